Background: an optimization exercise with open tools, aiming at small area. Do not read the settings as production practice. Where RTL was checked, it was by simulation tests only, not by an equivalence proof against the original. The runs stand in the order in which they began. Some may have run side by side, so a run need not build on the results above it, and the first need not be the original design. Some runs may be left out. An edit can pass the tests and still lose a function that they never use. For runs 2 and 3, only the layout was checked, not whether the RTL still works. Power figures rest on the tool's default switching activity, not on a simulated workload.

`flow/design.v`:
```
package dost_pkg;
    localparam int DEF_TIMER_SLOTS = 16;
    localparam int DEF_TIME_WIDTH  = 32;
    localparam logic [1:0] FUNC_TICK  = 2'd0;
    localparam logic [1:0] FUNC_START = 2'd1;
    localparam logic [1:0] FUNC_STOP  = 2'd2;
    localparam logic KIND_PLAIN  = 1'b0;
    localparam logic KIND_TICKED = 1'b1;
    typedef struct packed {
        logic [1:0]  func;
        logic        timer_kind;
        logic [3:0]  timer_id;
        logic [31:0] duration;
        logic [31:0] delta;
    } t_req;
    typedef struct packed {
        logic        event_kind;
        logic [3:0]  event_id;
        logic [31:0] event_delta;
        logic        last;
    } t_evt;
    typedef struct packed {
        logic expired;
        logic emit;
    } t_unit_res;
endpackage
module dost_unit #(
    parameter int TIME_WIDTH = dost_pkg::DEF_TIME_WIDTH
) (
    input  logic [TIME_WIDTH-1:0] i_base,
    input  logic [TIME_WIDTH-1:0] i_delta,
    input  logic [TIME_WIDTH-1:0] i_duration,
    input  logic                  i_kind,
    output logic [TIME_WIDTH-1:0] o_sum,
    output logic [1:0]            o_res
);
    logic [TIME_WIDTH:0] sum_ext;
    assign sum_ext = {1'b0, i_base} + {1'b0, i_delta};
    assign o_sum   = sum_ext[TIME_WIDTH] ? {TIME_WIDTH{1'b1}} : sum_ext[TIME_WIDTH-1:0];
    dost_pkg::t_unit_res res;
    always_comb begin
        res.expired = (o_sum >= i_duration);
        res.emit    = (i_kind == dost_pkg::KIND_PLAIN) ? res.expired : !res.expired;
    end
    assign o_res = res;
endmodule
module dost_slot_ram #(
    parameter int DEPTH = 32,
    parameter int WIDTH = 32,
    parameter int AW    = (DEPTH > 1) ? $clog2(DEPTH) : 1
) (
    input  logic             i_clk,
    input  logic             i_we,
    input  logic [AW-1:0]    i_waddr,
    input  logic [WIDTH-1:0] i_wdata,
    input  logic [AW-1:0]    i_raddr,
    output logic [WIDTH-1:0] o_rdata
);
    logic [WIDTH-1:0] r_mem [DEPTH];
    logic [WIDTH-1:0] r_rdata;
    always_ff @(posedge i_clk) begin
        if (i_we) begin
            r_mem[i_waddr] <= i_wdata;
        end
        r_rdata <= r_mem[i_raddr];
    end
    assign o_rdata = r_rdata;
endmodule
module deferred_one_shot_timer_array #(
    parameter int TIMER_SLOTS = dost_pkg::DEF_TIMER_SLOTS,
    parameter int TIME_WIDTH  = dost_pkg::DEF_TIME_WIDTH
) (
    input  logic            i_clk,
    input  logic            i_rst_n,
    input  logic            start,
    input  logic [70:0]     i_req,
    output logic            busy,
    output logic            o_strobe,
    output logic [37:0]     o_evt
);
    dost_pkg::t_req req;
    assign req = i_req;
    localparam int ALL_SLOTS = 2 * TIMER_SLOTS;
    localparam int SLOT_IW   = $clog2(ALL_SLOTS);
    localparam int NUM_W     = (TIMER_SLOTS > 1) ? $clog2(TIMER_SLOTS) : 1;
    localparam logic [2:0] ST_IDLE  = 3'd0;
    localparam logic [2:0] ST_APPLY = 3'd1;
    localparam logic [2:0] ST_WALK  = 3'd2;
    localparam logic [2:0] ST_DRAIN = 3'd3;
    localparam logic [2:0] ST_FLUSH = 3'd4;
    function automatic logic [SLOT_IW-1:0] f_slot(input logic kind,
                                                  input logic [NUM_W-1:0] num);
        logic [SLOT_IW-1:0] base;
        base = kind ? SLOT_IW'(TIMER_SLOTS) : '0;
        f_slot = base + SLOT_IW'(num);
    endfunction
    logic [2:0]           r_state,  n_state;
    logic [ALL_SLOTS-1:0] r_active, n_active;
    logic [ALL_SLOTS-1:0] r_startp, n_startp;
    logic [ALL_SLOTS-1:0] r_stop,   n_stop;
    logic [ALL_SLOTS-1:0] r_fresh,  n_fresh;
    logic                 r_kind,   n_kind;
    logic [NUM_W-1:0]     r_num,    n_num;
    logic                 r_b_vld,  n_b_vld;
    logic                 r_hold_vld, n_hold_vld;
    logic                 r_strobe, n_strobe;
    logic [TIME_WIDTH-1:0] r_delta, n_delta;
    logic                  r_b_kind;
    logic [NUM_W-1:0]      r_b_num;
    dost_pkg::t_evt        r_hold, n_hold;
    dost_pkg::t_evt        r_out,  n_out;
    logic                  req_go;
    logic                  id_ok;
    logic [NUM_W-1:0]      req_num;
    logic [SLOT_IW-1:0]    req_idx;
    logic [SLOT_IW-1:0]    req_idx0;
    logic [SLOT_IW-1:0]    req_idx1;
    logic                  dur_we;
    logic [TIME_WIDTH-1:0] dur_rdata;
    logic [TIME_WIDTH-1:0] ela_rdata;
    logic [SLOT_IW-1:0]    walk_idx;
    logic [SLOT_IW-1:0]    b_idx;
    logic [SLOT_IW-1:0]    b_idx0;
    logic [SLOT_IW-1:0]    b_idx1;
    logic                  b_live;
    logic [TIME_WIDTH-1:0] b_base;
    logic [TIME_WIDTH-1:0] b_sum;
    dost_pkg::t_unit_res   b_res;
    dost_pkg::t_evt        b_evt;
    assign req_go   = start && (r_state == ST_IDLE);
    assign id_ok    = (32'(req.timer_id) < 32'(TIMER_SLOTS));
    assign req_num  = NUM_W'(req.timer_id);
    assign req_idx  = f_slot(req.timer_kind, req_num);
    assign req_idx0 = f_slot(dost_pkg::KIND_PLAIN, req_num);
    assign req_idx1 = f_slot(dost_pkg::KIND_TICKED, req_num);
    assign dur_we   = req_go && (req.func == dost_pkg::FUNC_START) && id_ok
                      && !r_active[req_idx] && !r_startp[req_idx];
    assign walk_idx = f_slot(r_kind, r_num);
    assign b_idx    = f_slot(r_b_kind, r_b_num);
    assign b_idx0   = f_slot(dost_pkg::KIND_PLAIN, r_b_num);
    assign b_idx1   = f_slot(dost_pkg::KIND_TICKED, r_b_num);
    assign b_live   = r_b_vld && r_active[b_idx];
    assign b_base   = r_fresh[b_idx] ? '0 : ela_rdata;
    dost_slot_ram #(
        .DEPTH (ALL_SLOTS),
        .WIDTH (TIME_WIDTH),
        .AW    (SLOT_IW)
    ) u_dur_ram (
        .i_clk   (i_clk),
        .i_we    (dur_we),
        .i_waddr (req_idx),
        .i_wdata (TIME_WIDTH'(req.duration)),
        .i_raddr (walk_idx),
        .o_rdata (dur_rdata)
    );
    dost_slot_ram #(
        .DEPTH (ALL_SLOTS),
        .WIDTH (TIME_WIDTH),
        .AW    (SLOT_IW)
    ) u_ela_ram (
        .i_clk   (i_clk),
        .i_we    (b_live),
        .i_waddr (b_idx),
        .i_wdata (b_sum),
        .i_raddr (walk_idx),
        .o_rdata (ela_rdata)
    );
    dost_unit #(
        .TIME_WIDTH (TIME_WIDTH)
    ) u_unit (
        .i_base     (b_base),
        .i_delta    (r_delta),
        .i_duration (dur_rdata),
        .i_kind     (r_b_kind),
        .o_sum      (b_sum),
        .o_res      (b_res)
    );
    always_comb begin
        b_evt.event_kind  = r_b_kind;
        b_evt.event_id    = 4'(r_b_num);
        b_evt.event_delta = (r_b_kind == dost_pkg::KIND_TICKED) ? 32'(r_delta) : 32'd0;
        b_evt.last        = 1'b0;
    end
    always_comb begin
        n_state    = r_state;
        n_active   = r_active;
        n_startp   = r_startp;
        n_stop     = r_stop;
        n_fresh    = r_fresh;
        n_kind     = r_kind;
        n_num      = r_num;
        n_delta    = r_delta;
        n_b_vld    = 1'b0;
        n_hold_vld = r_hold_vld;
        n_hold     = r_hold;
        n_strobe   = 1'b0;
        n_out      = r_out;
        case (r_state)
            ST_IDLE: begin
                if (start) begin
                    case (req.func)
                        dost_pkg::FUNC_TICK: begin
                            n_delta = TIME_WIDTH'(req.delta);
                            n_state = ST_APPLY;
                        end
                        dost_pkg::FUNC_START: begin
                            if (dur_we) begin
                                n_startp[req_idx] = 1'b1;
                            end
                        end
                        dost_pkg::FUNC_STOP: begin
                            if (id_ok) begin
                                n_stop[req_idx0] = r_stop[req_idx0] | r_active[req_idx0];
                                n_stop[req_idx1] = r_stop[req_idx1] | r_active[req_idx1];
                            end
                        end
                        default: begin
                        end
                    endcase
                end
            end
            ST_APPLY: begin
                n_active = (r_active & ~r_stop) | r_startp;
                n_fresh  = r_startp;
                n_stop   = '0;
                n_startp = '0;
                n_kind   = dost_pkg::KIND_PLAIN;
                n_num    = '0;
                n_state  = ST_WALK;
            end
            ST_WALK: begin
                n_b_vld = 1'b1;
                if (r_num == NUM_W'(TIMER_SLOTS - 1)) begin
                    n_num = '0;
                    if (r_kind == dost_pkg::KIND_TICKED) begin
                        n_state = ST_DRAIN;
                    end else begin
                        n_kind = dost_pkg::KIND_TICKED;
                    end
                end else begin
                    n_num = r_num + NUM_W'(1);
                end
            end
            ST_DRAIN: begin
                n_state = ST_FLUSH;
            end
            ST_FLUSH: begin
                if (r_hold_vld) begin
                    n_strobe   = 1'b1;
                    n_out      = r_hold;
                    n_out.last = 1'b1;
                    n_hold_vld = 1'b0;
                end
                n_state = ST_IDLE;
            end
            default: begin
                n_state = ST_IDLE;
            end
        endcase
        if (b_live) begin
            if (b_res.expired) begin
                n_stop[b_idx0] = r_stop[b_idx0] | r_active[b_idx0];
                n_stop[b_idx1] = r_stop[b_idx1] | r_active[b_idx1];
            end
            if (b_res.emit) begin
                if (r_hold_vld) begin
                    n_strobe = 1'b1;
                    n_out    = r_hold;
                end
                n_hold     = b_evt;
                n_hold_vld = 1'b1;
            end
        end
    end
    always_ff @(posedge i_clk) begin
        if (!i_rst_n) begin
            r_state    <= ST_IDLE;
            r_active   <= '0;
            r_startp   <= '0;
            r_stop     <= '0;
            r_fresh    <= '0;
            r_kind     <= dost_pkg::KIND_PLAIN;
            r_num      <= '0;
            r_b_vld    <= 1'b0;
            r_hold_vld <= 1'b0;
            r_strobe   <= 1'b0;
        end else begin
            r_state    <= n_state;
            r_active   <= n_active;
            r_startp   <= n_startp;
            r_stop     <= n_stop;
            r_fresh    <= n_fresh;
            r_kind     <= n_kind;
            r_num      <= n_num;
            r_b_vld    <= n_b_vld;
            r_hold_vld <= n_hold_vld;
            r_strobe   <= n_strobe;
        end
    end
    always_ff @(posedge i_clk) begin
        r_delta  <= n_delta;
        r_b_kind <= r_kind;
        r_b_num  <= r_num;
        r_hold   <= n_hold;
        r_out    <= n_out;
    end
    assign busy     = (r_state != ST_IDLE);
    assign o_strobe = r_strobe;
    assign o_evt    = r_out;
endmodule
```
`flow/run.sh`:
```
#!/bin/bash
# synth_recipe.tcl (not shown) runs the flow's synth.tcl, then flattens the netlist and writes it again
# the make line also repeats each setting of config.mk as NAME=value (left out here)
make -C /OpenROAD-flow-scripts/flow DESIGN_CONFIG=/design/flow/config.mk WORK_HOME=/design/flow/orfs CLKGATE_MAP_FILE= SYNTH_SCRIPT=/design/flow/synth_recipe.tcl finish
```
`flow/config.mk`:
```
export PLATFORM = sky130hd
export DESIGN_NAME = deferred_one_shot_timer_array
export DESIGN_NICKNAME = deferred_one_shot_timer_array
export VERILOG_FILES = /design/flow/design.v
export SDC_FILE = /design/flow/constraint.sdc
export NUM_CORES = 4
export LEC_CHECK = 0
export CAP_MARGIN = 20
export CORE_MARGIN = 2
export CORE_UTILIZATION = 40
export PLACE_DENSITY = 0.6
export SLEW_MARGIN = 20
```
`flow/constraint.sdc`:
```
create_clock -name core_clock -period 12.0 [get_ports {i_clk}]
set_input_delay 2.4000 -clock core_clock [delete_from_list [all_inputs] [get_ports {i_clk}]]
set_output_delay 2.4000 -clock core_clock [all_outputs]
set_load 0.01 [all_outputs]
```
==> results of run 1 <==
## path summary, 6_finish.rpt
| path | endpoint | slack (ns) | cells after the start |
|---|---|---|---|
| worst min register to register | r_fresh[15]$_SDFFE_PN0P_ | 0.45 | 2 |
| worst min-delay path | r_fresh[15]$_SDFFE_PN0P_ | 0.45 | 2 |
| worst max-delay path | r_hold[34]$_DFFE_PP_ | 1.64 | 27 |
| worst max register to register | r_hold[34]$_DFFE_PP_ | 1.64 | 27 |
## area by class of cell
| cell class | instances | area, µm² |
|---|---|---|
| well taps | 3043 | 3810 |
| multi-input cells | 1960 | 24500 |
| clock buffers | 325 | 6480 |
| flip-flops and latches | 2363 | 68500 |
| clock inverters | 118 | 1490 |
| inverters | 58 | 218 |
| fillers | 19400 | 125000 |
| diodes | 6 | 15.0 |
| repair buffers | 226 | 2010 |
## state kept, by name, indices dropped and copies added (netlist names), 37 cells and up
signal           count
u_ela_ram.r_mem   1024
u_dur_ram.r_mem   1024
r_hold              37
r_out               38
## worst reg2reg max path, delay by kind of cell, from the launching register on
family / cells / cell delay, ns
mux: 1 / 0.41
compound gates: 13 / 3.80
flops: 1 / 0.69
buf+inv: 4 / 1.13
simple gates: 6 / 2.67
fa+ha+maj: 3 / 1.24
## stage by stage
step	utilization	total power, mW	instances
after floorplan	-	9.41	4626
after global placement	0.426	9.60	7648
after detailed placement	0.426	9.61	7648
after CTS	0.460	17.0	8091
after global routing	0.460	17.4	8094
final	0.460	16.9	8099
## logic make-up (layout without fill, tap and decap cells)
kind of cell               Yosys count  after routing
DFF                               2363           2363
xor gates and xnor gates            29             29
muxes                              821            821
buffers and inverters              303            727
AOI/OAI and AO/OA                  378            378
other                                0              6
and+or+nand+nor                    654            654
adders and majority gates           78             78
## where the power goes
part,leakage [nW],total (mW),switching (mW),internal (mW)
logic,7.95,0.421,0.297,0.125
clock network,3.86,7.48,3.18,4.29
registers,20.9,9.02,0.0133,9.00
## metal layers
layer / part of all wire / global-route usage / wire length [µm]
met4: 0.023 / 0.0518 / 5750
met1: 0.41 / 0.300 / 105000
met2: 0.49 / 0.348 / 124000
met5: 0.00024 / 0 / 60
met3: 0.074 / 0.0345 / 18800
## cells in the final DEF (no fill, tap or decap), drive strengths merged, types with 65 or more instances in the layout
master,synthesis,final
ha,77,77
dfxtp,246,246
buf,66,116
nor2,147,147
mux2,105,105
clkbuf,179,325
a21oi,128,128
mux4,696,696
edfxtp,2117,2117
clkdlybuf4s50,0,110
and2,76,76
inv,57,65
o21ai,72,72
clkinv,1,80
nand2,264,264
==> out/metrics.csv, run 1 <==
metric,value,unit
status,no timing/DRC/antenna violations,
rsz0062_at_grt,no,
synth_top_flop_cell,edfxtp_1,
drv_slew,0,
synth_top_cell_by_area,edfxtp_1,
fin_ws,1.64,ns
num_rows,177,
path_common_cell,buf_4,
syn_to_final_growth,14.4,%
syn_area,93600,µm²
slowest_delay,0.88,ns
ys_seq_elements,2363,
ys_top_cells_by_area,"edfxtp_1 68%, mux4_2 16%, dfxtp_1 5.3%",
min-delay-start,r_fresh[15]$_SDFFE_PN0P_,
vias_per_cell,5.91,
cp-end-kind,flip-flop,
die-area,238000,µm²
avgSynthCellArea,20.2,µm²
grt_usage,0.213,
wire_per_inst,31.4,µm
crit_path_top_delay_cell,and2_2,
num_io_pins,114,
grt_pass1_wl,360000,µm
synth_cell_types,83,
numPortBuffers,113,
synth_compound_area_frac,0.0267,
path_class,flip-flop to flip-flop,
antenna_found_initial,13,
seq_area_frac_synth,0.732,
worstSkewPairLatency,0.89,ns
crit_start,r_b_num[2]$_DFF_P_,
synth_most_common_cell,edfxtp_1,
hold_class,flip-flop to flip-flop,
worstPathRequired,12.44,ns
synth-adder-area-share,0.0105,
cts_root_buf,clkbuf_16,
dr.pass1.iters,6,
syn-instance-count,4626,
die_y,488,µm
num_vias,47900,
holdWs,0.454,ns
drive_above_1_share,0.270,
path_delay_family,compound AO/OA/AOI/OAI gates,
drc,0,
post_dp_cell_area,99000,µm²
muxShareOfSynthArea,0.183,
dp_slack,1.70,ns
hold_violations,0,
fin_crit_sh,0.863,
htree_levels,4,
cts_tree,done,
ys_warn_count,3,
fin_area,107000,µm²
postCtsSetupBuffers,0,
grt_max_degree,114,
gp_congestion,0.910,
syn_nets,4778,
numCtsBuffers,231,
worst_pin_slew,1.11,ns
cp.arrival,10.80,ns
synth_comb_area_leader,multiplexers,
grt_pass1_vias,47400,
pwr_density_cell,158,nW/µm²
cts_num_sinks,2363,
globalRoute.totalOverflow,0,
coreArea,233000,µm²
wirelength,254000,µm
ant_nets,0,
leakage,32.7,nW
relSlewSlack,0.255,
clockBufferDepth,3,
synth-edff-count,2117,
netlist.area_leader.share,0.679,
synth_xor_area_frac,0.00271,
place_hpwl,131000,µm
tns,0,ns
fin_skew,0.0768,ns
period_needed,10.36,ns
fmax,96.5,MHz
nets,4992,
netlist_top_cells_count,"2117 x edfxtp_1, 679 x mux4_2, 264 x nand2_1, 246 x dfxtp_1, 179 x clkbuf_1",
finalSetupViolations,0,
postSynth.asyncResetShare,0,
drt_iter0_drc,5845,
clk_pin_slew_worst_paths,0.06,ns
critPathLaunchType,flip-flop,
irDropWorstVdd,121,µV
ctsHoldBuffers,0,
path_buf_inv,4,
start_util,0.403,
cap_violations,0,
synthSimpleGateAreaFrac,0.0327,
reg2reg_from,r_b_num[2]$_DFF_P_,
fp.dieW,488,µm
path_max_fanout,39,
cts_resized,0,
==> run 2: changes to the inputs <==
==> flow/design.v (replaced) <==
package dost_pkg;
    localparam int DEF_TIMER_SLOTS = 16;
    localparam int DEF_TIME_WIDTH  = 32;
    localparam logic [1:0] FUNC_TICK  = 2'd0;
    localparam logic [1:0] FUNC_START = 2'd1;
    localparam logic [1:0] FUNC_STOP  = 2'd2;
    localparam logic KIND_PLAIN  = 1'b0;
    localparam logic KIND_TICKED = 1'b1;
    typedef struct packed {
        logic [1:0]  func;
        logic        timer_kind;
        logic [3:0]  timer_id;
        logic [31:0] duration;
        logic [31:0] delta;
    } t_req;
    typedef struct packed {
        logic        event_kind;
        logic [3:0]  event_id;
        logic [31:0] event_delta;
        logic        last;
    } t_evt;
    typedef struct packed {
        logic expired;
        logic emit;
    } t_unit_res;
endpackage
module dost_unit #(
    parameter int TIME_WIDTH = dost_pkg::DEF_TIME_WIDTH
) (
    input  logic [TIME_WIDTH-1:0] i_rem,
    input  logic [TIME_WIDTH-1:0] i_delta,
    input  logic                  i_kind,
    output logic [TIME_WIDTH-1:0] o_rem,
    output logic [1:0]            o_res
);
    logic [TIME_WIDTH:0] diff;
    assign diff  = {1'b0, i_rem} - {1'b0, i_delta};
    assign o_rem = diff[TIME_WIDTH-1:0];
    dost_pkg::t_unit_res res;
    always_comb begin
        res.expired = diff[TIME_WIDTH] || (o_rem == '0);
        res.emit    = (i_kind == dost_pkg::KIND_PLAIN) ? res.expired : !res.expired;
    end
    assign o_res = res;
endmodule
module dost_slot_ram #(
    parameter int DEPTH = 32,
    parameter int WIDTH = 32,
    parameter int AW    = (DEPTH > 1) ? $clog2(DEPTH) : 1
) (
    input  logic             i_clk,
    input  logic             i_shift,
    input  logic [WIDTH-1:0] i_tail,
    input  logic             i_we,
    input  logic [AW-1:0]    i_waddr,
    input  logic [WIDTH-1:0] i_wdata,
    output logic [WIDTH-1:0] o_head
);
    logic [WIDTH-1:0] r_mem [DEPTH];
    logic [WIDTH-1:0] wd_even_n, wd_odd_n;
    assign wd_even_n = i_shift ? '0 : ~i_wdata;
    assign wd_odd_n  = i_shift ? '0 : i_wdata;
    always_ff @(posedge i_clk) begin
        for (int p = 0; p < DEPTH; p++) begin
            if (i_shift || (i_we && (i_waddr == AW'(p)))) begin
                if (p == 0) begin
                    r_mem[p] <= i_shift ? i_tail : i_wdata;
                end else if (p % 2 == 1) begin
                    r_mem[p] <= ~(({WIDTH{i_shift}} & r_mem[p-1]) | wd_odd_n);
                end else begin
                    r_mem[p] <= ~(({WIDTH{i_shift}} & r_mem[p-1]) | wd_even_n);
                end
            end
        end
    end
    assign o_head = ~r_mem[DEPTH-1];
endmodule
module deferred_one_shot_timer_array #(
    parameter int TIMER_SLOTS = dost_pkg::DEF_TIMER_SLOTS,
    parameter int TIME_WIDTH  = dost_pkg::DEF_TIME_WIDTH
) (
    input  logic            i_clk,
    input  logic            i_rst_n,
    input  logic            start,
    input  logic [70:0]     i_req,
    output logic            busy,
    output logic            o_strobe,
    output logic [37:0]     o_evt
);
    dost_pkg::t_req req;
    assign req = i_req;
    localparam int ALL_SLOTS = 2 * TIMER_SLOTS;
    logic                  r_busy;
    logic [5:0]            r_cnt;
    logic [ALL_SLOTS-1:0]  r_active;
    logic [ALL_SLOTS-1:0]  r_pend;
    logic                  r_hold_vld;
    logic                  r_strobe;
    logic [TIME_WIDTH-1:0] r_delta;
    logic [4:0]            r_hold;
    logic [4:0]            r_out;
    logic                  r_last;
    logic                  apply, flush, bval;
    logic                  go, is_start, is_stop;
    logic [4:0]            addr;
    logic                  act_a, pnd_a;
    logic                  dur_we, live;
    logic                  stop_en;
    logic [TIME_WIDTH-1:0] mem_rdata;
    logic [TIME_WIDTH-1:0] new_rem;
    dost_pkg::t_unit_res   res;
    assign apply = r_busy && (r_cnt == 6'd30);
    assign flush = r_busy && (r_cnt == 6'd0);
    assign bval  = r_busy && r_cnt[5];
    assign go       = start && !r_busy;
    assign is_start = go && (req.func == dost_pkg::FUNC_START);
    assign is_stop  = go && (req.func == dost_pkg::FUNC_STOP);
    assign addr  = r_busy ? r_cnt[4:0] : {req.timer_kind, req.timer_id};
    assign act_a = r_active[addr];
    assign pnd_a = r_pend[addr];
    assign dur_we  = is_start && !act_a && !pnd_a;
    assign live    = bval && act_a;
    assign stop_en = is_stop || (live && res.expired);
    dost_slot_ram #(
        .DEPTH (ALL_SLOTS),
        .WIDTH (TIME_WIDTH),
        .AW    (5)
    ) u_rem_ram (
        .i_clk   (i_clk),
        .i_shift (bval),
        .i_tail  (new_rem),
        .i_we    (dur_we),
        .i_waddr (~addr),
        .i_wdata (TIME_WIDTH'(req.duration)),
        .o_head  (mem_rdata)
    );
    dost_unit #(
        .TIME_WIDTH (TIME_WIDTH)
    ) u_unit (
        .i_rem   (mem_rdata),
        .i_delta (r_delta),
        .i_kind  (addr[4]),
        .o_rem   (new_rem),
        .o_res   (res)
    );
    always_ff @(posedge i_clk) begin
        if (!i_rst_n) begin
            r_busy     <= 1'b0;
            r_active   <= '0;
            r_pend     <= '0;
            r_hold_vld <= 1'b0;
            r_strobe   <= 1'b0;
        end else begin
            if (r_busy) begin
                r_busy <= (r_cnt != 6'd0);
            end else begin
                r_busy <= start && (req.func == dost_pkg::FUNC_TICK);
            end
            for (int k = 0; k < ALL_SLOTS; k++) begin
                if (apply) begin
                    r_active[k] <= r_active[k] ^ r_pend[k];
                    r_pend[k]   <= 1'b0;
                end else begin
                    if ((dur_we && (addr == 5'(k)))
                        || (stop_en && (addr[3:0] == 4'(k)) && r_active[k])) begin
                        r_pend[k] <= 1'b1;
                    end
                end
            end
            r_strobe <= 1'b0;
            if (live && res.emit) begin
                r_strobe   <= r_hold_vld;
                r_hold_vld <= 1'b1;
            end
            if (flush) begin
                r_strobe   <= r_hold_vld;
                r_hold_vld <= 1'b0;
            end
        end
    end
    always_ff @(posedge i_clk) begin
        r_cnt <= r_busy ? r_cnt + 6'd1 : 6'd30;
        if (!r_busy) begin
            r_delta <= TIME_WIDTH'(req.delta);
        end
        if (live && res.emit) begin
            r_hold <= addr;
        end
        r_out  <= r_hold;
        r_last <= flush;
    end
    assign busy     = r_busy;
    assign o_strobe = r_strobe;
    assign o_evt    = {r_out[4], r_out[3:0], r_out[4] ? r_delta : 32'd0, r_last};
endmodule
--- a/flow/config.mk
+++ b/flow/config.mk
@@ -6,4 +6,5 @@
 export NUM_CORES = 4
 export LEC_CHECK = 0
+export ABC_AREA = 1
 export CAP_MARGIN = 20
 export CORE_MARGIN = 2
==> run 2 against run 1 <==
  * Still clean
  * Sequential share of layout area rose by 0.64 points
  * Fmax rose by 70%
  * Critical endpoint is now u_rem_ram.r_mem[3][3]$_DFFE_PP_
  * Sequential power fell by 52%
  * Die area fell by 51%
  * Largest cell class unchanged
  * Clock skew fell by 0.030 ns
  * Highest routed layer is now met4
  * Final cell count fell by 34%
  * Area after synthesis fell by 51%
==> out/metrics.csv, run 2 <==
metric,value,unit
min-delay-start,r_hold[2]$_DFFE_PP_,
reg2reg_to,u_rem_ram.r_mem[3][3]$_DFFE_PP_,
die_y,341,µm
leakage,17.5,nW
clk_pin_slew_worst_paths,0.06,ns
die-area,116000,µm²
postCtsSetupBuffers,0,
cts_num_sinks,1140,
switching_share,0.225,
multi_input_area,10000,µm²
final_cell_mix,"1061 x edfxtp_1, 1040 x o21ai_0, 419 x nand2_1",
drc,0,
ys_warn_count,4,
worst_pin_slew,1.17,ns
globalRoute.totalOverflow,0,
largest_reg_flops,1024,
regMostFlops,u_rem_ram.r_mem,
cts_tree,done,
cts_root_buf,clkbuf_16,
pwr-share-seq,0.526,
drt_iter0_drc,3578,
start_util,0.403,
drv_slew,0,
irDropWorstVdd,133,µV
grt_pass1_vias,27500,
layout_commonest_cell,edfxtp_1,
hold_violations,0,
worstSkewPairLatency,0.71,ns
num_io_pins,114,
wirelength,124000,µm
synth-edff-count,1061,
p_total,8.31,mW
slowest_delay,0.89,ns
fin_skew,0.0473,ns
numCtsBuffers,111,
syn-instance-count,3699,
place_hpwl,74000,µm
path_common_cell,nand2_2,
r2r_cells,11,
period_needed,6.09,ns
hold_class,flip-flop to flip-flop,
clkPwrFrac,0.425,
fillCellCount,10100,
ys_seq_elements,1140,
combPwrFrac,0.049,
tns,0,ns
holdWs,0.350,ns
antenna_found_initial,1,
netlist_top_cells_count,"1061 x edfxtp_1, 1056 x o21ai_0, 437 x nand2_1, 339 x inv_1, 186 x clkbuf_1",
reg2reg_from,r_busy$_SDFF_PN0_,
hold_path_end,r_out[2]$_DFF_P_,
ctsHoldBuffers,0,
dp_cells,5123,
syn_area,45400,µm²
synth_cell_types,33,
pwr_density_cell,161,nW/µm²
stdcell_count,5328,
intPower,6.45,mW
vias_per_cell,5.48,
worstPathRequired,12.29,ns
drive_above_1_share,0.0656,
r2r_slack,6.70,ns
numPortBuffers,113,
htree_levels,3,
seq_area,33400,µm²
syn_nets,3809,
num_antenna_cells,0,
path_class,primary input to flip-flop,
dr.pass1.iters,6,
avgSynthCellArea,12.3,µm²
grt_usage,0.210,
seq_area_frac_synth,0.736,
clockBufferDepth,3,
critPathLaunchType,primary input,
num_vias,29200,
cp-end-kind,flip-flop,
synth_most_common_cell,edfxtp_1,
ant_nets,0,
netlist.area_leader.share,0.701,
syn_to_final_growth,13.8,%
grt_max_degree,262,
rsz0062_at_grt,no,
fp.dieW,341,µm
cts_resized,0,
coreArea,113000,µm²
nets,3846,
synth_top_flop_cell,edfxtp_1,
fin_crit_sh,0.507,
cp.arrival,6.38,ns
path_max_fanout,32,
gp_congestion,0.902,
num_rows,123,
min_path_cells,0,
wire_per_inst,23.3,µm
cap_violations,0,
relSlewSlack,0.219,
crit_path_top_delay_cell,o21ai_4,
path_cells,clkdlybuf4s50_1 > nand2_2 > nand2_2 > nand2_1 > o22ai_1 > o21ai_0 > nand4_1 > o21ai_2 > nand2_2 > buf_4 > o21ai_4,
postSynth.asyncResetShare,0,
finalSetupViolations,0,
synth_top_cell_by_area,edfxtp_1,
status,no timing/DRC/antenna violations,
p_sw,1.87,mW
ys_top_cells_by_area,"edfxtp_1 70%, o21ai_0 12%, nand2_1 3.6%",
fmax,164,MHz
grt_pass1_wl,183000,µm
run 2: changes by cell type after synthesis, sizes merged, moves of 42 or more:
cell / previous run / this run
o21ai: 72 / 1077
edfxtp: 2117 / 1061
ha: 77 / 35
a21oi: 128 / 73
dfxtp: 246 / 79
nand2: 264 / 443
mux2: 105 / 0
and2: 76 / 3
mux4: 696 / 0
nand3: 31 / 84
inv: 57 / 344
run 2: power groups by stage:
stage                     clock network [mW]  logic, mW  registers (mW)
final                                   3.53      0.406            4.37
after global placement                     0      0.396            4.46
after global routing                    3.73      0.447            4.37
after floorplan                            0      0.218            4.45
after CTS                               3.58      0.405            4.37
after detailed placement                   0      0.400            4.46
run 2: layout make-up:
class,count,share of cell area
clock buffer,130,0.0551
clock inverter,75,0.0156
inverter,345,0.0250
multi-input combinational,1989,0.193
sequential,1140,0.646
tap,1500,0.0363
timing repair buffer,149,0.0282
run 2: per-layer routing:
layer	track usage	up-vias	routed length, µm
met2	0.308	1174	53900
met5	0	-	0
li1	-	13300	-
met4	0.0636	0	3250
met1	0.313	14600	56600
met3	0.0456	156	10200
run 2: how the worst max path moves through the flow:
stage                          from                                to  slack, ns  depth (start not counted)
after CTS                 i_req[65]  u_rem_ram.r_mem[6][22]$_DFFE_PP_       6.07                         11
after global placement    i_req[65]  u_rem_ram.r_mem[0][13]$_DFFE_PP_       5.40                         11
final                     i_req[65]   u_rem_ram.r_mem[3][3]$_DFFE_PP_       5.91                         11
after detailed placement  i_req[65]  u_rem_ram.r_mem[0][13]$_DFFE_PP_       5.32                         11
after floorplan           i_req[64]   u_rem_ram.r_mem[0][0]$_DFFE_PP_       5.52                         13
after global routing      i_req[65]   u_rem_ram.r_mem[3][3]$_DFFE_PP_       5.78                         11
run 2: through the flow:
step	setup WS [ns]	util	area, µm²
detailed placement	5.32	0.427	48100
CTS	6.07	0.459	51700
global route	5.78	0.459	51700
floorplan	5.52	-	45400
finish	5.91	0.459	51700
global placement	5.40	0.427	48100
run 2: cell families after synthesis:
kind of cell    after synthesis  share of synthesized area
compound gates             1186                      0.132
simple gates                759                     0.0718
xor+xnor                      8                    0.00154
buf+inv                     570                     0.0491
flops                      1140                      0.736
fa+ha+maj                    36                     0.0101
run 2: worst max-delay path, delay by kind of cell:
family / cells / cell delay, ns
AOI/OAI and AO/OA: 4 / 2.07
buffers and inverters: 2 / 0.80
and+or+nand+nor: 5 / 1.06
==> run 3: changes to the inputs <==
--- a/flow/design.v
+++ b/flow/design.v
@@ -28,16 +28,42 @@
     parameter int TIME_WIDTH = dost_pkg::DEF_TIME_WIDTH
 ) (
-    input  logic [TIME_WIDTH-1:0] i_rem,
+    input  logic [TIME_WIDTH-1:0] i_rem_n,
     input  logic [TIME_WIDTH-1:0] i_delta,
     input  logic                  i_kind,
-    output logic [TIME_WIDTH-1:0] o_rem,
+    output logic [TIME_WIDTH-1:0] o_rem_n,
     output logic [1:0]            o_res
 );
-    logic [TIME_WIDTH:0] diff;
-    assign diff  = {1'b0, i_rem} - {1'b0, i_delta};
-    assign o_rem = diff[TIME_WIDTH-1:0];
+    localparam int LO = TIME_WIDTH / 2;
+    localparam int HI = TIME_WIDTH - LO;
+    logic [TIME_WIDTH-1:0] a, b, ns;
+    logic [LO:0]           nc_lo;
+    logic [HI:0]           nc_h0, nc_h1;
+    logic [HI-1:0]         ns_h0, ns_h1;
+    logic                  nc_out;
+    assign a = ~i_rem_n;
+    assign b = ~i_delta;
+    always_comb begin
+        nc_lo[0] = 1'b1;
+        for (int i = 0; i < LO; i++) begin
+            ns[i]        = a[i] ^ b[i] ^ nc_lo[i];
+            nc_lo[i + 1] = (a[i] & b[i]) | (a[i] & nc_lo[i]) | (b[i] & nc_lo[i]);
+        end
+        nc_h0[0] = 1'b0;
+        nc_h1[0] = 1'b1;
+        for (int i = 0; i < HI; i++) begin
+            ns_h0[i]     = a[LO + i] ^ b[LO + i] ^ nc_h0[i];
+            nc_h0[i + 1] = (a[LO + i] & b[LO + i]) | (a[LO + i] & nc_h0[i])
+                           | (b[LO + i] & nc_h0[i]);
+            ns_h1[i]     = a[LO + i] ^ b[LO + i] ^ nc_h1[i];
+            nc_h1[i + 1] = (a[LO + i] & b[LO + i]) | (a[LO + i] & nc_h1[i])
+                           | (b[LO + i] & nc_h1[i]);
+        end
+        ns[TIME_WIDTH-1:LO] = nc_lo[LO] ? ns_h1 : ns_h0;
+        nc_out              = nc_lo[LO] ? nc_h1[HI] : nc_h0[HI];
+    end
+    assign o_rem_n = ~ns;
     dost_pkg::t_unit_res res;
     always_comb begin
-        res.expired = diff[TIME_WIDTH] || (o_rem == '0);
+        res.expired = !nc_out || (&o_rem_n);
         res.emit    = (i_kind == dost_pkg::KIND_PLAIN) ? res.expired : !res.expired;
     end
@@ -51,9 +77,9 @@
     input  logic             i_clk,
     input  logic             i_shift,
-    input  logic [WIDTH-1:0] i_tail,
+    input  logic [WIDTH-1:0] i_tail_n,
     input  logic             i_we,
     input  logic [AW-1:0]    i_waddr,
     input  logic [WIDTH-1:0] i_wdata,
-    output logic [WIDTH-1:0] o_head
+    output logic [WIDTH-1:0] o_head_n
 );
     logic [WIDTH-1:0] r_mem [DEPTH];
@@ -65,5 +91,5 @@
             if (i_shift || (i_we && (i_waddr == AW'(p)))) begin
                 if (p == 0) begin
-                    r_mem[p] <= i_shift ? i_tail : i_wdata;
+                    r_mem[p] <= ~(({WIDTH{i_shift}} & i_tail_n) | wd_even_n);
                 end else if (p % 2 == 1) begin
                     r_mem[p] <= ~(({WIDTH{i_shift}} & r_mem[p-1]) | wd_odd_n);
@@ -74,5 +100,5 @@
         end
     end
-    assign o_head = ~r_mem[DEPTH-1];
+    assign o_head_n = r_mem[DEPTH-1];
 endmodule
 module deferred_one_shot_timer_array #(
@@ -107,6 +133,6 @@
     logic                  dur_we, live;
     logic                  stop_en;
-    logic [TIME_WIDTH-1:0] mem_rdata;
-    logic [TIME_WIDTH-1:0] new_rem;
+    logic [TIME_WIDTH-1:0] head_n;
+    logic [TIME_WIDTH-1:0] new_rem_n;
     dost_pkg::t_unit_res   res;
     assign apply = r_busy && (r_cnt == 6'd30);
@@ -129,17 +155,17 @@
         .i_clk   (i_clk),
         .i_shift (bval),
-        .i_tail  (new_rem),
+        .i_tail_n (new_rem_n),
         .i_we    (dur_we),
         .i_waddr (~addr),
         .i_wdata (TIME_WIDTH'(req.duration)),
-        .o_head  (mem_rdata)
+        .o_head_n (head_n)
     );
     dost_unit #(
         .TIME_WIDTH (TIME_WIDTH)
     ) u_unit (
-        .i_rem   (mem_rdata),
+        .i_rem_n (head_n),
         .i_delta (r_delta),
         .i_kind  (addr[4]),
-        .o_rem   (new_rem),
+        .o_rem_n (new_rem_n),
         .o_res   (res)
     );
==> flow/flow/run.sh (new file) <==
#!/bin/bash
# Layout flow: the standard flow (standard.sh, unchanged synthesis and
# steps) with two settings passed through the environment:
#  - input/output port buffers use the smallest buffer cell;
#  - clock tree synthesis uses clkbuf_8 with sink clustering, and no dummy
#    loads for balancing.
# Each tool's full output stays in its ORFS log under orfs/logs; this
# script's own output goes to flow_run.log.
set -e
exec > flow_run.log 2>&1
cp standard.sh standard_sh.txt
export BUFFER_PORTS_ARGS="-buffer_cell sky130_fd_sc_hd__buf_1"
export CTS_ARGS="-sink_clustering_enable -repair_clock_nets -dont_use_dummy_load -buf_list sky130_fd_sc_hd__clkbuf_8 -sink_clustering_size 20 -sink_clustering_max_diameter 60"
bash standard.sh
==> flow/standard.sh (new file) <==
#!/bin/bash
# synth_recipe.tcl (not shown) runs the flow's synth.tcl, then flattens the netlist and writes it again
# the make line also repeats each setting of config.mk as NAME=value (left out here)
make -C /OpenROAD-flow-scripts/flow DESIGN_CONFIG=/design/flow/config.mk WORK_HOME=/design/flow/orfs CLKGATE_MAP_FILE= SYNTH_SCRIPT=/design/flow/synth_recipe.tcl "${@:-finish}"
--- a/flow/config.mk
+++ b/flow/config.mk
@@ -9,5 +9,8 @@
 export CAP_MARGIN = 20
 export CORE_MARGIN = 2
-export CORE_UTILIZATION = 40
-export PLACE_DENSITY = 0.6
+export CORE_UTILIZATION = 70
+export CTS_BUF_LIST = sky130_fd_sc_hd__clkbuf_8
+export CTS_CLUSTER_DIAMETER = 60
+export CTS_CLUSTER_SIZE = 20
+export PLACE_DENSITY = 0.8
 export SLEW_MARGIN = 20
removed: flow/run.sh
==> run 3 against run 2 <==
  * Clock-buffer cell count decreased by 60
  * Global-route usage rose by 12 points
  * Still clean on timing, DRC and antenna
  * Largest power group unchanged
  * Register-to-register slack got worse by 4.6 ns
  * Sequential share of layout area rose by 7.4 points
  * Critical path depth up 26
  * Synthesized cell count down 10%
  * Design area is 10% lower
  * Sequential cell count stayed put
  * Hold slack better by 0.0018 ns
  * Non-clock buffer count increased by 10
==> out/metrics.csv, run 3 <==
metric,value,unit
fin_skew,0.0636,ns
netlist.area_leader.share,0.722,
postCtsSetupBuffers,0,
clockBufferDepth,3,
synth_compound_area_frac,0.139,
dr.pass1.iters,6,
start_util,0.703,
drive_above_1_share,0.0536,
r2r_slack,2.13,ns
cp-end-kind,flip-flop,
gp_congestion,0.879,
grt_pass1_vias,25900,
drt_iter0_drc,4281,
num_io_pins,114,
critPathLaunchType,flip-flop,
hold_violations,0,
syn_nets,3423,
regMostFlops,u_rem_ram.r_mem,
fin_area,46400,µm²
reg2reg_to,r_pend[28]$_SDFFE_PP0P_,
r2r_cells,37,
nets,3433,
die-area,65100,µm²
crit_path_top_delay_cell,inv_1,
synth-adder-area-share,0.0128,
synth_top_flop_cell,edfxtp_1,
vias_per_cell,6.73,
syn_area,44100,µm²
fillCellCount,3708,
path_common_cell,fa_1,
finalSetupViolations,0,
synth-edff-count,1061,
irDropWorstVdd,82.2,µV
status,no timing/DRC/antenna violations,
ys_warn_count,4,
synth_cell_types,46,
coreArea,62700,µm²
period_needed,9.87,ns
ys_seq_elements,1140,
grt_max_degree,285,
path_class,flip-flop to flip-flop,
synth_comb_area_leader,compound AO/OA/AOI/OAI gates,
worstSkewPairLatency,0.69,ns
seq_area_frac_synth,0.758,
layout_commonest_cell,o21ai_0,
cp.arrival,10.44,ns
slowest_delay,0.60,ns
relSlewSlack,0.209,
wirelength,107000,µm
cts_resized,0,
postSynth.asyncResetShare,0,
synth_top_cell_by_area,edfxtp_1,
cts_root_buf,clkbuf_8,
min-delay-start,r_hold[3]$_DFFE_PP_,
tns,0,ns
drc,0,
clk_pin_slew_worst_paths,0.12,ns
num_vias,28100,
avgSynthCellArea,13.3,µm²
place_hpwl,60600,µm
leakage,14.7,nW
numPortBuffers,113,
num_rows,92,
cap_violations,0,
rsz0062_at_grt,no,
ctsHoldBuffers,0,
worstPathRequired,12.58,ns
syn-instance-count,3313,
netlist_top_cells_count,"1121 x o21ai_0, 1061 x edfxtp_1, 259 x inv_1, 198 x clkbuf_1, 197 x nand2_1",
syn_to_final_growth,5.21,%
drv_slew,0,
die_y,255,µm
cts_tree,done,
ys_top_cells_by_area,"edfxtp_1 72%, o21ai_0 13%, dfxtp_1 3.6%",
cts_num_sinks,1140,
hold_path_end,r_out[3]$_DFF_P_,
fmax,101,MHz
p_total,6.32,mW
wire_per_inst,25.8,µm
hold_class,flip-flop to flip-flop,
synth_most_common_cell,o21ai_0,
grt_pass1_wl,158000,µm
grt_usage,0.330,
fp.dieW,255,µm
fin_crit_sh,0.822,
muxShareOfSynthArea,0,
synth_xor_area_frac,0.00238,
worst_pin_slew,1.18,ns
reg2reg_from,r_delta[0]$_DFFE_PN_,
globalRoute.totalOverflow,0,
min_path_cells,0,
final_cell_mix,"1090 x o21ai_0, 1061 x edfxtp_1, 259 x inv_1",
numCtsBuffers,70,
post_dp_cell_area,45400,µm²
synthSimpleGateAreaFrac,0.0447,
ant_nets,0,
path_max_fanout,32,
antenna_found_initial,3,
pwr_density_cell,136,nW/µm²
largest_reg_flops,1024,
htree_levels,3,
[run 3: cell types whose count changed in the layout (fill, tap and decap cells not counted), moves of 38 or more]
cell and delta:
buf_1 +113, nand2_1 -224, nor2_1 -38, clkbuf_16 -111, o21ai_0 +50, inv_1 -79, clkdlybuf4s50_1 -113, clkbuf_8 +70
[run 3: report_power, final]
group	internal, mW	leakage (nW)	switching (mW)
registers	4.36	10.2	0.0166
clock network	0.531	0.503	1.13
logic	0.0725	4.01	0.213
[run 3: kinds of logic after synthesis]
group                    count (synthesis)
buffers and inverters                  486
AO/OA/AOI/OAI                         1208
flip-flops                            1140
adder cells (fa/ha/maj)                 36
XOR/XNOR                                12
AND/OR/NAND/NOR                        431
[run 3: critical path, delay by kind of cell (launching register included)]
family,cells,cell delay (ns)
compound gates,2,0.29
fa+ha+maj,16,6.20
simple gates,16,1.99
flops,1,0.37
xor+xnor,1,0.23
buf+inv,2,0.65
[run 3: layer usage]
metal,up-vias,routed length (µm),GRT usage
met5,-,18,0
li1,12000,-,-
met3,186,15200,0.0626
met4,4,2630,0.0897
met2,2098,47300,0.485
met1,13800,42300,0.516
[run 3: area by class of cell]
cell class / count / area (µm²) / share of cell area
well taps: 846 / 1060 / 0.0228
multi-input cells: 1687 / 9150 / 0.197
diodes: 2 / 5.00 / 0.000108
clock buffers: 70 / 963 / 0.0208
inverters: 265 / 995 / 0.0214
repair buffers: 159 / 815 / 0.0175
flip-flops and latches: 1140 / 33400 / 0.720
[run 3: worst max path at each step]
stage                                     from                 endpoint  slack (ns)
after floorplan           r_delta[0]$_DFFE_PN_      r_hold[0]$_DFFE_PP_        3.66
after global placement    r_delta[0]$_DFFE_PN_  r_pend[26]$_SDFFE_PP0P_        2.68
after detailed placement  r_delta[0]$_DFFE_PN_  r_pend[28]$_SDFFE_PP0P_        2.26
after CTS                 r_delta[0]$_DFFE_PN_  r_pend[28]$_SDFFE_PP0P_        2.23
after global routing      r_delta[0]$_DFFE_PN_  r_pend[28]$_SDFFE_PP0P_        1.61
final                     r_delta[0]$_DFFE_PN_  r_pend[28]$_SDFFE_PP0P_        2.13
[run 3: through the flow]
step	hold slack [ns]	std cells	worst slack (ns)	utilization
floorplan	0.323	3313	3.66	-
global placement	0.349	4095	2.68	0.724
detailed placement	0.337	4096	2.26	0.724
CTS	0.336	4166	2.23	0.740
global route	0.338	4168	1.61	0.740
finish	0.352	4169	2.13	0.740
==> run 4: changes to the inputs <==
--- a/flow/design.v
+++ b/flow/design.v
@@ -72,29 +72,32 @@
 module dost_slot_ram #(
     parameter int DEPTH = 32,
-    parameter int WIDTH = 32,
-    parameter int AW    = (DEPTH > 1) ? $clog2(DEPTH) : 1
+    parameter int WIDTH = 32
 ) (
     input  logic             i_clk,
     input  logic             i_shift,
     input  logic [WIDTH-1:0] i_tail_n,
-    input  logic             i_we,
-    input  logic [AW-1:0]    i_waddr,
+    input  logic [DEPTH-1:0] i_ld,
     input  logic [WIDTH-1:0] i_wdata,
     output logic [WIDTH-1:0] o_head_n
 );
     logic [WIDTH-1:0] r_mem [DEPTH];
-    logic [WIDTH-1:0] wd_even_n, wd_odd_n;
-    assign wd_even_n = i_shift ? '0 : ~i_wdata;
-    assign wd_odd_n  = i_shift ? '0 : i_wdata;
+    logic [DEPTH-1:0] ld, hold;
+    always_comb begin
+        for (int p = 0; p < DEPTH; p++) begin
+            ld[p]   = !i_shift && i_ld[p];
+            hold[p] = !i_shift && !i_ld[p];
+        end
+    end
     always_ff @(posedge i_clk) begin
         for (int p = 0; p < DEPTH; p++) begin
-            if (i_shift || (i_we && (i_waddr == AW'(p)))) begin
-                if (p == 0) begin
-                    r_mem[p] <= ~(({WIDTH{i_shift}} & i_tail_n) | wd_even_n);
-                end else if (p % 2 == 1) begin
-                    r_mem[p] <= ~(({WIDTH{i_shift}} & r_mem[p-1]) | wd_odd_n);
-                end else begin
-                    r_mem[p] <= ~(({WIDTH{i_shift}} & r_mem[p-1]) | wd_even_n);
-                end
+            if (p == 0) begin
+                r_mem[p] <= ({WIDTH{hold[p]}} & r_mem[p]) | ({WIDTH{i_shift}} & ~i_tail_n)
+                            | ({WIDTH{ld[p]}} & i_wdata);
+            end else if (p % 2 == 1) begin
+                r_mem[p] <= ({WIDTH{hold[p]}} & r_mem[p]) | ({WIDTH{i_shift}} & ~r_mem[p-1])
+                            | ({WIDTH{ld[p]}} & ~i_wdata);
+            end else begin
+                r_mem[p] <= ({WIDTH{hold[p]}} & r_mem[p]) | ({WIDTH{i_shift}} & ~r_mem[p-1])
+                            | ({WIDTH{ld[p]}} & i_wdata);
             end
         end
@@ -133,4 +136,5 @@
     logic                  dur_we, live;
     logic                  stop_en;
+    logic [ALL_SLOTS-1:0]  ring_ld;
     logic [TIME_WIDTH-1:0] head_n;
     logic [TIME_WIDTH-1:0] new_rem_n;
@@ -147,16 +151,19 @@
     assign dur_we  = is_start && !act_a && !pnd_a;
     assign live    = bval && act_a;
+    always_comb begin
+        for (int k = 0; k < ALL_SLOTS; k++) begin
+            ring_ld[ALL_SLOTS-1-k] = dur_we && (addr == 5'(k));
+        end
+    end
     assign stop_en = is_stop || (live && res.expired);
     dost_slot_ram #(
         .DEPTH (ALL_SLOTS),
-        .WIDTH (TIME_WIDTH),
-        .AW    (5)
+        .WIDTH (TIME_WIDTH)
     ) u_rem_ram (
-        .i_clk   (i_clk),
-        .i_shift (bval),
+        .i_clk    (i_clk),
+        .i_shift  (bval),
         .i_tail_n (new_rem_n),
-        .i_we    (dur_we),
-        .i_waddr (~addr),
-        .i_wdata (TIME_WIDTH'(req.duration)),
+        .i_ld     (ring_ld),
+        .i_wdata  (TIME_WIDTH'(req.duration)),
         .o_head_n (head_n)
     );
==> flow/flow/run.sh (replaced) <==
#!/bin/bash
# Layout flow: the standard flow (standard.sh: unchanged synthesis and
# steps) with two settings passed through the environment:
#  - input/output port buffers use the smallest buffer cell (buf_1);
#  - clock tree synthesis uses clkbuf_4 with sink clustering, without dummy
#    loads for balancing.
# Each tool's full output stays in its ORFS log under orfs/logs; the output
# of this script and of make goes to flow_run.log.
set -e
exec > flow_run.log 2>&1
export BUFFER_PORTS_ARGS="-buffer_cell sky130_fd_sc_hd__buf_1"
export CTS_ARGS="-sink_clustering_enable -repair_clock_nets -dont_use_dummy_load -buf_list sky130_fd_sc_hd__clkbuf_4 -sink_clustering_size 10 -sink_clustering_max_diameter 40"
bash standard.sh
--- a/flow/config.mk
+++ b/flow/config.mk
@@ -10,7 +10,7 @@
 export CORE_MARGIN = 2
 export CORE_UTILIZATION = 70
-export CTS_BUF_LIST = sky130_fd_sc_hd__clkbuf_8
-export CTS_CLUSTER_DIAMETER = 60
-export CTS_CLUSTER_SIZE = 20
+export CTS_BUF_LIST = sky130_fd_sc_hd__clkbuf_4
+export CTS_CLUSTER_DIAMETER = 40
+export CTS_CLUSTER_SIZE = 10
 export PLACE_DENSITY = 0.8
 export SLEW_MARGIN = 20
==> run 4 against run 3 <==
  * Sequential cell count unchanged
  * Utilization decreased by 1.0 points
  * Area after synthesis decreased by 4.3%
  * Non-clock buffer count increased by 52
  * Routed wire length increased by 12%
  * Die area decreased by 4.2%
  * Worst setup slack improved by 0.24 ns
  * Design area decreased by 5.6%
  * Synthesized cell count increased by 36%
==> out/metrics.csv, run 4 <==
metric,value,unit
status,no timing/DRC/antenna violations,
dp_slack,2.53,ns
cts_root_buf,clkbuf_4,
cap_violations,0,
critPathCapture,r_pend[11]$_SDFFE_PP0P_,
drv_slew,0,
antenna_found_initial,2,
synth_top_cell_by_area,dfxtp_1,
path_common_cell,fa_1,
reg2reg_to,r_pend[11]$_SDFFE_PP0P_,
die-area,62300,µm²
crit_start,r_delta[0]$_DFFE_PN_,
place_hpwl,72500,µm
ys_seq_elements,1140,
synth_cell_types,38,
hold_violations,0,
ctsHoldBuffers,0,
r2r_cells,35,
synth_most_common_cell,nand2_1,
fmax,104,MHz
start_util,0.704,
avgSynthCellArea,9.34,µm²
irDropWorstVdd,128,µV
wire_per_inst,23.0,µm
drc,0,
pwr_density_cell,179,nW/µm²
rsz0062_at_grt,no,
cp.arrival,10.55,ns
htree_levels,4,
worstPathRequired,12.92,ns
clockBufferDepth,3,
nets,4543,
grt_pass1_wl,188000,µm
final_cell_mix,"1214 x nand2_1, 1103 x dfxtp_1, 1018 x o221ai_1",
regMostFlops,u_rem_ram.r_mem,
cts_tree,done,
syn_to_final_growth,3.73,%
cts_resized,0,
synth_top_flop_cell,dfxtp_1,
fin_crit_sh,0.802,
fin_skew,0.0856,ns
r2r_slack,2.37,ns
worstSkewPairLatency,1.04,ns
fp.dieW,250,µm
globalRoute.totalOverflow,0,
hold_class,flip-flop to flip-flop,
seq_area_frac_synth,0.549,
slowest_delay,0.44,ns
worst_pin_slew,1.15,ns
postSynth.asyncResetShare,0,
ys_warn_count,4,
num_io_pins,114,
cts_num_sinks,1140,
wirelength,120000,µm
crit_path_top_delay_cell,nor4_1,
leakage,20.6,nW
tns,0,ns
die_y,250,µm
numCtsBuffers,143,
grt_max_degree,224,
p_total,7.83,mW
synth-edff-count,37,
path_max_fanout,32,
largest_reg_flops,1024,
ant_nets,0,
relSlewSlack,0.232,
cp-end-kind,flip-flop,
path_class,flip-flop to flip-flop,
netlist.area_leader.share,0.523,
num_vias,36200,
grt_usage,0.376,
ys_top_cells_by_area,"dfxtp_1 52%, o221ai_1 21%, nand2_1 11%",
drive_above_1_share,0.0641,
coreArea,60000,µm²
clk_pin_slew_worst_paths,0.11,ns
vias_per_cell,6.93,
grt_pass1_vias,32600,
postCtsSetupBuffers,0,
syn-instance-count,4521,
gp_congestion,0.906,
finalSetupViolations,0,
numPortBuffers,113,
num_rows,90,
netlist_top_cells_count,"1215 x nand2_1, 1103 x dfxtp_1, 1018 x o221ai_1, 347 x clkbuf_1, 258 x inv_1",
syn_area,42200,µm²
syn_nets,4631,
period_needed,9.63,ns
dr.pass1.iters,6,
fin_ws,2.37,ns
min-delay-start,r_hold[4]$_DFFE_PP_,
drt_iter0_drc,4908,
reg2reg_from,r_delta[0]$_DFFE_PN_,
layout_commonest_cell,nand2_1,
critPathLaunchType,flip-flop,
-- run 4: kinds of logic (layout without fill, tap and decap cells) --
group	after synthesis	count (layout)	share of synthesized area
AND/OR/NAND/NOR	1437	1437	0.135
buffers and inverters	711	621	0.0666
other	0	7	0
adder cells (fa/ha/maj)	36	36	0.0133
XOR/XNOR	13	13	0.00270
AO/OA/AOI/OAI	1184	1184	0.233
flip-flops	1140	1140	0.549
-- run 4: worst max-delay path, delay by kind of cell (launching register included) --
family | cells | cell delay [ns]
compound gates | 2 | 0.28
xor+xnor | 1 | 0.18
fa+ha+maj | 16 | 5.87
buf+inv | 3 | 0.57
flops | 1 | 0.41
simple gates | 13 | 2.15
-- run 4: cell type report --
cell class                      count  area [µm²]
Fill cell                        4578       16200
Tap cell                          782         978
Sequential cell                  1140       23200
Inverter                          267        1000
Timing Repair Buffer              211        1210
Multi-Input combinational cell   2670       16300
Clock buffer                      143        1070
Antenna cell                        7        17.5
-- run 4: through the flow --
stage / hold slack [ns] / instances / utilization / area [µm²]
after floorplan: 0.323 / 4521 / - / 42200
after global placement: 0.327 / 5067 / 0.711 / 42700
after detailed placement: 0.329 / 5069 / 0.712 / 42700
after CTS: 0.312 / 5212 / 0.729 / 43800
after global routing: 0.307 / 5216 / 0.730 / 43800
final: 0.309 / 5220 / 0.730 / 43800
-- run 4: worst min-delay path by stage --
stage                     depth (start not counted)                to
after detailed placement                          0  r_out[0]$_DFF_P_
final                                             0  r_out[4]$_DFF_P_
after floorplan                                   0  r_out[0]$_DFF_P_
after global routing                              0  r_out[4]$_DFF_P_
after CTS                                         0  r_out[4]$_DFF_P_
after global placement                            0  r_out[4]$_DFF_P_
-- run 4: where the power goes --
group	internal (mW)	switching (mW)	total [mW]
Combinational	0.529	0.575	1.10
Sequential	4.52	0.454	4.98
Clock	0.550	1.20	1.75
Total	5.60	2.23	7.83
-- run 4: per-layer routing --
layer,GRT usage,part of all wire,routed length (µm),vias to the layer above
li1,-,-,-,16400
met1,0.565,0.43,51600,17300
met2,0.543,0.42,50700,2264
met3,0.0790,0.12,14900,237
met4,0.119,0.025,3040,0
met5,0,0,0,-
==> run 5: changes to the inputs <==
--- a/flow/design.v
+++ b/flow/design.v
@@ -123,5 +123,5 @@
     logic [5:0]            r_cnt;
     logic [ALL_SLOTS-1:0]  r_active;
-    logic [ALL_SLOTS-1:0]  r_pend;
+    logic [ALL_SLOTS-1:0]  r_next;
     logic                  r_hold_vld;
     logic                  r_strobe;
@@ -133,5 +133,5 @@
     logic                  go, is_start, is_stop;
     logic [4:0]            addr;
-    logic                  act_a, pnd_a;
+    logic                  act_a, nxt_a;
     logic                  dur_we, live;
     logic                  stop_en;
@@ -148,6 +148,6 @@
     assign addr  = r_busy ? r_cnt[4:0] : {req.timer_kind, req.timer_id};
     assign act_a = r_active[addr];
-    assign pnd_a = r_pend[addr];
-    assign dur_we  = is_start && !act_a && !pnd_a;
+    assign nxt_a = r_next[addr];
+    assign dur_we  = is_start && !act_a && !nxt_a;
     assign live    = bval && act_a;
     always_comb begin
@@ -181,5 +181,5 @@
             r_busy     <= 1'b0;
             r_active   <= '0;
-            r_pend     <= '0;
+            r_next     <= '0;
             r_hold_vld <= 1'b0;
             r_strobe   <= 1'b0;
@@ -192,11 +192,10 @@
             for (int k = 0; k < ALL_SLOTS; k++) begin
                 if (apply) begin
-                    r_active[k] <= r_active[k] ^ r_pend[k];
-                    r_pend[k]   <= 1'b0;
-                end else begin
-                    if ((dur_we && (addr == 5'(k)))
-                        || (stop_en && (addr[3:0] == 4'(k)) && r_active[k])) begin
-                        r_pend[k] <= 1'b1;
-                    end
+                    r_active[k] <= r_next[k];
+                end
+                if (dur_we && (addr == 5'(k))) begin
+                    r_next[k] <= 1'b1;
+                end else if (stop_en && (addr[3:0] == 4'(k)) && r_active[k]) begin
+                    r_next[k] <= 1'b0;
                 end
             end
==> run 5 against run 4 <==
  * Still clean on timing, DRC and antenna
  * Via count shrank 2.2%
  * Worst setup slack worse by 0.17 ns
  * Die area fell by 0.91%
  * Final cell count decreased by 2.0%
  * Sequential share of layout area rose by 0.87 points
  * Non-clock buffer count down 33
  * Critical path depth unchanged
  * Sequential power up 1%
  * Power rose by 0.97%
  * Utilization hardly changed
  * Design area is 1.6% lower
  * Largest cell class unchanged
==> out/metrics.csv, run 5 <==
metric,value,unit
synth-edff-count,37,
path_common_cell,fa_1,
synth_comb_area_leader,compound AO/OA/AOI/OAI gates,
syn-instance-count,4453,
netlist.area_leader.share,0.528,
fp.dieW,249,µm
tns,0,ns
crit_path_top_delay_cell,nand2_2,
hold_class,flip-flop to flip-flop,
reg2reg_from,r_delta[0]$_DFFE_PN_,
regMostFlops,u_rem_ram.r_mem,
synth_top_cell_by_area,dfxtp_1,
numPortBuffers,113,
intPower,5.65,mW
clk_pin_slew_worst_paths,0.09,ns
syn_to_final_growth,3.00,%
grt_pass1_vias,32100,
grt_pass1_wl,185000,µm
ys_seq_elements,1140,
r2r_cells,35,
syn_area,41800,µm²
hold_path_end,r_out[4]$_DFF_P_,
drc,0,
start_util,0.709,
rsz0062_at_grt,no,
synth_cell_types,40,
period_needed,9.80,ns
irDropWorstVdd,119,µV
htree_levels,4,
drive_above_1_share,0.0607,
cts_tree,done,
netlist_top_cells_count,"1242 x nand2_1, 1103 x dfxtp_1, 1012 x o221ai_1, 353 x clkbuf_1, 166 x inv_1",
cts_resized,0,
dp_cells,4963,
dr.pass1.iters,6,
syn_nets,4563,
synthSimpleGateAreaFrac,0.136,
clkPwrFrac,0.219,
die-area,61800,µm²
grt_usage,0.366,
pwr_density_cell,183,nW/µm²
ys_warn_count,4,
r2r_slack,2.20,ns
status,no timing/DRC/antenna violations,
cp-end-kind,flip-flop,
seq_area,23200,µm²
reg2reg_to,r_next[11]$_SDFFE_PN0P_,
wire_per_inst,22.8,µm
grt_max_degree,223,
synth_top_flop_cell,dfxtp_1,
cts_num_sinks,1140,
p_sw,2.25,mW
ant_nets,0,
seq_area_frac_synth,0.554,
largest_reg_flops,1024,
cts_root_buf,clkbuf_4,
critPathLaunchType,flip-flop,
ys_top_cells_by_area,"dfxtp_1 53%, o221ai_1 21%, nand2_1 11%",
switching_share,0.285,
worstSkewPairLatency,1.03,ns
num_vias,35400,
place_hpwl,71500,µm
combPwrFrac,0.143,
crit_start,r_delta[0]$_DFFE_PN_,
relSlewSlack,0.209,
fillCellCount,4505,
drt_iter0_drc,4444,
hold_violations,0,
die_y,249,µm
antenna_found_initial,2,
path_class,flip-flop to flip-flop,
gp_congestion,0.927,
num_io_pins,114,
final_cell_mix,"1241 x nand2_1, 1103 x dfxtp_1, 1012 x o221ai_1",
finalSetupViolations,0,
min-delay-start,r_hold[4]$_DFFE_PP_,
wirelength,117000,µm
worst_pin_slew,1.19,ns
numCtsBuffers,141,
worstPathRequired,12.83,ns
clockBufferDepth,3,
postSynth.asyncResetShare,0,
cp.arrival,10.63,ns
vias_per_cell,6.92,
postCtsSetupBuffers,0,
cap_violations,0,
stdcell_count,5113,
pwr-share-seq,0.637,
path_max_fanout,32,
avgSynthCellArea,9.40,µm²
layout_commonest_cell,nand2_1,
slowest_delay,0.53,ns
drv_slew,0,
fin_skew,0.0608,ns
ctsHoldBuffers,0,
synth_most_common_cell,nand2_1,
synth-adder-area-share,0.0135,
num_rows,89,
muxShareOfSynthArea,0,
min_path_cells,0,
synth_compound_area_frac,0.233,
fin_crit_sh,0.816,
globalRoute.totalOverflow,0,
synth_xor_area_frac,0.00230,
multi_input_area,16100,µm²
fmax,102,MHz
coreArea,59000,µm²
nets,4447,
leakage,20.5,nW
## run 5: logic make-up (layout without fill, tap and decap cells)
kind of cell | after synthesis | after routing
adder cells (fa/ha/maj) | 36 | 36
flip-flops | 1140 | 1140
AO/OA/AOI/OAI | 1160 | 1160
other | 0 | 5
AND/OR/NAND/NOR | 1458 | 1458
XOR/XNOR | 11 | 11
buffers and inverters | 648 | 530
## run 5: per-layer routing
metal	GRT usage	vias to the layer above	share of wire
met3	0.0785	193	0.12
met5	0	-	0
li1	-	16100	-
met4	0.100	0	0.018
met2	0.519	2052	0.42
met1	0.562	17100	0.44
## run 5: worst max-delay path by stage
stage | endpoint | slack (ns) | depth (start not counted)
detailed placement | r_next[11]$_SDFFE_PN0P_ | 2.28 | 35
global route | r_next[0]$_SDFFE_PN0P_ | 1.72 | 35
finish | r_next[11]$_SDFFE_PN0P_ | 2.20 | 35
global placement | r_next[21]$_SDFFE_PN0P_ | 2.48 | 35
CTS | r_next[11]$_SDFFE_PN0P_ | 2.25 | 35
floorplan | r_next[13]$_SDFFE_PN0P_ | 3.75 | 35
## run 5: power groups by stage
stage               Clock, mW  Combinational [mW]  Sequential (mW)
floorplan                   0               0.910             4.92
global placement            0                1.04             5.07
detailed placement          0                1.10             5.08
CTS                      1.74                1.12             5.01
global route             1.89                1.29             5.10
finish                   1.73                1.13             5.04
## run 5: metrics by stage
stage | cell area, µm² | setup WS, ns | power (mW) | hold slack (ns) | utilization
after floorplan | 41800 | 3.75 | 5.83 | 0.323 | -
after global placement | 42000 | 2.48 | 6.12 | 0.326 | 0.711
after detailed placement | 42000 | 2.28 | 6.18 | 0.329 | 0.711
after CTS | 43000 | 2.25 | 7.87 | 0.349 | 0.729
after global routing | 43100 | 1.72 | 8.29 | 0.359 | 0.730
final | 43100 | 2.20 | 7.91 | 0.348 | 0.730
## run 5: worst max-delay path, delay by kind of cell (launching register included)
kind | cells | cell delay [ns]
fa+ha+maj | 16 | 5.93
xor+xnor | 1 | 0.18
buf+inv | 3 | 0.54
simple gates | 13 | 2.31
compound gates | 2 | 0.18
flops | 1 | 0.42
## run 5: layout make-up
type	count	area share
diodes	5	0.000290
clock buffers	141	0.0246
inverters	211	0.0184
multi-input cells	2665	0.373
flip-flops and latches	1140	0.538
well taps	773	0.0224
repair buffers	178	0.0228
==> run 6: changes to the inputs <==
==> flow/run.sh (new file) <==
#!/bin/bash
# synth_recipe.tcl (not shown) runs the flow's synth.tcl, then flattens the netlist and writes it again
# the make line also repeats each setting of config.mk as NAME=value (left out here)
make -C /OpenROAD-flow-scripts/flow DESIGN_CONFIG=/design/flow/config.mk WORK_HOME=/design/flow/orfs CLKGATE_MAP_FILE= SYNTH_SCRIPT=/design/flow/synth_recipe.tcl finish
removed: flow/flow/run.sh
removed: flow/standard.sh
==> run 6 against run 5 <==
  * Hold slack gained 0.0093 ns
  * Sequential cell count is the same
  * Highest routed layer unchanged
  * Clock skew is essentially flat
  * Clock power grew about 20%
  * Critical path depth is the same
  * Utilization grew 2.1 points
  * Design area grew 2.9%
  * Largest cell class unchanged
  * Critical path type unchanged
  * Routed wire length grew 0.52%
  * Critical endpoint is now r_next[10]$_SDFFE_PN0P_
  * Final cell count grew 1.1%
  * First-iteration DRC count grew 7.8%
  * Global-route usage is essentially flat
==> out/metrics.csv, run 6 <==
metric,value,unit
status,no timing/DRC/antenna violations,
num_vias,35500,
combPwrFrac,0.139,
syn-instance-count,4453,
postCtsSetupBuffers,0,
numPortBuffers,113,
layout_commonest_cell,nand2_1,
clk_pin_slew_worst_paths,0.12,ns
final_util,0.751,
cts_tree,done,
syn_nets,4563,
drive_above_1_share,0.0719,
clockBufferDepth,3,
reg2reg_from,r_delta[0]$_DFFE_PN_,
vias_per_cell,6.87,
ys_top_cells_by_area,"dfxtp_1 53%, o221ai_1 21%, nand2_1 11%",
leakage,21.1,nW
nets,4444,
pwr-share-seq,0.610,
path_common_cell,fa_1,
stdcell_count,5171,
fin_crit_sh,0.811,
min-delay-start,r_hold[4]$_DFFE_PP_,
p_sw,2.34,mW
syn_to_final_growth,5.95,%
ys_warn_count,4,
num_io_pins,114,
grt_usage,0.366,
drc,0,
cts_num_sinks,1140,
reg2reg_to,r_next[10]$_SDFFE_PN0P_,
clkPwrFrac,0.251,
grt_pass1_wl,185000,µm
gp_congestion,0.958,
worst_pin_slew,1.14,ns
seq_area_frac_synth,0.554,
num_rows,89,
hold_path_end,r_out[4]$_DFF_P_,
rsz0062_at_grt,no,
htree_levels,4,
largest_reg_flops,1024,
path_class,flip-flop to flip-flop,
irDropWorstVdd,125,µV
dr.pass1.iters,9,
drv_slew,0,
place_hpwl,71100,µm
cts_resized,0,
synth_top_cell_by_area,dfxtp_1,
final_cell_mix,"1241 x nand2_1, 1103 x dfxtp_1, 1012 x o221ai_1",
crit_start,r_delta[0]$_DFFE_PN_,
synth_most_common_cell,nand2_1,
worstPathRequired,12.87,ns
antenna_found_initial,4,
netlist_top_cells_count,"1242 x nand2_1, 1103 x dfxtp_1, 1012 x o221ai_1, 353 x clkbuf_1, 166 x inv_1",
coreArea,59000,µm²
path_max_fanout,32,
slowest_delay,0.54,ns
ant_nets,0,
synth_top_flop_cell,dfxtp_1,
regMostFlops,u_rem_ram.r_mem,
synth-edff-count,37,
die-area,61800,µm²
cp.arrival,10.61,ns
r2r_cells,35,
tns,0,ns
grt_max_degree,196,
dp_slack,2.38,ns
ys_seq_elements,1140,
period_needed,9.74,ns
pwr_density_cell,186,nW/µm²
avgSynthCellArea,9.40,µm²
postSynth.asyncResetShare,0,
numCtsBuffers,142,
globalRoute.totalOverflow,0,
crit_path_top_delay_cell,nand2_2,
ctsHoldBuffers,0,
finalSetupViolations,0,
grt_pass1_vias,32500,
cap_violations,0,
switching_share,0.283,
min_path_cells,0,
fin_ws,2.26,ns
syn_area,41800,µm²
relSlewSlack,0.240,
dp_cells,4957,
critPathLaunchType,flip-flop,
die_y,249,µm
cts_root_buf,clkbuf_4,
fin_skew,0.0606,ns
r2r_slack,2.26,ns
hold_class,flip-flop to flip-flop,
worstSkewPairLatency,1.02,ns
wire_per_inst,22.7,µm
fp.dieW,249,µm
wirelength,117000,µm
start_util,0.709,
netlist.area_leader.share,0.528,
synth_cell_types,40,
hold_violations,0,
intPower,5.92,mW
cp-end-kind,flip-flop,
drt_iter0_drc,4791,
fmax,103,MHz
[run 6: metal layers]
| metal | wire, µm | up-vias | part of all wire | global-route usage |
|---|---|---|---|---|
| met5 | 0 | - | 0 | 0 |
| met4 | 2140 | 0 | 0.018 | 0.107 |
| met3 | 14600 | 171 | 0.12 | 0.0725 |
| met2 | 48900 | 2138 | 0.42 | 0.520 |
| met1 | 51700 | 17100 | 0.44 | 0.563 |
| li1 | - | 16100 | - | - |
[run 6: cells by family (layout without fill, tap and decap cells)]
family	count (synthesis)	in the layout	share of synthesized area
AND/OR/NAND/NOR	1458	1458	0.136
AO/OA/AOI/OAI	1160	1160	0.233
flip-flops	1140	1140	0.554
buffers and inverters	648	588	0.0615
adder cells (fa/ha/maj)	36	36	0.0135
XOR/XNOR	11	11	0.00230
other	0	5	0
[run 6: power by group through the flow]
stage	logic (mW)	clock network [mW]	registers [mW]
after floorplan	0.910	0	4.92
after global placement	1.06	0	5.08
after detailed placement	1.12	0	5.08
after CTS	1.13	2.08	5.01
after global routing	1.32	2.24	5.10
final	1.15	2.07	5.04
[run 6: final cells by class]
class	count	area, µm²
Sequential cell	1140	23200
Multi-Input combinational cell	2665	16100
Fill cell	4402	14700
Timing Repair Buffer	174	1680
Clock buffer	176	1320
Tap cell	773	967
Inverter	211	792
Clock inverter	27	273
Antenna cell	5	12.5
[run 6: worst max-delay path: cells and delay by family (launching register included)]
family | cells | cell delay (ns)
AOI/OAI and AO/OA | 2 | 0.18
xor gates and xnor gates | 1 | 0.17
adders and majority gates | 16 | 5.90
buffers and inverters | 3 | 0.53
DFF | 1 | 0.41
and+or+nand+nor | 13 | 2.35
[run 6: how the worst max path moves through the flow]
stage / to / slack [ns]
after floorplan: r_next[13]$_SDFFE_PN0P_ / 3.75
after global placement: r_next[6]$_SDFFE_PN0P_ / 2.50
after detailed placement: r_next[6]$_SDFFE_PN0P_ / 2.38
after CTS: r_next[10]$_SDFFE_PN0P_ / 2.31
after global routing: r_next[19]$_SDFFE_PN0P_ / 1.65
final: r_next[10]$_SDFFE_PN0P_ / 2.26
[run 6: stage by stage]
step	hold slack, ns	power [mW]	cell area [µm²]
3_5_place_dp	0.328	6.20	42600
4_1_cts	0.357	8.22	44200
6_report	0.357	8.26	44300
2_1_floorplan	0.323	5.83	41800
3_3_place_gp	0.325	6.14	42600
5_1_grt	0.372	8.65	44300

==> separate check: timing with driven ports <==
The results above use ideal ports. As a check the final layouts listed here were re-extracted and re-timed, cells and wires unchanged. Step 1 sets driving cells, clkbuf_16 on the clock port and buf_2 on the other inputs (assumed; they add their load-dependent delay and slew). Step 2 moves the port delays by t, midway between the first and last clock arrival at a register: inputs arrive t later, outputs are due t later. That takes back most of the time a late clock gives input paths. Slacks: no drivers / after step 1 / after step 2; pairs: no drivers / after step 1.
| run | t, ns | setup WS [ns] | worst setup path after step 2 |
|---|---|---|---|
| run 1 | 0.940 | 1.639 / 1.639 / 1.639 | register to register |
| run 2 | 0.763 | 5.912 / 5.960 / 5.197 | input to register |
| run 3 | 0.726 | 2.132 / 2.132 / 2.132 | register to register |
| run 4 | 1.069 | 2.373 / 2.373 / 2.373 | register to register |
| run 5 | 1.060 | 2.202 / 2.202 / 2.202 | register to register |
| run 6 | 1.052 | 2.264 / 2.264 / 2.264 | register to register |
After both steps every run listed still meets setup and hold. For run 2, which loses most, drivers alone change the setup slack by +0.048 ns; drivers and shift together by -0.715 ns.
